What follows belongs to an exercise in optimizing a design on an open flow for small area, a short achievable clock period and few clock cycles per item; a production flow would make more cautious choices. In this exercise RTL edits were held to simulation tests only and were not proved equivalent to the original. Runs are listed by start time; runs that overlapped did not see each other's results, and the first one shown may already differ from the original design. Some runs may be left out. An edit can pass the tests and still lose a function that they never use. Power and IR drop assume default switching activity.

`design/flow/design.v`:
```
package dimh_pkg;
  localparam int MASS_W   = 20;
  localparam int OUT_W    = 28;
  localparam int MODE_W   = 2;
  localparam int CHARGE_W = 2;
  localparam int CFG_IDX_W = 3;
  localparam logic [OUT_W-1:0] OUT_MAX = {OUT_W{1'b1}};
  localparam logic [MODE_W-1:0] MODE_KAON     = 2'd0;
  localparam logic [MODE_W-1:0] MODE_JPSI     = 2'd1;
  localparam logic [MODE_W-1:0] MODE_PION_ONE = 2'd2;
  localparam logic [MODE_W-1:0] MODE_PION_TWO = 2'd3;
  localparam logic [CHARGE_W-1:0] CHG_NEG   = 2'd0;
  localparam logic [CHARGE_W-1:0] CHG_POS   = 2'd1;
  localparam logic [CHARGE_W-1:0] CHG_UNDEF = 2'd2;
  localparam logic [CFG_IDX_W-1:0] REG_PION_MASS   = 3'd0;
  localparam logic [CFG_IDX_W-1:0] REG_KAON_MASS   = 3'd1;
  localparam logic [CFG_IDX_W-1:0] REG_JPSI_MASS   = 3'd2;
  localparam logic [CFG_IDX_W-1:0] REG_WINDOW_LOW  = 3'd3;
  localparam logic [CFG_IDX_W-1:0] REG_WINDOW_HIGH = 3'd4;
  localparam logic [MASS_W-1:0] PION_MASS_RST   = 20'd2233;
  localparam logic [MASS_W-1:0] KAON_MASS_RST   = 20'd7899;
  localparam logic [MASS_W-1:0] JPSI_MASS_RST   = 20'd49550;
  localparam logic [MASS_W-1:0] WINDOW_LOW_RST  = 20'd83232;
  localparam logic [MASS_W-1:0] WINDOW_HIGH_RST = 20'd84000;
endpackage
module decay_invariant_mass_hypotheses
#(
  parameter int MOM_WIDTH = 28
) (
  input  logic                        clk,
  input  logic                        rst_n,
  input  logic                        cfg_we,
  input  logic [dimh_pkg::CFG_IDX_W-1:0]        cfg_index,
  input  logic [dimh_pkg::MASS_W-1:0]           cfg_wdata,
  input  logic                        in_valid,
  output logic                        in_ready,
  input  logic [dimh_pkg::MODE_W-1:0]           in_mode,
  input  logic signed [MOM_WIDTH-1:0] in_mom_x,
  input  logic signed [MOM_WIDTH-1:0] in_mom_y,
  input  logic signed [MOM_WIDTH-1:0] in_mom_z,
  input  logic [dimh_pkg::CHARGE_W-1:0]         in_charge_code,
  input  logic [dimh_pkg::MASS_W-1:0]           in_candidate_mass,
  output logic                        out_valid,
  input  logic                        out_ready,
  output logic [dimh_pkg::OUT_W-1:0]            out_mass_kaon_as_pion,
  output logic [dimh_pkg::OUT_W-1:0]            out_mass_jpsi_kaon_pion,
  output logic                        out_in_window
);
  localparam int OUT_W_L = dimh_pkg::OUT_W;
  localparam int MW   = MOM_WIDTH;
  localparam int EW   = ((MW > 21) ? MW : 21) + 3;   
  localparam int SW   = 2 * EW;                      
  localparam int AW   = SW + 2;                      
  localparam int SUMW = MW + 2;                      
  localparam int CW   = $clog2(EW);
  typedef enum logic [2:0] {
    S_IDLE, S_LOAD, S_MUL, S_SQRT_INIT, S_SQRT, S_ROUND, S_ACCUM, S_FIN
  } state_t;
  localparam state_t S_OUT_UNUSED = S_IDLE;
  typedef enum logic {S_WAIT_OUT_NO, S_WAIT_OUT_YES} out_wait_t;
  state_t state_r, state_nxt;
  out_wait_t hold_r, hold_nxt;
  logic [dimh_pkg::MASS_W-1:0] pion_mass_r, kaon_mass_r, jpsi_mass_r, win_low_r, win_high_r;
  logic [dimh_pkg::CHARGE_W-1:0] kaon_chg_r, kaon_chg_nxt, pion1_chg_r, pion1_chg_nxt;
  logic signed [MW-1:0] trk_x_r [4];
  logic signed [MW-1:0] trk_y_r [4];
  logic signed [MW-1:0] trk_z_r [4];
  logic pass_r, pass_nxt, mph_r, mph_nxt, win_r, win_nxt;
  logic [1:0] cnt_r, cnt_nxt, sq_r, sq_nxt;
  logic [AW-1:0] acc_r, acc_nxt, md_r, md_nxt;
  logic [EW-1:0] mq_r, mq_nxt, root_r, root_nxt, se_r, se_nxt;
  logic [SW-1:0] rad_r, rad_nxt;
  logic [CW-1:0] scnt_r, scnt_nxt;
  logic signed [SUMW-1:0] sx_r, sx_nxt, sy_r, sy_nxt, sz_r, sz_nxt;
  logic [dimh_pkg::OUT_W-1:0] m1_r, m1_nxt, m2_r, m2_nxt;
  logic out_valid_r, out_valid_nxt, out_win_r, out_win_nxt;
  logic [dimh_pkg::OUT_W-1:0] out_m1_r, out_m1_nxt, out_m2_r, out_m2_nxt;
  logic in_accept;
  logic [dimh_pkg::MODE_W-1:0] cur_slot, pion_sel;
  logic has_pion, last_trk;
  logic [dimh_pkg::MASS_W-1:0] cur_mass;
  logic signed [MW-1:0] trk_c;
  logic signed [SUMW-1:0] sum_c;
  logic [MW-1:0] trk_mag;
  logic [SUMW-1:0] sum_mag;
  logic [EW-1:0] opnd;
  logic [AW-1:0] alu_a, alu_b, alu_sum, remx, trial;
  logic alu_sub, sat;
  logic [dimh_pkg::OUT_W-1:0] mass_val;
  assign in_ready  = (state_r == S_IDLE) && (hold_r == S_WAIT_OUT_NO);
  assign in_accept = in_valid && in_ready;
  assign out_valid               = out_valid_r;
  assign out_mass_kaon_as_pion   = out_m1_r;
  assign out_mass_jpsi_kaon_pion = out_m2_r;
  assign out_in_window           = out_win_r;
  always_comb begin
    has_pion = (kaon_chg_r == dimh_pkg::CHG_POS) || (kaon_chg_r == dimh_pkg::CHG_NEG);
    if (kaon_chg_r == dimh_pkg::CHG_POS) begin
      pion_sel = (pion1_chg_r == dimh_pkg::CHG_NEG) ? dimh_pkg::MODE_PION_ONE : dimh_pkg::MODE_PION_TWO;
    end else begin
      pion_sel = (pion1_chg_r == dimh_pkg::CHG_POS) ? dimh_pkg::MODE_PION_ONE : dimh_pkg::MODE_PION_TWO;
    end
  end
  always_comb begin
    case (cnt_r)
      2'd0:    cur_slot = dimh_pkg::MODE_JPSI;
      2'd1:    cur_slot = dimh_pkg::MODE_KAON;
      2'd2:    cur_slot = pass_r ? pion_sel : dimh_pkg::MODE_PION_ONE;
      default: cur_slot = dimh_pkg::MODE_PION_TWO;
    endcase
    if (pass_r) begin
      last_trk = (cnt_r == (has_pion ? 2'd2 : 2'd1));
    end else begin
      last_trk = (cnt_r == 2'd3);
    end
    if (cur_slot == dimh_pkg::MODE_JPSI) begin
      cur_mass = jpsi_mass_r;
    end else if (cur_slot == dimh_pkg::MODE_KAON && pass_r) begin
      cur_mass = kaon_mass_r;
    end else begin
      cur_mass = pion_mass_r;
    end
  end
  always_comb begin
    case (sq_r)
      2'd1: begin
        trk_c = trk_x_r[cur_slot];
        sum_c = sx_r;
      end
      2'd2: begin
        trk_c = trk_y_r[cur_slot];
        sum_c = sy_r;
      end
      default: begin
        trk_c = trk_z_r[cur_slot];
        sum_c = sz_r;
      end
    endcase
    trk_mag = trk_c[MW-1] ? MW'(-trk_c) : MW'(trk_c);
    sum_mag = sum_c[SUMW-1] ? SUMW'(-sum_c) : SUMW'(sum_c);
    if (sq_r == 2'd0) begin
      opnd = mph_r ? se_r : EW'(cur_mass);
    end else begin
      opnd = mph_r ? EW'(sum_mag) : EW'(trk_mag);
    end
  end
  assign remx  = {acc_r[SW-1:0], rad_r[SW-1:SW-2]};
  assign trial = AW'({root_r, 2'b01});
  assign alu_sum = alu_a + (alu_sub ? ~alu_b : alu_b) + AW'(alu_sub);
  always_comb begin
    sat      = (EW > dimh_pkg::OUT_W) && ((root_r >> dimh_pkg::OUT_W) != '0);
    mass_val = sat ? dimh_pkg::OUT_MAX : OUT_W_L'(root_r);
  end
  always_comb begin
    state_nxt     = state_r;
    hold_nxt      = hold_r;
    kaon_chg_nxt  = kaon_chg_r;
    pion1_chg_nxt = pion1_chg_r;
    pass_nxt      = pass_r;
    mph_nxt       = mph_r;
    win_nxt       = win_r;
    cnt_nxt       = cnt_r;
    sq_nxt        = sq_r;
    acc_nxt       = acc_r;
    md_nxt        = md_r;
    mq_nxt        = mq_r;
    root_nxt      = root_r;
    se_nxt        = se_r;
    rad_nxt       = rad_r;
    scnt_nxt      = scnt_r;
    sx_nxt        = sx_r;
    sy_nxt        = sy_r;
    sz_nxt        = sz_r;
    m1_nxt        = m1_r;
    m2_nxt        = m2_r;
    out_valid_nxt = out_valid_r;
    out_win_nxt   = out_win_r;
    out_m1_nxt    = out_m1_r;
    out_m2_nxt    = out_m2_r;
    alu_a         = acc_r;
    alu_b         = md_r;
    alu_sub       = 1'b0;
    if (out_valid_r && out_ready) begin
      out_valid_nxt = 1'b0;
    end
    if (hold_r == S_WAIT_OUT_YES && (!out_valid_r || out_ready)) begin
      out_valid_nxt = 1'b1;
      out_m1_nxt    = m1_r;
      out_m2_nxt    = m2_r;
      out_win_nxt   = win_r;
      hold_nxt      = S_WAIT_OUT_NO;
    end
    case (state_r)
      S_IDLE: begin
        if (in_accept) begin
          if (in_mode == dimh_pkg::MODE_KAON) begin
            kaon_chg_nxt = in_charge_code;
          end
          if (in_mode == dimh_pkg::MODE_PION_ONE) begin
            pion1_chg_nxt = in_charge_code;
          end
          if (in_mode == dimh_pkg::MODE_PION_TWO) begin
            pass_nxt  = 1'b0;
            mph_nxt   = 1'b0;
            cnt_nxt   = '0;
            sq_nxt    = '0;
            acc_nxt   = '0;
            se_nxt    = '0;
            sx_nxt    = '0;
            sy_nxt    = '0;
            sz_nxt    = '0;
            win_nxt   = (in_candidate_mass > win_low_r) && (in_candidate_mass < win_high_r);
            state_nxt = S_LOAD;
          end
        end
      end
      S_LOAD: begin
        md_nxt    = AW'(opnd);
        mq_nxt    = opnd;
        state_nxt = S_MUL;
      end
      S_MUL: begin
        alu_sub = mph_r && (sq_r != 2'd0);
        if (mq_r == '0) begin
          if (sq_r == 2'd3) begin
            if (mph_r && (acc_r[AW-1] || acc_r == '0)) begin
              root_nxt  = '0;
              state_nxt = S_FIN;
            end else begin
              state_nxt = S_SQRT_INIT;
            end
          end else begin
            sq_nxt    = sq_r + 2'd1;
            state_nxt = S_LOAD;
          end
        end else begin
          if (mq_r[0]) begin
            acc_nxt = alu_sum;
          end
          md_nxt = {md_r[AW-2:0], 1'b0};
          mq_nxt = {1'b0, mq_r[EW-1:1]};
        end
      end
      S_SQRT_INIT: begin
        rad_nxt   = acc_r[SW-1:0];
        acc_nxt   = '0;
        root_nxt  = '0;
        scnt_nxt  = CW'(EW - 1);
        state_nxt = S_SQRT;
      end
      S_SQRT: begin
        alu_a   = remx;
        alu_b   = trial;
        alu_sub = 1'b1;
        if (!alu_sum[AW-1]) begin
          acc_nxt  = alu_sum;
          root_nxt = {root_r[EW-2:0], 1'b1};
        end else begin
          acc_nxt  = remx;
          root_nxt = {root_r[EW-2:0], 1'b0};
        end
        rad_nxt = {rad_r[SW-3:0], 2'b00};
        if (scnt_r == '0) begin
          state_nxt = S_ROUND;
        end else begin
          scnt_nxt = scnt_r - CW'(1);
        end
      end
      S_ROUND: begin
        alu_a   = AW'(root_r);
        alu_b   = acc_r;
        alu_sub = 1'b1;
        if (alu_sum[AW-1]) begin
          root_nxt = root_r + EW'(1);
        end
        state_nxt = mph_r ? S_FIN : S_ACCUM;
      end
      S_ACCUM: begin
        se_nxt  = se_r + root_r;
        sx_nxt  = sx_r + SUMW'(trk_x_r[cur_slot]);
        sy_nxt  = sy_r + SUMW'(trk_y_r[cur_slot]);
        sz_nxt  = sz_r + SUMW'(trk_z_r[cur_slot]);
        acc_nxt = '0;
        sq_nxt  = '0;
        if (last_trk) begin
          mph_nxt = 1'b1;
        end else begin
          cnt_nxt = cnt_r + 2'd1;
        end
        state_nxt = S_LOAD;
      end
      S_FIN: begin
        if (!pass_r) begin
          m1_nxt = mass_val;
          if (win_r) begin
            pass_nxt  = 1'b1;
            mph_nxt   = 1'b0;
            cnt_nxt   = '0;
            sq_nxt    = '0;
            acc_nxt   = '0;
            se_nxt    = '0;
            sx_nxt    = '0;
            sy_nxt    = '0;
            sz_nxt    = '0;
            state_nxt = S_LOAD;
          end else begin
            m2_nxt    = '0;
            hold_nxt  = S_WAIT_OUT_YES;
            state_nxt = S_OUT_UNUSED;
          end
        end else begin
          m2_nxt    = mass_val;
          hold_nxt  = S_WAIT_OUT_YES;
          state_nxt = S_IDLE;
        end
      end
      default: state_nxt = S_IDLE;
    endcase
  end
  always_ff @(posedge clk) begin
    if (in_accept) begin
      trk_x_r[in_mode] <= in_mom_x;
      trk_y_r[in_mode] <= in_mom_y;
      trk_z_r[in_mode] <= in_mom_z;
    end
  end
  always_ff @(posedge clk) begin
    if (!rst_n) begin
      state_r     <= S_IDLE;
      hold_r      <= S_WAIT_OUT_NO;
      out_valid_r <= 1'b0;
      kaon_chg_r  <= dimh_pkg::CHG_UNDEF;
      pion1_chg_r <= dimh_pkg::CHG_UNDEF;
      pion_mass_r <= dimh_pkg::PION_MASS_RST;
      kaon_mass_r <= dimh_pkg::KAON_MASS_RST;
      jpsi_mass_r <= dimh_pkg::JPSI_MASS_RST;
      win_low_r   <= dimh_pkg::WINDOW_LOW_RST;
      win_high_r  <= dimh_pkg::WINDOW_HIGH_RST;
    end else begin
      state_r     <= state_nxt;
      hold_r      <= hold_nxt;
      out_valid_r <= out_valid_nxt;
      kaon_chg_r  <= kaon_chg_nxt;
      pion1_chg_r <= pion1_chg_nxt;
      if (cfg_we) begin
        case (cfg_index)
          dimh_pkg::REG_PION_MASS:   pion_mass_r <= cfg_wdata;
          dimh_pkg::REG_KAON_MASS:   kaon_mass_r <= cfg_wdata;
          dimh_pkg::REG_JPSI_MASS:   jpsi_mass_r <= cfg_wdata;
          dimh_pkg::REG_WINDOW_LOW:  win_low_r   <= cfg_wdata;
          dimh_pkg::REG_WINDOW_HIGH: win_high_r  <= cfg_wdata;
          default: ;
        endcase
      end
    end
    pass_r   <= pass_nxt;
    mph_r    <= mph_nxt;
    win_r    <= win_nxt;
    cnt_r    <= cnt_nxt;
    sq_r     <= sq_nxt;
    acc_r    <= acc_nxt;
    md_r     <= md_nxt;
    mq_r     <= mq_nxt;
    root_r   <= root_nxt;
    se_r     <= se_nxt;
    rad_r    <= rad_nxt;
    scnt_r   <= scnt_nxt;
    sx_r     <= sx_nxt;
    sy_r     <= sy_nxt;
    sz_r     <= sz_nxt;
    m1_r     <= m1_nxt;
    m2_r     <= m2_nxt;
    out_win_r <= out_win_nxt;
    out_m1_r <= out_m1_nxt;
    out_m2_r <= out_m2_nxt;
  end
endmodule
```
`design/flow/run.sh`:
```
#!/bin/bash
# synth_recipe.tcl (not shown) runs the flow's synth.tcl, then flattens the netlist and writes it again
# the make line also repeats each setting of config.mk as NAME=value (left out here)
make -C /OpenROAD-flow-scripts/flow DESIGN_CONFIG=/design/flow/config.mk WORK_HOME=/design/flow/orfs CLKGATE_MAP_FILE= SYNTH_SCRIPT=/design/flow/synth_recipe.tcl finish
```
`design/flow/config.mk`:
```
export PLATFORM = sky130hd
export DESIGN_NAME = decay_invariant_mass_hypotheses
export DESIGN_NICKNAME = decay_invariant_mass_hypotheses
export VERILOG_FILES = /design/flow/design.v
export SDC_FILE = /design/flow/constraint.sdc
export NUM_CORES = 4
export LEC_CHECK = 0
export CAP_MARGIN = 20
export CORE_MARGIN = 2
export CORE_UTILIZATION = 40
export PLACE_DENSITY = 0.6
export SLEW_MARGIN = 20
```
`design/flow/constraint.sdc`:
```
create_clock -name core_clock -period 8.0 [get_ports {clk}]
set_input_delay 1.6000 -clock core_clock [delete_from_list [all_inputs] [get_ports {clk}]]
set_output_delay 1.6000 -clock core_clock [all_outputs]
set_load 0.01 [all_outputs]
```
==> flow_summary.rst, run 1 <==
.. list-table::
   :header-rows: 1

   * - Metric
     - Value
   * - Syn. warnings
     - 1
   * - Power density over the cells
     - 193 mW/mm²
   * - Average cell area after synthesis
     - 10.3 µm²
   * - Count of hold buffers inserted by post-cts repair
     - 0
   * - Setup Buffers After CTS
     - 0
   * - Global-route wire length before repair
     - 236000 µm
   * - Worst-skew pair later-pin latency
     - 740 ps
   * - DP HPWL
     - 109000 µm
   * - Die Span Y
     - 368 µm
   * - Die ar.
     - 0.136 mm²
   * - Commonest non-fill, non-tap cells in the layout
     - edfxtp_1, nand2_1, a21oi_1
   * - Via total after detailed routing
     - 40200
   * - Setup repair after global routing missed its margin
     - false
   * - Max-slew violation count
     - 0
   * - Global router's overall resource usage
     - 0.223
   * - Worst IR drop on VDD
     - 178 µV
   * - Type of element capturing the critical path
     - register
   * - Worst slack on hold paths
     - 417 ps
   * - Max Cap Violations
     - 0
   * - Most utilized layer in the global route result
     - met2
   * - IO Port Bufs
     - 194
   * - Iter 0 DRT Violations
     - 3694
   * - EDFF count, synth
     - 834
   * - Clock transition at path regs
     - 60 ps
   * - Sequential-to-total area share from yosys stat
     - 0.513
   * - Share of final-layout standard cells stronger than drive strength 1
     - 0.0628
   * - Net count after synthesis
     - 5531
   * - # setup viols final
     - 0
   * - Ratio of final minimum period to clock period
     - 0.768
   * - Total power
     - 11.7 mW
   * - Global routing met2 resource utilization
     - 0.367
   * - Number of antenna violations at the first check in global routing
     - 2
   * - Worst relative slew slack
     - 0.215
   * - Cell types occupying the most area after synthesis
     - edfxtp_1, nand2_1, ha_1
   * - Main synth FF type
     - edfxtp_1
   * - Slew at the pin closest to its max-slew limit
     - 1170 ps
   * - Placed Area
     - 0.0569 mm²
   * - Minimum period implied by the final worst setup slack
     - 6150 ps
   * - Peak clock frequency supported by timing
     - 163 MHz
   * - Proportion of register bits with asynchronous set or reset after synthesis
     - 0
   * - Critical path arrival
     - 6690 ps
   * - Startpoint types
     - register
   * - Number of distinct library cells after synthesis
     - 94
   * - Critical path type
     - reg -> reg
   * - Std-Cell Core Area
     - 0.132 mm²
   * - Cell area after technology mapping
     - 0.0531 mm²
   * - Final routed DRC violation total
     - 0
   * - Die Span X
     - 368 µm
   * - Total congestion overflow after global routing
     - 0
   * - Clock Root Buffer
     - clkbuf_16
   * - Number of ports placed on the die boundary
     - 195
   * - Clk buf depth
     - 3
   * - Number of cells traversed by the worst register-to-register path
     - 18
   * - Standard-cell rows
     - 133
   * - Worst Hold Class
     - reg -> reg
   * - Weighted congestion at the end of routability-driven global placement
     - 0.946
   * - Cells after Synth
     - 5160
   * - Mean number of vias per cell
     - 5.68
   * - Design Area, Final
     - 0.0602 mm²
   * - Number of placed cells counting well taps
     - 6884
   * - CTS HTree Levels
     - 3
   * - Post-route clock skew
     - 38.8 ps
   * - Post-layout net count
     - 5608
   * - Synthesized flop and latch total
     - 943
   * - Top-area cell type share of the netlist area
     - 0.472
   * - Flop-to-flop setup slack
     - 1850 ps
   * - Area delta synth->final
     - 13.4%
   * - Sink Count
     - 943
   * - Detailed Routing Iterations Pass 1
     - 5
   * - Reg-to-Reg End
     - acc_r[37]$_DFFE_PP_
   * - Run status
     - complete, no violations
   * - Post-CTS Resized
     - 0
   * - Final hold violation count
     - 0
   * - Non-filler instance count after layout
     - 7078
   * - Initial standard-cell utilization of the core
     - 0.403
   * - Leading cell type in the layout, fill and taps excluded
     - edfxtp_1
   * - Leakage power
     - 21.7 nW
   * - Number of nets with antenna violations after detailed routing
     - 0
   * - CP Max Fanout
     - 34
   * - Total CTS buffers
     - 106
   * - Hold wc startpoint
     - m2_r[26]$_SDFFCE_PN0P_
   * - Pin count of the biggest net entering global routing
     - 129
   * - Global routing usage on met3
     - 0.0349
   * - Post-detailed-route wirelength per cell
     - 21.8 µm
   * - Routed WL
     - 154000 µm
   * - Post-synthesis cell type with the largest combined area
     - edfxtp_1
   * - Number of global-route vias before repair
     - 38600
   * - Total negative slack for setup checks
     - 0 ps
   * - CP required
     - 8540 ps
   * - Grt met1 use
     - 0.306
   * - WHS Endpoint
     - out_m2_r[26]$_DFFE_PP_
   * - CTS tree
     - built
   * - Number of cells on the worst hold path
     - 0
   * - R2r startpoint
     - state_r[1]$_SDFFE_PN0P_
[final cells by class]
| type | count | area, µm² |
|---|---|---|
| fillers | 12300 | 71400 |
| well taps | 1755 | 2200 |
| multi-input cells | 3780 | 24400 |
| diodes | 1 | 2.50 |
| flip-flops and latches | 943 | 27200 |
| repair buffers | 264 | 2500 |
| clock buffers | 137 | 2880 |
| inverters | 142 | 534 |
| clock inverters | 56 | 485 |
[through the flow]
stage	worst slack (ps)	util
4_1_cts	1810	0.457
3_5_place_dp	1880	0.432
2_1_floorplan	-435	-
3_3_place_gp	1990	0.432
5_1_grt	1470	0.457
6_report	1850	0.457
[power by group]
part / switching (mW) / total [mW] / internal, mW
Combinational: 0.795 / 1.30 / 0.507
Sequential: 0.0861 / 5.57 / 5.48
Clock: 2.10 / 4.78 / 2.68
[critical path, stage by stage (launching register included)]
cell and delay [ps]:
dfxtp_1 640, or3b_2 540, o21ai_4 420, buf_4 590, xnor2_1 160, ha_1 490
nand3_1 150, nor4_1 590, nand3_1 150, a211oi_1 290, o21ai_0 140, nand2_1 130
a21oi_1 120, xor2_1 160, buf_4 200, nor2_4 630, buf_12 280, nand2_1 70
o21ai_0 90
[registers in the layout, summed over array words and instances (netlist names), 5 cells and up]
| register | count |
|---|---|
| acc_r | 64 |
| jpsi_mass_r | 20 |
| kaon_mass_r | 20 |
| m1_r | 28 |
| m2_r | 28 |
| md_r | 64 |
| mq_r | 31 |
| out_m1_r | 28 |
| out_m2_r | 28 |
| pion_mass_r | 20 |
| rad_r | 62 |
| root_r | 31 |
| scnt_r | 5 |
| se_r | 31 |
| sx_r | 30 |
| sy_r | 30 |
| sz_r | 30 |
| trk_x_r | 112 |
| trk_y_r | 112 |
| trk_z_r | 112 |
| win_high_r | 20 |
| win_low_r | 20 |
[metal layers]
layer  vias up  share of wire
li1      19200              -
met1     19600           0.45
met2      1212           0.47
met3       222          0.059
met5         -       0.000097
met4         2          0.022
[kinds of logic after synthesis]
group	count (synthesis)	synth area share
mux	191	0.0394
compound gates	1290	0.159
simple gates	1807	0.159
xor+xnor	257	0.0424
buf+inv	437	0.0319
flops	943	0.513
fa+ha+maj	235	0.0561
[worst max path at each step]
stage	startpoint	to	slack, ps	cells after the start
after global routing	state_r[1]$_SDFFE_PN0P_	acc_r[31]$_DFFE_PP_	1470	18
after detailed placement	state_r[1]$_SDFFE_PN0P_	acc_r[37]$_DFFE_PP_	1880	18
final	state_r[1]$_SDFFE_PN0P_	acc_r[37]$_DFFE_PP_	1850	18
after floorplan	in_valid	cnt_r[0]$_SDFFCE_PN0P_	-430	3
after CTS	state_r[1]$_SDFFE_PN0P_	acc_r[37]$_DFFE_PP_	1810	18
after global placement	state_r[1]$_SDFFE_PN0P_	acc_r[38]$_DFFE_PP_	1990	18
[synthesized netlist by cell type (55+ instances only)]
master	instances
edfxtp_1	834
nand2_1	778
a21oi_1	341
nor2_1	339
o21ai_0	272
ha_1	230
clkbuf_1	229
xnor2_1	177
mux2i_1	166
inv_1	142
nand3_1	120
dfxtp_1	109
and2_1	101
a21o_1	96
nor3_1	88
a21boi_0	80
xor2_1	80
nand2b_1	63
and3_1	58
nor4_1	55
Testbench counts, summed over its fixed seeds: cycles 2,228,214, items 3,200.
--- run 2: outline of the changes from run 1 ---
design/flow/design.v: 377 -> 7995 lines; modules unchanged: 0
  decay_invariant_mass_hypotheses: edited, 352 -> 7970 lines, shown in part
==> module decay_invariant_mass_hypotheses as of run 2, first 41 of 7970 lines <==
module decay_invariant_mass_hypotheses
#(
  parameter int MOM_WIDTH = 28
) (
  input  logic                        clk,
  input  logic                        rst_n,
  input  logic                        cfg_we,
  input  logic [dimh_pkg::CFG_IDX_W-1:0]        cfg_index,
  input  logic [dimh_pkg::MASS_W-1:0]           cfg_wdata,
  input  logic                        in_valid,
  output logic                        in_ready,
  input  logic [dimh_pkg::MODE_W-1:0]           in_mode,
  input  logic signed [MOM_WIDTH-1:0] in_mom_x,
  input  logic signed [MOM_WIDTH-1:0] in_mom_y,
  input  logic signed [MOM_WIDTH-1:0] in_mom_z,
  input  logic [dimh_pkg::CHARGE_W-1:0]         in_charge_code,
  input  logic [dimh_pkg::MASS_W-1:0]           in_candidate_mass,
  output logic                        out_valid,
  input  logic                        out_ready,
  output logic [dimh_pkg::OUT_W-1:0]            out_mass_kaon_as_pion,
  output logic [dimh_pkg::OUT_W-1:0]            out_mass_jpsi_kaon_pion,
  output logic                        out_in_window
);
  localparam int NCTX = 3;
  localparam int NF   = 5;
  localparam int NT   = 15;
  localparam logic [2:0] K_KPI = 3'd0;   
  localparam logic [2:0] K_J   = 3'd1;   
  localparam logic [2:0] K_P1  = 3'd2;   
  localparam logic [2:0] K_P2  = 3'd3;   
  localparam logic [2:0] K_KK  = 3'd4;   
  localparam logic [2:0] K_M1  = 3'd5;   
  localparam logic [2:0] K_M2  = 3'd6;   
  localparam logic [1:0] I_NONE = 2'd0;
  localparam logic [1:0] I_KK   = 2'd1;
  localparam logic [1:0] I_M1   = 2'd2;
  localparam logic [1:0] I_M2   = 2'd3;
  logic [19:0] pion_mass_r, kaon_mass_r, jpsi_mass_r, win_low_r, win_high_r;
  logic [1:0]  kaon_chg_r, pion1_chg_r;
  always_ff @(posedge clk) begin
    if (!rst_n) begin
==> run 2 against run 1 <==
  * Still clean on timing, DRC and antenna
  * Non-clock buffer count grew 175
  * Sequential cell count grew 1852
  * Clock skew rose by 68 ps
  * Wire length grew to 3.2 times the previous value
  * Via count grew to 3.1 times the previous value
==> flow_summary.rst, run 2 <==
.. list-table::
   :header-rows: 1

   * - Metric
     - Value
   * - EDFF count, synth
     - 1446 (was 834)
   * - Final hold violation count
     - 0 (unchanged)
   * - Top-area cell type share of the netlist area
     - 0.231 (was 0.472)
   * - Leading cell type by number of instances after synthesis
     - inv_1 (was edfxtp_1)
   * - Clock Root Buffer
     - clkbuf_16 (unchanged)
   * - Number of distinct library cells after synthesis
     - 101 (was 94)
   * - Main synth FF type
     - edfxtp_1 (unchanged)
   * - Commonest non-fill, non-tap cells in the layout
     - inv_1, fa_1, edfxtp_1 (was edfxtp_1, nand2_1, a21oi_1)
   * - Average cell area after synthesis
     - 10.9 µm² (was 10.3 µm²)
   * - IO Port Bufs
     - 194 (unchanged)
   * - DP HPWL
     - 361000 µm (was 109000 µm)
   * - Initial standard-cell utilization of the core
     - 0.402 (was 0.403)
   * - Total CTS buffers
     - 302 (was 106)
   * - Ratio of final minimum period to clock period
     - 0.944 (was 0.768)
   * - Worst-skew pair later-pin latency
     - 990 ps (was 740 ps)
   * - Die ar.
     - 0.475 mm² (was 0.136 mm²)
   * - Die Span X
     - 689 µm (was 368 µm)
   * - Sequential-to-total area share from yosys stat
     - 0.375 (was 0.513)
   * - Max-slew violation count
     - 0 (unchanged)
   * - Die Span Y
     - 689 µm (was 368 µm)
   * - Std-Cell Core Area
     - 0.468 mm² (was 0.132 mm²)
   * - CP Buf/Inv Count
     - 3 (unchanged)
   * - Clk buf depth
     - 4 (was 3)
   * - Number of global-route vias before repair
     - 127000 (was 38600)
   * - Cell types occupying the most area after synthesis
     - edfxtp_1, fa_1, dfxtp_1 (was edfxtp_1, nand2_1, ha_1)
   * - Via total after detailed routing
     - 123000 (was 40200)
   * - Critical path arrival
     - 8360 ps (was 6690 ps)
   * - Net count after synthesis
     - 20300 (was 5531)
   * - Slew at the pin closest to its max-slew limit
     - 1260 ps (was 1170 ps)
   * - Post-layout net count
     - 20400 (was 5608)
   * - Pin count of the biggest net entering global routing
     - 129 (unchanged)
   * - Count of hold buffers inserted by post-cts repair
     - 0 (unchanged)
   * - Family with the most delay on the worst path
     - compound AO/OA/AOI/OAI gates (was simple AND/OR/NAND/NOR gates)
   * - Number of nets with antenna violations after detailed routing
     - 0 (unchanged)
   * - CP required
     - 8810 ps (was 8540 ps)
   * - Run status
     - complete, no violations (unchanged)
   * - Type of element capturing the critical path
     - register (unchanged)
   * - Placed Area
     - 0.197 mm² (was 0.0569 mm²)
   * - Weighted congestion at the end of routability-driven global placement
     - 0.919 (was 0.946)
   * - Detailed Routing Iterations Pass 1
     - 6 (was 5)
   * - Largest Register
     - fq_d
   * - Synthesized flop and latch total
     - 2795 (was 943)
   * - Mean number of vias per cell
     - 5.18 (was 5.68)
   * - Worst Hold Class
     - reg -> reg (unchanged)
   * - Post-synth top cells
     - inv_1, fa_1, edfxtp_1, dfxtp_1, and2_1 (was edfxtp_1, nand2_1, a21oi_1, nor2_1, o21ai_0)
   * - Longest individual stage delay on the worst path
     - 410 ps (was 640 ps)
   * - Final routed DRC violation total
     - 0 (unchanged)
   * - Max Cap Violations
     - 0 (unchanged)
   * - Startpoint types
     - register (unchanged)
   * - Number of ports placed on the die boundary
     - 195 (unchanged)
   * - Post-detailed-route wirelength per cell
     - 21.1 µm (was 21.8 µm)
   * - Leading cell type in the layout, fill and taps excluded
     - inv_1 (was edfxtp_1)
   * - Post-route clock skew
     - 107 ps (was 38.8 ps)
   * - Top cell by count, worst path
     - o21a_1
   * - Clock transition at path regs
     - 60 ps (about the same)
   * - Syn. warnings
     - 6 (was 1)
   * - Minimum period implied by the final worst setup slack
     - 7550 ps (was 6150 ps)
   * - Number of antenna violations at the first check in global routing
     - 41 (was 2)
   * - # setup viols final
     - 0 (unchanged)
   * - CTS HTree Levels
     - 5 (was 3)
   * - Routed WL
     - 501000 µm (was 154000 µm)
   * - Design Area, Final
     - 0.208 mm² (was 0.0602 mm²)
   * - Peak clock frequency supported by timing
     - 132 MHz (was 163 MHz)
   * - CP Max Fanout
     - 11 (was 34)
   * - Post-synthesis cell type with the largest combined area
     - edfxtp_1 (unchanged)
   * - CTS tree
     - built (unchanged)
   * - Global router's overall resource usage
     - 0.211 (was 0.223)
   * - Area delta synth->final
     - 10.6% (was 13.4%)
   * - Flip-flop count of the largest register after layout
     - 285
   * - Proportion of register bits with asynchronous set or reset after synthesis
     - 0 (unchanged)
   * - Sink Count
     - 2795 (was 943)
   * - Worst relative slew slack
     - 0.151 (was 0.215)
   * - Critical path type
     - reg -> reg (unchanged)
   * - Cells after Synth
     - 17200 (was 5160)
   * - Critical-path cell with the highest stage delay
     - xor3_2 (was dfxtp_1)
   * - Cell area after technology mapping
     - 0.188 mm² (was 0.0531 mm²)
   * - Total congestion overflow after global routing
     - 0 (unchanged)
   * - Global-route wire length before repair
     - 770000 µm (was 236000 µm)
   * - Standard-cell rows
     - 251 (was 133)
   * - Share of final-layout standard cells stronger than drive strength 1
     - 0.0667 (was 0.0628)
   * - Iter 0 DRT Violations
     - 9226 (was 3694)
## run 2: changes by cell type after synthesis, moves of 278 or more
cell / previous run / this run
a21oi_1: 341 / 737
and2_1: 101 / 1272
clkbuf_1: 229 / 507
dfxtp_1: 109 / 1349
edfxtp_1: 834 / 1446
fa_1: 5 / 1879
ha_1: 230 / 1086
inv_1: 142 / 2452
nand2_1: 778 / 1163
nor2_1: 339 / 810
xnor2_1: 177 / 832
xor2_1: 80 / 430
## run 2: per-layer routing
layer | up-vias | track usage | wire [µm]
met5 | - | 0 | 59
met4 | 8 | 0.0698 | 19100
met3 | 1047 | 0.0311 | 33500
met2 | 4003 | 0.347 | 233000
met1 | 61600 | 0.286 | 216000
li1 | 56500 | - | -
## run 2: final cells by class
type                    count  area (µm²)
diodes                     23        57.6
clock buffers             383        8350
clock inverters           164        1840
fillers                 43600      260000
inverters                2464        9250
multi-input cells       11300      106000
flip-flops and latches   2795       70500
well taps                6198        7750
repair buffers            439        3920
## run 2: through the flow
step / hold slack [ps] / std cells / setup slack (ps) / setup TNS [ps] / utilization
floorplan: 310 / 17200 / 0.179 / 0 / -
global placement: 310 / 23200 / 120 / 0 / 0.422
detailed placement: 312 / 23200 / 154 / 0 / 0.422
CTS: 275 / 23700 / 87.6 / 0 / 0.444
global route: 293 / 23800 / -59.8 / -86.1 / 0.444
finish: 271 / 23800 / 452 / 0 / 0.444
## run 2: worst register-to-register path, delay by kind of cell, from the launching register on
kind                       cells  cell delay [ps]
AOI/OAI and AO/OA             20             4020
and+or+nand+nor                2              220
adders and majority gates      3              880
DFF                            1              340
xor gates and xnor gates       7             1340
buffers and inverters          3              590
## run 2: cell families (layout without fill, tap and decap cells)
logic type,count (synthesis),in the layout,share of synthesized area
other,0,23,0
muxes,492,492,0.0377
xor gates and xnor gates,1270,1270,0.0597
AOI/OAI and AO/OA,2380,2380,0.0812
adders and majority gates,2965,2965,0.273
buffers and inverters,3078,3450,0.0620
DFF,2795,2795,0.375
and+or+nand+nor,4201,4201,0.112
## run 2: timing repair
| action | CTS | global route |
|---|---|---|
| resized for setup | 0 | 13 |
| setup buffers | 0 | 2 |
| setup endpoints to repair | 0 | 10 |
## run 2: path summary, 6_finish.rpt
path | startpoint | to | slack (ps) | depth (start not counted)
min | tk[12][2]$_DFF_P_ | tk[13][2]$_DFF_P_ | 270 | 0
max reg2reg | st2_R[13]$_DFF_P_ | st3_R[16]$_DFF_P_ | 450 | 35
min reg2reg | tk[12][2]$_DFF_P_ | tk[13][2]$_DFF_P_ | 270 | 0
max | st2_R[13]$_DFF_P_ | st3_R[16]$_DFF_P_ | 450 | 35
Testbench counts for the RTL of run 2, summed over its fixed seeds: cycles 19,721, items 3,200.
Power of run 2 is not shown: default switching activity piles up to over one toggle a cycle in this logic, so the estimate is an artifact.
==> run 3: too many edits to list; what changed since run 2 <==
design/flow/design.v: 7995 -> 7737 lines; modules unchanged: 0
  decay_invariant_mass_hypotheses: edited, 7970 -> 7712 lines, shown in part
==> module decay_invariant_mass_hypotheses, changes in run 3, first 58 of 3765 lines <==
@@ -188,19 +188,19 @@
       tx = ir_x; ty = ir_y; tz = ir_z;
     end
   end
-  always_ff @(posedge clk) begin
+  always_comb begin
     case (int_op)
       I_M1: begin
-        op_a <= e1_r; op_b <= cx1[crp]; op_c <= cy1[crp]; op_d <= cz1[crp]; op_neg <= 1'b1;
+        op_a = e1_r; op_b = cx1[crp]; op_c = cy1[crp]; op_d = cz1[crp]; op_neg = 1'b1;
       end
       I_M2: begin
-        op_a <= e2_r; op_b <= cx2[crp]; op_c <= cy2[crp]; op_d <= cz2[crp]; op_neg <= 1'b1;
+        op_a = e2_r; op_b = cx2[crp]; op_c = cy2[crp]; op_d = cz2[crp]; op_neg = 1'b1;
       end
       default: begin
-        if (int_op == I_KK) op_a <= 30'(kaon_mass_r);
-        else if (ir_mode == dimh_pkg::MODE_JPSI) op_a <= 30'(jpsi_mass_r);
-        else op_a <= 30'(pion_mass_r);
-        op_b <= 30'(tx); op_c <= 30'(ty); op_d <= 30'(tz); op_neg <= 1'b0;
+        if (int_op == I_KK) op_a = 30'(kaon_mass_r);
+        else if (ir_mode == dimh_pkg::MODE_JPSI) op_a = 30'(jpsi_mass_r);
+        else op_a = 30'(pion_mass_r);
+        op_b = 30'(tx); op_c = 30'(ty); op_d = 30'(tz); op_neg = 1'b0;
       end
     endcase
   end
@@ -5459,1525 +5459,11 @@
   assign qs_c1306 = (qs_c1246 & qs_s1247) | (qs_s1190 & (qs_c1246 ^ qs_s1247));
   assign qs_s1307 = qs_c1247 ^ qs_s1248 ^ 1'b1;
   assign qs_c1307 = (qs_c1247 & qs_s1248) | (1'b1 & (qs_c1247 ^ qs_s1248));
-  logic qa_s0;
-  logic qa_c0;
-  logic qa_s1;
-  logic qa_c1;
-  logic qa_s2;
-  logic qa_c2;
-  logic qa_s3;
-  logic qa_c3;
-  logic qa_s4;
-  logic qa_c4;
-  logic qa_s5;
-  logic qa_c5;
-  logic qa_s6;
-  logic qa_c6;
-  logic qa_s7;
-  logic qa_c7;
-  logic qa_s8;
-  logic qa_c8;
-  logic qa_s9;
-  logic qa_c9;
-  logic qa_s10;
-  logic qa_c10;
-  logic qa_s11;
-  logic qa_c11;
-  logic qa_s12;
-  logic qa_c12;
-  logic qa_s13;
==> run 3 against run 2 <==
  * Critical path type unchanged
  * Non-clock buffer count rose by 107
  * Global-route usage is 0.54 points lower
  * Wire length fell by 5.7%
  * Worst setup slack better by 34 ps
  * Register-to-register slack better by 30 ps
  * Still clean
  * Die area decreased by 3.7%
  * First-iteration DRC count shrank 8.8%
  * Sequential cell count decreased by 144
==> flow_summary.rst, run 3 <==
.. list-table::
   :header-rows: 1

   * - Metric
     - Value
   * - Critical path arrival
     - 8280 ps (was 8360 ps)
   * - Main synth FF type
     - edfxtp_1 (unchanged)
   * - Startpoint types
     - register (unchanged)
   * - Run status
     - complete, no violations (unchanged)
   * - Die Span Y
     - 676 µm (was 689 µm)
   * - Post-detailed-route wirelength per cell
     - 20.3 µm (was 21.1 µm)
   * - Number of global-route vias before repair
     - 124000 (was 127000)
   * - CTS tree
     - built (unchanged)
   * - Number of nets with antenna violations after detailed routing
     - 0 (unchanged)
   * - Global router's overall resource usage
     - 0.206 (was 0.211)
   * - Standard-cell rows
     - 246 (was 251)
   * - CTS HTree Levels
     - 5 (unchanged)
   * - Total CTS buffers
     - 295 (was 302)
   * - Max-slew violation count
     - 0 (unchanged)
   * - Top-area cell type share of the netlist area
     - 0.240 (was 0.231)
   * - IO Port Bufs
     - 194 (unchanged)
   * - Clock Root Buffer
     - clkbuf_16 (unchanged)
   * - Peak clock frequency supported by timing
     - 133 MHz (was 132 MHz)
   * - Leading cell type in the layout, fill and taps excluded
     - inv_1 (unchanged)
   * - Longest individual stage delay on the worst path
     - 850 ps (was 410 ps)
   * - Routed WL
     - 473000 µm (was 501000 µm)
   * - Clk buf depth
     - 4 (unchanged)
   * - Net count after synthesis
     - 19900 (was 20300)
   * - CP Buf/Inv Count
     - 6 (was 3)
   * - CP Max Fanout
     - 35 (was 11)
   * - Synthesized flop and latch total
     - 2651 (was 2795)
   * - Area taken by flip-flops and latches
     - 0.0676 mm² (was 0.0705 mm²)
   * - Family with the most delay on the worst path
     - adder cells (was compound AO/OA/AOI/OAI gates)
   * - Post-synthesis cell type with the largest combined area
     - edfxtp_1 (unchanged)
   * - Worst-skew pair later-pin latency
     - 950 ps (was 990 ps)
   * - Total congestion overflow after global routing
     - 0 (unchanged)
   * - Post-layout net count
     - 20100 (was 20400)
   * - Via total after detailed routing
     - 119000 (was 123000)
   * - Initial standard-cell utilization of the core
     - 0.402 (about the same)
   * - DP HPWL
     - 351000 µm (was 361000 µm)
   * - Die Span X
     - 676 µm (was 689 µm)
   * - # setup viols final
     - 0 (unchanged)
   * - Slew at the pin closest to its max-slew limit
     - 1110 ps (was 1260 ps)
   * - Ratio of final minimum period to clock period
     - 0.939 (was 0.944)
   * - Critical path type
     - reg -> reg (unchanged)
   * - Leading cell type by number of instances after synthesis
     - inv_1 (unchanged)
   * - Proportion of register bits with asynchronous set or reset after synthesis
     - 0 (unchanged)
   * - Top cell by count, worst path
     - fa_1 (was o21a_1)
   * - Average cell area after synthesis
     - 10.7 µm² (was 10.9 µm²)
   * - Final worst slack
     - 486 ps (was 452 ps)
   * - Number of antenna violations at the first check in global routing
     - 14 (was 41)
   * - Worst Hold Class
     - reg -> reg (unchanged)
   * - Cells after Synth
     - 16800 (was 17200)
   * - Largest Register
     - fq_d (unchanged)
   * - Worst slack on hold paths
     - 302 ps (was 271 ps)
   * - Weighted congestion at the end of routability-driven global placement
     - 0.947 (was 0.919)
   * - Number of placed cells counting well taps
     - 22700 (was 23200)
   * - Post-synth top cells
     - inv_1, fa_1, nor2_1, edfxtp_1, dfxtp_1 (was inv_1, fa_1, edfxtp_1, dfxtp_1, and2_1)
   * - Total negative slack for setup checks
     - 0 ps (unchanged)
   * - Sequential-to-total area share from yosys stat
     - 0.373 (was 0.375)
   * - EDFF count, synth
     - 1446 (unchanged)
   * - Critical-path cell with the highest stage delay
     - a21oi_2 (was xor3_2)
   * - Worst-case setup slack after placement
     - 430 ps (was 154 ps)
   * - Syn. warnings
     - 6 (unchanged)
   * - Global-route wire length before repair
     - 732000 µm (was 770000 µm)
   * - Flip-flop count of the largest register after layout
     - 285 (unchanged)
   * - Mean number of vias per cell
     - 5.11 (was 5.18)
   * - Final hold violation count
     - 0 (unchanged)
   * - Type of element capturing the critical path
     - register (unchanged)
   * - Commonest non-fill, non-tap cells in the layout
     - inv_1, fa_1, nor2_1 (was inv_1, fa_1, edfxtp_1)
   * - Number of ports placed on the die boundary
     - 195 (unchanged)
   * - Minimum period implied by the final worst setup slack
     - 7510 ps (was 7550 ps)
   * - Sink Count
     - 2651 (was 2795)
   * - Number of filler cells placed in the layout
     - 41900 (was 43600)
   * - Iter 0 DRT Violations
     - 8418 (was 9226)
   * - Non-filler instance count after layout
     - 23300 (was 23800)
   * - Final routed DRC violation total
     - 0 (unchanged)
   * - CP required
     - 8770 ps (was 8810 ps)
   * - Max Cap Violations
     - 0 (unchanged)
   * - Worst relative slew slack
     - 0.257 (was 0.151)
   * - Cell area after technology mapping
     - 0.181 mm² (was 0.188 mm²)
   * - Die ar.
     - 0.458 mm² (was 0.475 mm²)
   * - Detailed Routing Iterations Pass 1
     - 6 (unchanged)
   * - Pin count of the biggest net entering global routing
     - 149 (was 129)
   * - Clock transition at path regs
     - 70 ps (was 60 ps)
   * - Cell types occupying the most area after synthesis
     - edfxtp_1, fa_1, dfxtp_1 (unchanged)
   * - Ordered list of cells on the worst path
     - buf_4, mux4_2, nor2_1, a21oi_1, a21oi_2, buf_4, nor2_1, fa_1, inv_1, fa_1, fa_1, fa_1, inv_1, fa_1, inv_1, fa_1, inv_1, fa_1, fa_1
   * - Multi-input gate area
     - 0.103 mm² (was 0.106 mm²)
   * - Area delta synth->final
     - 11.6% (was 10.6%)
   * - Std-Cell Core Area
     - 0.450 mm² (was 0.468 mm²)
   * - Share of final-layout standard cells stronger than drive strength 1
     - 0.0810 (was 0.0667)
   * - Post-route clock skew
     - 72.3 ps (was 107 ps)
   * - Number of distinct library cells after synthesis
     - 88 (was 101)
run 3: per-stage QoR:
stage	cell area (µm²)	utilization
after floorplan	181000	-
after global placement	192000	0.426
after detailed placement	192000	0.426
after CTS	202000	0.449
after global routing	202000	0.449
final	202000	0.449
run 3: logic make-up after synthesis:
logic type / Yosys count / synth area share
fa+ha+maj: 2906 / 0.279
xor+xnor: 1270 / 0.0619
buf+inv: 3041 / 0.0635
mux: 496 / 0.0382
flops: 2651 / 0.373
simple gates: 4157 / 0.104
compound gates: 2316 / 0.0801
run 3: cell type report:
class                   instances  area share
repair buffers                546      0.0246
flip-flops and latches       2651       0.335
inverters                    2424      0.0451
clock buffers                 377      0.0407
well taps                    5952      0.0369
multi-input cells           11100       0.508
diodes                         25    0.000310
clock inverters               159     0.00938
run 3: repair_timing:
action	in CTS	in global routing
setup endpoints to repair	0	3
hold buffers	0	0
setup buffers	0	1
resized for setup	0	7
hold endpoints to repair	0	0
run 3: final timing paths:
| check | cells after the start | slack [ps] | end | startpoint |
|---|---|---|---|---|
| min | 0 | 300 | st5_v[4]$_DFF_P_ | st4_v[4]$_DFF_P_ |
| max reg2reg | 19 | 490 | qs_r1[42]$_DFF_P_ | int_op[0]$_SDFF_PN0_ |
| max | 19 | 490 | qs_r1[42]$_DFF_P_ | int_op[0]$_SDFF_PN0_ |
| min reg2reg | 0 | 300 | st5_v[4]$_DFF_P_ | st4_v[4]$_DFF_P_ |
run 3: routing by layer:
layer  routed length [µm]  share of wire  GRT usage  vias up
met2               221000           0.47      0.343     3391
met5                   13       0.000027          0        -
li1                     -              -          -    55300
met1               203000           0.43      0.269    59200
met4                20700          0.044     0.0802        2
met3                28300          0.060     0.0310      964
Testbench counts for the RTL of run 3, summed over its fixed seeds: cycles 19,721, items 3,200.
Power of run 3 is left out for the same reason.
==> run 4: changes to the inputs <==
--- a/design/flow/design.v
+++ b/design/flow/design.v
@@ -83,7 +83,6 @@
   logic        ir_v;
   logic [1:0]  ir_mode, ir_chg;
   logic signed [27:0] ir_x, ir_y, ir_z;
-  logic [19:0] ir_cand;
   logic        ir_iss, ir_win, p2_ok, m_next;
   logic [1:0]  int_op;
   assign in_ready = !ir_v || ir_iss;
@@ -96,7 +95,7 @@
       ir_x    <= in_mom_x;
       ir_y    <= in_mom_y;
       ir_z    <= in_mom_z;
-      ir_cand <= in_candidate_mass;
+      ir_win  <= (in_candidate_mass > win_low_r) && (in_candidate_mass < win_high_r);
     end
   end
   logic signed [27:0] sk_x, sk_y, sk_z, sj_x, sj_y, sj_z, s1_x, s1_y, s1_z;
@@ -126,7 +125,6 @@
     if (kaon_chg_r == dimh_pkg::CHG_POS) sel_p1 = (pion1_chg_r == dimh_pkg::CHG_NEG);
     else                                 sel_p1 = (pion1_chg_r == dimh_pkg::CHG_POS);
   end
-  assign ir_win = (ir_cand > win_low_r) && (ir_cand < win_high_r);
   logic signed [29:0] cx1 [NCTX];
   logic signed [29:0] cy1 [NCTX];
   logic signed [29:0] cz1 [NCTX];
--- a/design/flow/config.mk
+++ b/design/flow/config.mk
@@ -7,6 +7,7 @@
 export LEC_CHECK = 0
 export CAP_MARGIN = 20
 export CORE_MARGIN = 2
-export CORE_UTILIZATION = 40
-export PLACE_DENSITY = 0.6
+export CORE_UTILIZATION = 50
+export PLACE_DENSITY = 0.65
+export SETUP_SLACK_MARGIN = 1.5
 export SLEW_MARGIN = 20
==> run 4 against run 3 <==
  * Still clean on timing, DRC and antenna
  * Critical path depth rose by 5
  * Clock skew rose by 8.7 ps
  * Count of clock-buffer cells in the layout rose by 9
  * Non-clock buffer count rose by 416
  * Area after synthesis rose by 0.62%
  * First-iteration DRC count rose by 26%
  * Maximum frequency rose by 12%
==> flow_summary.rst, run 4 <==
.. list-table::
   :header-rows: 1

   * - Metric
     - Value
   * - Run status
     - complete, no violations (unchanged)
   * - Setup repair after global routing missed its margin
     - true
   * - Die Span X
     - 607 µm (was 676 µm)
   * - Post-layout net count
     - 20800 (was 20100)
   * - Net count after synthesis
     - 20100 (was 19900)
   * - Global router's overall resource usage
     - 0.272 (was 0.206)
   * - Post-synthesis cell type with the largest combined area
     - edfxtp_1 (unchanged)
   * - Number of antenna violations at the first check in global routing
     - 30 (was 14)
   * - Main combinational cell family by area after synthesis
     - adder cells (unchanged)
   * - Via total after detailed routing
     - 126000 (was 119000)
   * - Worst relative slew slack
     - 0.188 (was 0.257)
   * - DP HPWL
     - 363000 µm (was 351000 µm)
   * - Number of cells on the worst hold path
     - 0 (unchanged)
   * - Number of global-route vias before repair
     - 129000 (was 124000)
   * - Clock transition at path regs
     - 60 ps (was 70 ps)
   * - Minimum period implied by the final worst setup slack
     - 6710 ps (was 7510 ps)
   * - Share of synthesized area spent on multiplexers
     - 0.0390 (was 0.0382)
   * - Initial standard-cell utilization of the core
     - 0.502 (was 0.402)
   * - Sequential-to-total area share from yosys stat
     - 0.368 (was 0.373)
   * - Pin count of the biggest net entering global routing
     - 93 (was 149)
   * - Commonest non-fill, non-tap cells in the layout
     - inv_1, fa_1, nor2_1 (unchanged)
   * - Cell types occupying the most area after synthesis
     - edfxtp_1, fa_1, dfxtp_1 (unchanged)
   * - Flop-to-flop setup slack
     - 1290 ps (was 490 ps)
   * - Sink Count
     - 2632 (was 2651)
   * - Hold wc startpoint
     - st1_v[25]$_DFF_P_ (was st4_v[4]$_DFF_P_)
   * - CP Max Fanout
     - 6 (was 35)
   * - Leading cell type by number of instances after synthesis
     - inv_1 (unchanged)
   * - WHS Endpoint
     - st2_v[25]$_DFF_P_ (was st5_v[4]$_DFF_P_)
   * - Leading cell type in the layout, fill and taps excluded
     - inv_1 (unchanged)
   * - Standard-cell rows
     - 221 (was 246)
   * - Final hold violation count
     - 0 (unchanged)
   * - Number of nets with antenna violations after detailed routing
     - 0 (unchanged)
   * - Cells after Synth
     - 17100 (was 16800)
   * - Synthesized flop and latch total
     - 2632 (was 2651)
   * - Slew at the pin closest to its max-slew limit
     - 1190 ps (was 1110 ps)
   * - Total CTS buffers
     - 290 (was 295)
   * - Ratio of final minimum period to clock period
     - 0.839 (was 0.939)
   * - Critical path arrival
     - 7570 ps (was 8280 ps)
   * - Die Span Y
     - 607 µm (was 676 µm)
   * - Clk buf depth
     - 4 (unchanged)
   * - Clock Root Buffer
     - clkbuf_16 (unchanged)
   * - Max-slew violation count
     - 0 (unchanged)
   * - Main synth FF type
     - edfxtp_1 (unchanged)
   * - Post-detailed-route wirelength per cell
     - 22.7 µm (was 20.3 µm)
   * - Std-Cell Core Area
     - 0.362 mm² (was 0.450 mm²)
   * - Max Cap Violations
     - 0 (unchanged)
   * - Worst slack on hold paths
     - 307 ps (was 302 ps)
   * - Number of ports placed on the die boundary
     - 195 (unchanged)
   * - Post-synth top cells
     - inv_1, fa_1, nor2_1, edfxtp_1, dfxtp_1 (unchanged)
   * - Detail Route met2 WL
     - 240000 µm (was 221000 µm)
   * - Top-area cell type share of the netlist area
     - 0.235 (was 0.240)
   * - Reg-to-Reg End
     - qs_r1[39]$_DFF_P_ (was qs_r1[42]$_DFF_P_)
   * - Area share of and/or/nand/nor cells after synthesis
     - 0.108 (was 0.104)
   * - Area delta synth->final
     - 15.4% (was 11.6%)
   * - Type of element capturing the critical path
     - register (unchanged)
   * - CP required
     - 8860 ps (was 8770 ps)
   * - Global-route wire length before repair
     - 769000 µm (was 732000 µm)
   * - IO Port Bufs
     - 194 (unchanged)
   * - EDFF count, synth
     - 1427 (was 1446)
   * - Critical-path cell with the highest stage delay
     - fa_1 (was a21oi_2)
   * - Number of distinct library cells after synthesis
     - 107 (was 88)
   * - Core utilization of the finished layout
     - 0.580 (was 0.449)
   * - Flip-flop count of the largest register after layout
     - 285 (unchanged)
   * - Largest Register
     - fq_d (unchanged)
   * - Routed WL
     - 518000 µm (was 473000 µm)
   * - Peak clock frequency supported by timing
     - 149 MHz (was 133 MHz)
   * - Total negative slack for setup checks
     - 0 ps (unchanged)
   * - Worst-skew pair later-pin latency
     - 960 ps (was 950 ps)
   * - Highest metal layer with signal wires
     - met5 (unchanged)
   * - Average cell area after synthesis
     - 10.6 µm² (was 10.7 µm²)
   * - Ordered list of cells on the worst path
     - buf_12, buf_16, buf_12, buf_16, buf_6, mux2_4, a221oi_4, a21oi_2, a21oi_4, buf_12, buf_4, nor2_2, fa_1, inv_1, fa_1, fa_1, fa_1, inv_2, fa_1, inv_1, fa_2, fa_1, inv_2, fa_2 (was buf_4, mux4_2, nor2_1, a21oi_1, a21oi_2, buf_4, nor2_1, fa_1, inv_1, fa_1, fa_1, fa_1, inv_1, fa_1, inv_1, fa_1, inv_1, fa_1, fa_1)
   * - Xor/xnor cell area share of the yosys netlist
     - 0.0616 (was 0.0619)
   * - Weighted congestion at the end of routability-driven global placement
     - 0.956 (was 0.947)
   * - Post-route clock skew
     - 81.0 ps (was 72.3 ps)
   * - CTS HTree Levels
     - 5 (unchanged)
   * - Cell area after technology mapping
     - 0.182 mm² (was 0.181 mm²)
   * - Share of final-layout standard cells stronger than drive strength 1
     - 0.136 (was 0.0810)
   * - Final routed DRC violation total
     - 0 (unchanged)
   * - Family with the most delay on the worst path
     - adder cells (unchanged)
   * - Mean number of vias per cell
     - 5.53 (was 5.11)
   * - Met1 wire length
     - 201000 µm (was 203000 µm)
   * - Detailed Routing Iterations Pass 1
     - 7 (was 6)
   * - Total congestion overflow after global routing
     - 0 (unchanged)
   * - Longest individual stage delay on the worst path
     - 550 ps (was 850 ps)
   * - CTS tree
     - built (unchanged)
   * - Top cell by count, worst path
     - fa_1 (unchanged)
   * - Startpoint types
     - register (unchanged)
   * - Met3 WL post-DR
     - 43800 µm (was 28300 µm)
   * - Syn. warnings
     - 6 (unchanged)
   * - Iter 0 DRT Violations
     - 10600 (was 8418)
   * - Number of cells traversed by the worst register-to-register path
     - 24 (was 19)
   * - # setup viols final
     - 0 (unchanged)
   * - Proportion of register bits with asynchronous set or reset after synthesis
     - 0 (unchanged)
   * - Share of the synthesized area in compound gates (AO/OA/AOI/OAI)
     - 0.0822 (was 0.0801)
   * - Worst Hold Class
     - reg -> reg (unchanged)
   * - CP Buf/Inv Count
     - 11 (was 6)
   * - Post-synthesis share of cell area spent on full adders, half adders and majority gates
     - 0.277 (was 0.279)
   * - Critical path type
     - reg -> reg (unchanged)
   * - Die ar.
     - 0.369 mm² (was 0.458 mm²)
run 4: cell families (layout without fill, tap and decap cells):
| kind of cell | after synthesis | in the layout |
|---|---|---|
| and+or+nand+nor | 4347 | 4348 |
| buffers and inverters | 3077 | 3949 |
| adders and majority gates | 2906 | 2906 |
| DFF | 2632 | 2632 |
| AOI/OAI and AO/OA | 2351 | 2351 |
| xor gates and xnor gates | 1271 | 1271 |
| muxes | 513 | 513 |
| other | 0 | 33 |
run 4: through the flow:
stage | worst slack, ps | instance area, µm² | std cells
6_report | 1290 | 210000 | 22800
5_1_grt | 1060 | 210000 | 22800
4_1_cts | 1360 | 205000 | 22500
3_5_place_dp | 622 | 191000 | 21800
3_3_place_gp | 727 | 191000 | 21800
2_1_floorplan | 1070 | 182000 | 17100
run 4: layout make-up:
type / instances / area (µm²)
clock buffer: 386 / 8110
multi-input combinational: 11400 / 106000
sequential: 2632 / 67100
fill: 30200 / 152000
inverter: 2459 / 9340
clock inverter: 142 / 1620
timing repair buffer: 962 / 11300
antenna: 33 / 82.6
tap: 4794 / 6000
run 4: worst max-delay path by stage:
stage,endpoint,from,cells past startpoint
2_1_floorplan,cwin[1]$_DFFE_PP_,register,10
3_3_place_gp,qs_r1[31]$_DFF_P_,register,21
3_5_place_dp,st2_R[13]$_DFF_P_,st1_R[10]$_DFF_P_,34
4_1_cts,qs_r1[29]$_DFF_P_,register,21
5_1_grt,st2_R[13]$_DFF_P_,st1_R[10]$_DFF_P_,35
6_report,qs_r1[39]$_DFF_P_,register,24
run 4: metal layers:
metal | up-vias | global-route usage
li1 | 57200 | -
met1 | 62500 | 0.342
met2 | 4833 | 0.451
met3 | 1506 | 0.0530
met4 | 28 | 0.133
met5 | - | 0
run 4: repair_timing:
action                     CTS  global route
setup endpoints to repair  195           239
gates resized for setup    349           818
gates cloned                23            36
pin swaps                  107           380
hold buffers                 0             0
setup buffers              161           214
Testbench counts for the RTL of run 4, summed over its fixed seeds: cycles 19,721, items 3,200.
Power of run 4 is left out for the same reason.
==> run 5: changes to the inputs <==
--- a/design/flow/design.v
+++ b/design/flow/design.v
@@ -48,7 +48,7 @@
 );
   localparam int NCTX = 3;
   localparam int NF   = 5;
-  localparam int NT   = 15;
+  localparam int NT   = 16;
   localparam logic [2:0] K_KPI = 3'd0;   
   localparam logic [2:0] K_J   = 3'd1;   
   localparam logic [2:0] K_P1  = 3'd2;   
@@ -211,19 +211,19 @@
       tx = ir_x; ty = ir_y; tz = ir_z;
     end
   end
-  always_comb begin
+  always_ff @(posedge clk) begin
     case (int_op)
       I_M1: begin
-        op_a = e1_r; op_b = cx1[crp]; op_c = cy1[crp]; op_d = cz1[crp]; op_neg = 1'b1;
+        op_a <= e1_r; op_b <= cx1[crp]; op_c <= cy1[crp]; op_d <= cz1[crp]; op_neg <= 1'b1;
       end
       I_M2: begin
-        op_a = e2_r; op_b = cx2[crp]; op_c = cy2[crp]; op_d = cz2[crp]; op_neg = 1'b1;
+        op_a <= e2_r; op_b <= cx2[crp]; op_c <= cy2[crp]; op_d <= cz2[crp]; op_neg <= 1'b1;
       end
       default: begin
-        if (int_op == I_KK) op_a = 30'(kaon_mass_r);
-        else if (ir_mode == dimh_pkg::MODE_JPSI) op_a = 30'(jpsi_mass_r);
-        else op_a = 30'(pion_mass_r);
-        op_b = 30'(tx); op_c = 30'(ty); op_d = 30'(tz); op_neg = 1'b0;
+        if (int_op == I_KK) op_a <= 30'(kaon_mass_r);
+        else if (ir_mode == dimh_pkg::MODE_JPSI) op_a <= 30'(jpsi_mass_r);
+        else op_a <= 30'(pion_mass_r);
+        op_b <= 30'(tx); op_c <= 30'(ty); op_d <= 30'(tz); op_neg <= 1'b0;
       end
     endcase
   end
--- a/design/flow/config.mk
+++ b/design/flow/config.mk
@@ -9,5 +9,5 @@
 export CORE_MARGIN = 2
 export CORE_UTILIZATION = 50
 export PLACE_DENSITY = 0.65
-export SETUP_SLACK_MARGIN = 1.5
+export SETUP_SLACK_MARGIN = 2.5
 export SLEW_MARGIN = 20
==> run 5 against run 4 <==
  * Count of clock-buffer cells in the layout increased by 5
  * Via count decreased by 0.80%
  * Global-route usage down 0.52 points
  * Die area up 1.7%
  * Synthesized cell count fell by 1.1%
  * Cell area up 1.8%
  * Wire length shrank 2.0%
  * Sequential share of layout area rose by 0.75 points
  * Worst setup slack got worse by 100 ps
==> flow_summary.rst, run 5 <==
.. list-table::
   :header-rows: 1

   * - Metric
     - Value
   * - CP Buf/Inv Count
     - 11 (unchanged)
   * - Cell area after technology mapping
     - 0.185 mm² (was 0.182 mm²)
   * - Start point of the critical path
     - qa_r[2]$_DFF_P_
   * - Average cell area after synthesis
     - 11.0 µm² (was 10.6 µm²)
   * - Total negative slack for setup checks
     - 0 ps (unchanged)
   * - Clock transition at path regs
     - 60 ps (about the same)
   * - Detailed Routing Iterations Pass 1
     - 6 (was 7)
   * - Area delta synth->final
     - 15.4% (about the same)
   * - Clock Root Buffer
     - clkbuf_16 (unchanged)
   * - Count of hold buffers inserted by post-cts repair
     - 0 (unchanged)
   * - Number of nets with antenna violations after detailed routing
     - 0 (unchanged)
   * - Syn. warnings
     - 6 (unchanged)
   * - Type of element capturing the critical path
     - register (unchanged)
   * - Worst Hold Class
     - reg -> reg (unchanged)
   * - EDFF count, synth
     - 1427 (unchanged)
   * - Ratio of final minimum period to clock period
     - 0.851 (was 0.839)
   * - Post-route clock skew
     - 60.2 ps (was 81.0 ps)
   * - Number of distinct library cells after synthesis
     - 96 (was 107)
   * - CTS HTree Levels
     - 5 (unchanged)
   * - Initial standard-cell utilization of the core
     - 0.502 (about the same)
   * - Standard-cell rows
     - 223 (was 221)
   * - Via total after detailed routing
     - 125000 (was 126000)
   * - Global-route wire length before repair
     - 762000 µm (was 769000 µm)
   * - Leading cell type in the layout, fill and taps excluded
     - inv_1 (unchanged)
   * - Main synth FF type
     - edfxtp_1 (unchanged)
   * - Final hold violation count
     - 0 (unchanged)
   * - Number of stages on the worst setup path
     - 30 (was 24)
   * - Family with the most delay on the worst path
     - adder cells (unchanged)
   * - CTS tree
     - built (unchanged)
   * - Proportion of register bits with asynchronous set or reset after synthesis
     - 0 (unchanged)
   * - Flop-to-flop setup slack
     - 1190 ps (was 1290 ps)
   * - Reg-to-Reg End
     - rad_r[20]$_SDFF_PP0_ (was qs_r1[39]$_DFF_P_)
   * - Std-Cell Core Area
     - 0.369 mm² (was 0.362 mm²)
   * - Number of cells traversed by the worst register-to-register path
     - 30 (was 24)
   * - Commonest non-fill, non-tap cells in the layout
     - inv_1, fa_1, edfxtp_1 (was inv_1, fa_1, nor2_1)
   * - Number of ports placed on the die boundary
     - 195 (unchanged)
   * - Routed WL
     - 507000 µm (was 518000 µm)
   * - Flip-flop count of the largest register after layout
     - 285 (unchanged)
   * - Critical path arrival
     - 7610 ps (was 7570 ps)
   * - Critical path type
     - reg -> reg (unchanged)
   * - Pin count of the biggest net entering global routing
     - 149 (was 93)
   * - Worst-skew pair later-pin latency
     - 930 ps (was 960 ps)
   * - Number of global-route vias before repair
     - 127000 (was 129000)
   * - # setup viols final
     - 0 (unchanged)
   * - Weighted congestion at the end of routability-driven global placement
     - 0.979 (was 0.956)
   * - Die Span X
     - 612 µm (was 607 µm)
   * - Worst relative slew slack
     - 0.207 (was 0.188)
   * - Die ar.
     - 0.375 mm² (was 0.369 mm²)
   * - Share of final-layout standard cells stronger than drive strength 1
     - 0.138 (was 0.136)
   * - Cells after Synth
     - 16900 (was 17100)
   * - Synthesized flop and latch total
     - 2760 (was 2632)
   * - Iter 0 DRT Violations
     - 9866 (was 10600)
   * - Clk buf depth
     - 4 (unchanged)
   * - Post-synthesis cell type with the largest combined area
     - edfxtp_1 (unchanged)
   * - Sink Count
     - 2760 (was 2632)
   * - Max Cap Violations
     - 0 (unchanged)
   * - Mean number of vias per cell
     - 5.48 (was 5.53)
   * - CP Max Fanout
     - 8 (was 6)
   * - Cell types occupying the most area after synthesis
     - edfxtp_1, fa_1, dfxtp_1 (unchanged)
   * - Die Span Y
     - 612 µm (was 607 µm)
   * - Post-layout net count
     - 20600 (was 20800)
   * - Slew at the pin closest to its max-slew limit
     - 1190 ps (about the same)
   * - Net count after synthesis
     - 19900 (was 20100)
   * - Peak clock frequency supported by timing
     - 147 MHz (was 149 MHz)
   * - Leading cell type by number of instances after synthesis
     - inv_1 (unchanged)
   * - Minimum period implied by the final worst setup slack
     - 6810 ps (was 6710 ps)
   * - Top-area cell type share of the netlist area
     - 0.231 (was 0.235)
   * - Total congestion overflow after global routing
     - 0 (unchanged)
   * - Post-synth top cells
     - inv_1, fa_1, edfxtp_1, dfxtp_1, and2_1 (was inv_1, fa_1, nor2_1, edfxtp_1, dfxtp_1)
   * - Number of antenna violations at the first check in global routing
     - 51 (was 30)
   * - Critical-path cell with the highest stage delay
     - fa_1 (unchanged)
   * - DP HPWL
     - 352000 µm (was 363000 µm)
   * - Sequential-to-total area share from yosys stat
     - 0.376 (was 0.368)
   * - R2r startpoint
     - qa_r[2]$_DFF_P_
   * - Worst setup endpoint
     - rad_r[20]$_SDFF_PP0_ (was qs_r1[39]$_DFF_P_)
   * - Global router's overall resource usage
     - 0.267 (was 0.272)
   * - Post-detailed-route wirelength per cell
     - 22.2 µm (was 22.7 µm)
   * - Longest individual stage delay on the worst path
     - 540 ps (was 550 ps)
   * - Setup repair after global routing missed its margin
     - true (unchanged)
   * - Max-slew violation count
     - 0 (unchanged)
   * - Core utilization of the finished layout
     - 0.579 (was 0.580)
   * - Total CTS buffers
     - 297 (was 290)
   * - IO Port Bufs
     - 194 (unchanged)
   * - Run status
     - complete, no violations (unchanged)
   * - Final routed DRC violation total
     - 0 (unchanged)
   * - CP required
     - 8800 ps (was 8860 ps)
   * - Largest Register
     - fq_d (unchanged)
   * - Startpoint types
     - register (unchanged)
[run 5: cell types whose count changed in the layout (fill, tap and decap cells not counted), sizes merged, moves of 28 or more]
| cell | change |
|---|---|
| a21oi | -86 |
| and2 | +935 |
| buf | +60 |
| dfxtp | +128 |
| inv | -40 |
| nand2 | +75 |
| nand3 | -28 |
| nor2 | -998 |
| nor3 | -30 |
| o211ai | +74 |
| or2 | -114 |
[run 5: worst min path at each step]
stage	slack [ps]	from	cells after the start	endpoint
4_1_cts	280	st3_v[6]$_DFF_P_	0	st4_v[6]$_DFF_P_
5_1_grt	290	st0_v[6]$_DFF_P_	0	st1_v[6]$_DFF_P_
6_report	290	st0_v[6]$_DFF_P_	0	st1_v[6]$_DFF_P_
3_3_place_gp	310	st1_v[8]$_DFF_P_	0	st2_v[8]$_DFF_P_
3_5_place_dp	310	rad_r[15]$_SDFF_PP0_	0	st0_v[15]$_DFF_P_
2_1_floorplan	310	op_a[21]$_DFF_P_	0	qa_r[21]$_DFF_P_
[run 5: final cells by class]
| type | count | area [µm²] |
|---|---|---|
| diodes | 34 | 85.1 |
| clock buffers | 391 | 8450 |
| clock inverters | 156 | 1930 |
| fillers | 30700 | 155000 |
| inverters | 2393 | 9040 |
| multi-input cells | 11100 | 109000 |
| flip-flops and latches | 2760 | 69900 |
| well taps | 4950 | 6190 |
| repair buffers | 1002 | 9590 |
[run 5: timing repair]
| action | in CTS | in global routing |
|---|---|---|
| endpoints found under the setup margin | 371 | 294 |
| resized for setup | 584 | 586 |
| setup buffers | 312 | 221 |
| gates cloned | 9 | 7 |
| pin swaps | 330 | 388 |
[run 5: through the flow]
step           hold slack, ps  instances  worst slack (ps)  cell area [µm²]
2_1_floorplan             310      16900              1040           186000
3_3_place_gp              310      21700               338           194000
3_5_place_dp              312      21700               211           194000
4_1_cts                   281      22600              1310           209000
5_1_grt                   291      22800               911           214000
6_report                  286      22800              1190           214000
[run 5: cells by family after synthesis]
| logic type | count (synthesis) | synth area share |
|---|---|---|
| flops | 2760 | 0.376 |
| compound gates | 2311 | 0.0794 |
| buf+inv | 3012 | 0.0615 |
| xor+xnor | 1268 | 0.0604 |
| fa+ha+maj | 2906 | 0.272 |
| mux | 488 | 0.0380 |
| simple gates | 4159 | 0.113 |
[run 5: worst register-to-register path: cells and delay by family, from the launching register on]
family                     cells  cell delay, ps
adders and majority gates      7            3120
AOI/OAI and AO/OA              9            2000
buffers and inverters         11            1080
DFF                            1             360
and+or+nand+nor                3             110
[run 5: per-layer routing]
layer  up-vias  routed length, µm  global-route usage  part of all wire
li1      56700                  -                   -                 -
met1     62500             202000               0.342              0.40
met2      4572             239000               0.441              0.47
met3      1347              40900              0.0547             0.081
met4        22              25600               0.113             0.051
met5         -                150            0.000646           0.00030
Testbench counts for the RTL of run 5, summed over its fixed seeds: cycles 20,361, items 3,200.
Power of run 5 is left out for the same reason.
==> run 6: too many edits to list; what changed since run 5 <==
design/flow/design.v: 7735 -> 8009 lines; modules unchanged: 0
  decay_invariant_mass_hypotheses: edited, 7710 -> 7984 lines, shown in part
==> module decay_invariant_mass_hypotheses, changes in run 6, first 80 of 3847 lines <==
@@ -21,9 +21,9 @@
   output logic [dimh_pkg::OUT_W-1:0]            out_mass_jpsi_kaon_pion,
   output logic                        out_in_window
 );
-  localparam int NCTX = 3;
-  localparam int NF   = 5;
-  localparam int NT   = 16;
+  localparam int NCTX = 4;
+  localparam int NF   = 6;
+  localparam int NT   = 17;
   localparam logic [2:0] K_KPI = 3'd0;   
   localparam logic [2:0] K_J   = 3'd1;   
   localparam logic [2:0] K_P1  = 3'd2;   
@@ -5457,11 +5457,1525 @@
   assign qs_c1306 = (qs_c1246 & qs_s1247) | (qs_s1190 & (qs_c1246 ^ qs_s1247));
   assign qs_s1307 = qs_c1247 ^ qs_s1248 ^ 1'b1;
   assign qs_c1307 = (qs_c1247 & qs_s1248) | (1'b1 & (qs_c1247 ^ qs_s1248));
-  logic [61:0] qs_w0, qs_w1, qs_r0, qs_r1; logic [29:0] qa_r; logic qn_r;
+  logic qa_s0;
+  logic qa_c0;
+  logic qa_s1;
+  logic qa_c1;
+  logic qa_s2;
+  logic qa_c2;
+  logic qa_s3;
+  logic qa_c3;
+  logic qa_s4;
+  logic qa_c4;
+  logic qa_s5;
+  logic qa_c5;
+  logic qa_s6;
+  logic qa_c6;
+  logic qa_s7;
+  logic qa_c7;
+  logic qa_s8;
+  logic qa_c8;
+  logic qa_s9;
+  logic qa_c9;
+  logic qa_s10;
+  logic qa_c10;
+  logic qa_s11;
+  logic qa_c11;
+  logic qa_s12;
+  logic qa_c12;
+  logic qa_s13;
+  logic qa_c13;
+  logic qa_s14;
+  logic qa_c14;
+  logic qa_s15;
+  logic qa_c15;
+  logic qa_s16;
+  logic qa_c16;
+  logic qa_s17;
+  logic qa_c17;
+  logic qa_s18;
+  logic qa_c18;
+  logic qa_s19;
+  logic qa_c19;
+  logic qa_s20;
+  logic qa_c20;
+  logic qa_s21;
+  logic qa_c21;
+  logic qa_s22;
+  logic qa_c22;
+  logic qa_s23;
+  logic qa_c23;
+  logic qa_s24;
+  logic qa_c24;
+  logic qa_s25;
+  logic qa_c25;
+  logic qa_s26;
+  logic qa_c26;
+  logic qa_s27;
+  logic qa_c27;
+  logic qa_s28;
+  logic qa_c28;
+  logic qa_s29;
+  logic qa_c29;
+  logic qa_s30;
+  logic qa_c30;
==> run 6 against run 5 <==
  * Non-clock buffer count decreased by 166
  * Via count increased by 3.1%
  * Utilization decreased by 0.63 points
  * Area after synthesis increased by 6.4%
  * Hold slack got worse by 8.0 ps
  * Critical path type unchanged
==> flow_summary.rst, run 6 <==
.. list-table::
   :header-rows: 1

   * - Metric
     - Value
   * - IO Port Bufs
     - 194 (unchanged)
   * - Main synth FF type
     - edfxtp_1 (unchanged)
   * - Minimum period implied by the final worst setup slack
     - 5820 ps (was 6810 ps)
   * - Routed WL
     - 537000 µm (was 507000 µm)
   * - # setup viols final
     - 0 (unchanged)
   * - Cell types occupying the most area after synthesis
     - edfxtp_1, fa_1, dfxtp_1 (unchanged)
   * - Hold wc startpoint
     - st10_sat$_DFF_P_ (was st0_v[6]$_DFF_P_)
   * - Leading cell type in the layout, fill and taps excluded
     - inv_1 (unchanged)
   * - Cell area after technology mapping
     - 0.197 mm² (was 0.185 mm²)
   * - Die Span X
     - 632 µm (was 612 µm)
   * - Global-route wire length before repair
     - 804000 µm (was 762000 µm)
   * - Post-layout net count
     - 20900 (was 20600)
   * - Slew at the pin closest to its max-slew limit
     - 1020 ps (was 1190 ps)
   * - Final hold violation count
     - 0 (unchanged)
   * - CP Buf/Inv Count
     - 3 (was 11)
   * - Pin count of the biggest net entering global routing
     - 101 (was 149)
   * - Critical path type
     - reg -> reg (unchanged)
   * - Sink Count
     - 3151 (was 2760)
   * - Die Span Y
     - 632 µm (was 612 µm)
   * - Largest Register
     - fq_d (unchanged)
   * - Number of global-route vias before repair
     - 132000 (was 127000)
   * - CTS HTree Levels
     - 5 (unchanged)
   * - WHS Endpoint
     - st11_sat$_DFF_P_ (was st1_v[6]$_DFF_P_)
   * - Max Cap Violations
     - 0 (unchanged)
   * - Post-route clock skew
     - 77.9 ps (was 60.2 ps)
   * - Critical-path cell with the highest stage delay
     - o41a_1 (was fa_1)
   * - Syn. warnings
     - 6 (unchanged)
   * - Number of cells on the worst hold path
     - 0 (unchanged)
   * - Global router's overall resource usage
     - 0.265 (was 0.267)
   * - Number of nets with antenna violations after detailed routing
     - 0 (unchanged)
   * - Total congestion overflow after global routing
     - 0 (unchanged)
   * - Family with the most delay on the worst path
     - compound AO/OA/AOI/OAI gates (was adder cells)
   * - Standard-cell rows
     - 230 (was 223)
   * - Commonest non-fill, non-tap cells in the layout
     - inv_1, fa_1, edfxtp_1 (unchanged)
   * - Reg-to-Reg End
     - st7_R[21]$_DFF_P_ (was rad_r[20]$_SDFF_PP0_)
   * - Worst relative slew slack
     - 0.318 (was 0.207)
   * - Final routed DRC violation total
     - 0 (unchanged)
   * - Mean number of vias per cell
     - 5.52 (was 5.48)
   * - Setup repair after global routing missed its margin
     - true (unchanged)
   * - Std-Cell Core Area
     - 0.392 mm² (was 0.369 mm²)
   * - Number of ports placed on the die boundary
     - 195 (unchanged)
   * - Average cell area after synthesis
     - 11.4 µm² (was 11.0 µm²)
   * - Clk buf depth
     - 4 (unchanged)
   * - Share of final-layout standard cells stronger than drive strength 1
     - 0.125 (was 0.138)
   * - Ratio of final minimum period to clock period
     - 0.728 (was 0.851)
   * - CP Max Fanout
     - 3 (was 8)
   * - Synthesized flop and latch total
     - 3151 (was 2760)
   * - Type of element capturing the critical path
     - register (unchanged)
   * - Die ar.
     - 0.399 mm² (was 0.375 mm²)
   * - Iter 0 DRT Violations
     - 9906 (was 9866)
   * - Post-detailed-route wirelength per cell
     - 23.0 µm (was 22.2 µm)
   * - Post-synthesis cell type with the largest combined area
     - edfxtp_1 (unchanged)
   * - Via total after detailed routing
     - 129000 (was 125000)
   * - Count of hold buffers inserted by post-cts repair
     - 0 (unchanged)
   * - Peak clock frequency supported by timing
     - 172 MHz (was 147 MHz)
   * - Total negative slack for setup checks
     - 0 ps (unchanged)
   * - Detailed Routing Iterations Pass 1
     - 8 (was 6)
   * - Number of antenna violations at the first check in global routing
     - 40 (was 51)
   * - DP HPWL
     - 367000 µm (was 352000 µm)
   * - Post-synth top cells
     - inv_1, fa_1, edfxtp_1, dfxtp_1, nand2_1 (was inv_1, fa_1, edfxtp_1, dfxtp_1, and2_1)
   * - Startpoint types
     - register (unchanged)
   * - CTS tree
     - built (unchanged)
   * - Flop-to-flop setup slack
     - 2180 ps (was 1190 ps)
   * - R2r startpoint
     - st6_R[19]$_DFF_P_ (was qa_r[2]$_DFF_P_)
   * - Number of distinct library cells after synthesis
     - 94 (was 96)
   * - Weighted congestion at the end of routability-driven global placement
     - 0.954 (was 0.979)
   * - Top cell by count, worst path
     - a21oi_2
   * - Cells after Synth
     - 17300 (was 16900)
   * - Leading cell type by number of instances after synthesis
     - inv_1 (unchanged)
   * - Max-slew violation count
     - 0 (unchanged)
   * - Top-area cell type share of the netlist area
     - 0.254 (was 0.231)
   * - Worst Hold Class
     - reg -> reg (unchanged)
   * - Worst-skew pair later-pin latency
     - 980 ps (was 930 ps)
   * - Clock transition at path regs
     - 60 ps (about the same)
   * - EDFF count, synth
     - 1665 (was 1427)
   * - Longest individual stage delay on the worst path
     - 350 ps (was 540 ps)
   * - Clock Root Buffer
     - clkbuf_16 (unchanged)
   * - Number of cells traversed by the worst register-to-register path
     - 29 (was 30)
   * - Total CTS buffers
     - 340 (was 297)
   * - Area delta synth->final
     - 14.1% (was 15.4%)
   * - CP required
     - 8820 ps (was 8800 ps)
   * - Net count after synthesis
     - 20400 (was 19900)
   * - Run status
     - complete, no violations (unchanged)
   * - Flip-flop count of the largest register after layout
     - 342 (was 285)
   * - Proportion of register bits with asynchronous set or reset after synthesis
     - 0 (unchanged)
   * - Initial standard-cell utilization of the core
     - 0.502 (about the same)
   * - Critical path arrival
     - 6640 ps (was 7610 ps)
   * - Sequential-to-total area share from yosys stat
     - 0.405 (was 0.376)
-- run 6: cell types whose count changed in the layout (fill, tap and decap cells not counted), moves of 51 or more --
cell      before   now
xnor2_1      786   837
dfxtp_1     1193  1382
and2_1      1246  1069
fa_1        1819  1871
inv_1       2338  2396
ha_1         978  1030
edfxtp_1    1427  1665
mux2i_1      273   103
o211ai_1     116    43
mux4_2       167   339
nor2_1       613   708
buf_4        631   523
nand2_1     1232  1442
-- run 6: worst max path at each step --
stage                                 endpoint  slack [ps]  depth (start not counted)              start
after floorplan              st8_R[23]$_DFF_P_        1650                         30  st7_R[21]$_DFF_P_
after CTS                    st7_R[21]$_DFF_P_        2200                         29  st6_R[19]$_DFF_P_
after global placement    cx1[0][29]$_DFFE_PP_        1360                         26  sk_x[0]$_DFFE_PP_
after global routing         st7_R[21]$_DFF_P_        1850                         29  st6_R[19]$_DFF_P_
final                        st7_R[21]$_DFF_P_        2180                         29  st6_R[19]$_DFF_P_
after detailed placement  cx1[3][29]$_DFFE_PP_        1260                         26  sk_x[0]$_DFFE_PP_
-- run 6: area by class of cell --
class	count	area, µm²
flip-flops and latches	3151	80000
multi-input cells	11100	109000
diodes	37	92.6
clock buffers	424	9260
fillers	32300	167000
inverters	2425	9150
well taps	5220	6530
repair buffers	836	8090
clock inverters	211	2640
-- run 6: per-stage QoR --
step / instances / hold slack [ps] / area [µm²] / setup slack [ps] / util
finish: 23400 / 278 / 225000 / 2180 / 0.573
floorplan: 17300 / 310 / 197000 / 1650 / -
global route: 23400 / 263 / 225000 / 1850 / 0.573
detailed placement: 22300 / 312 / 205000 / 1260 / 0.523
global placement: 22300 / 310 / 205000 / 1360 / 0.523
CTS: 23100 / 263 / 221000 / 2200 / 0.563
-- run 6: metal layers --
metal | part of all wire | vias to the layer above | track usage
met5 | 0.00028 | - | 0
li1 | - | 57900 | -
met2 | 0.47 | 4989 | 0.437
met1 | 0.40 | 64700 | 0.343
met3 | 0.079 | 1359 | 0.0481
met4 | 0.051 | 16 | 0.118
-- run 6: repair_timing --
item                                    in CTS  in global routing
gates resized for setup                    407                427
endpoints found under the setup margin     432                342
pin swaps                                  203                323
setup buffers                              183                230
gates cloned                                 8                 10
hold endpoints to repair                     0                  0
-- run 6: logic make-up (layout without fill, tap and decap cells) --
kind of cell               Yosys count  in the layout  share of synthesized area
AOI/OAI and AO/OA                 2177           2177                     0.0701
xor gates and xnor gates          1281           1281                     0.0576
adders and majority gates         2968           2968                      0.260
buffers and inverters             3041           3896                     0.0583
DFF                               3151           3151                      0.405
muxes                              465            465                     0.0453
other                                0             37                          0
and+or+nand+nor                   4176           4177                      0.104
-- run 6: worst register-to-register path, delay by kind of cell (launching register included) --
| family | cells | cell delay [ps] |
|---|---|---|
| XOR/XNOR | 5 | 770 |
| adder cells (fa/ha/maj) | 2 | 650 |
| AO/OA/AOI/OAI | 17 | 3200 |
| multiplexers | 1 | 210 |
| flip-flops | 1 | 330 |
| buffers and inverters | 3 | 430 |
| AND/OR/NAND/NOR | 1 | 130 |
Testbench counts for the RTL of run 6, summed over its fixed seeds: cycles 19,854, items 3,200.
Power of run 6 is left out for the same reason.
==> run 7: changes to the inputs <==
--- a/design/flow/config.mk
+++ b/design/flow/config.mk
@@ -9,5 +9,5 @@
 export CORE_MARGIN = 2
 export CORE_UTILIZATION = 50
 export PLACE_DENSITY = 0.65
-export SETUP_SLACK_MARGIN = 2.5
+export SETUP_SLACK_MARGIN = 4.5
 export SLEW_MARGIN = 20
==> run 7 against run 6 <==
  * Still clean on timing, DRC and antenna
  * Sequential share of layout area fell by 3.3 points
  * Cell count is 5.1% higher
  * Non-clock buffer count is 1099 higher
  * Clock skew up 23 ps
  * Global-route usage up 3.6 points
  * Worst setup slack got worse by 6.0 ps
  * Die area did not move
  * Hold slack gained 27 ps
  * Utilization is 6.0 points higher
  * Maximum frequency fell by 0.10%
  * Critical path type unchanged
  * Largest cell class unchanged
==> flow_summary.rst, run 7 <==
.. list-table::
   :header-rows: 1

   * - Metric
     - Value
   * - Run status
     - complete, no violations (unchanged)
   * - Average cell area after synthesis
     - 11.4 µm² (unchanged)
   * - Number of ports placed on the die boundary
     - 195 (unchanged)
   * - Die ar.
     - 0.399 mm² (unchanged)
   * - Initial standard-cell utilization of the core
     - 0.502 (unchanged)
   * - Post-synthesis share of cell area spent on full adders, half adders and majority gates
     - 0.260 (unchanged)
   * - Top-area cell type share of the netlist area
     - 0.254 (unchanged)
   * - Final hold violation count
     - 0 (unchanged)
   * - Std-Cell Core Area
     - 0.392 mm² (unchanged)
   * - Syn. warnings
     - 6 (unchanged)
   * - Total negative slack for setup checks
     - 0 ps (unchanged)
   * - Reg-to-Reg End
     - cz1[0][28]$_DFFE_PP_ (was st7_R[21]$_DFF_P_)
   * - Number of global-route vias before repair
     - 141000 (was 132000)
   * - Number of antenna violations at the first check in global routing
     - 71 (was 40)
   * - CP Buf/Inv Count
     - 2 (was 3)
   * - Setup repair after global routing missed its margin
     - true (unchanged)
   * - Mean number of vias per cell
     - 5.63 (was 5.52)
   * - CP Max Fanout
     - 5 (was 3)
   * - Standard-cell rows
     - 230 (unchanged)
   * - Worst-skew pair later-pin latency
     - 990 ps (was 980 ps)
   * - Detailed Routing Iterations Pass 1
     - 7 (was 8)
   * - Total CTS buffers
     - 336 (was 340)
   * - IO Port Bufs
     - 194 (unchanged)
   * - Global router's overall resource usage
     - 0.302 (was 0.265)
   * - Area delta synth->final
     - 26.1% (was 14.1%)
   * - Worst relative slew slack
     - 0.269 (was 0.318)
   * - Number of distinct library cells after synthesis
     - 94 (unchanged)
   * - Post-detailed-route wirelength per cell
     - 25.2 µm (was 23.0 µm)
   * - Type of element capturing the critical path
     - register (unchanged)
   * - Global-route wire length before repair
     - 895000 µm (was 804000 µm)
   * - Flip-flop count of the largest register after layout
     - 342 (unchanged)
   * - CP required
     - 8700 ps (was 8820 ps)
   * - Main combinational cell family by area after synthesis
     - adder cells (unchanged)
   * - Sequential-to-total area share from yosys stat
     - 0.405 (unchanged)
   * - DP HPWL
     - 373000 µm (was 367000 µm)
   * - Weighted congestion at the end of routability-driven global placement
     - 0.944 (was 0.954)
   * - Critical path type
     - reg -> reg (unchanged)
   * - # setup viols final
     - 0 (unchanged)
   * - Net count after synthesis
     - 20400 (unchanged)
   * - Area share of and/or/nand/nor cells after synthesis
     - 0.104 (unchanged)
   * - Number of cells traversed by the worst register-to-register path
     - 25 (was 29)
   * - Cells after Synth
     - 17300 (unchanged)
   * - Highest metal layer with signal wires
     - met5 (unchanged)
   * - Main synth FF type
     - edfxtp_1 (unchanged)
   * - Post-layout net count
     - 22000 (was 20900)
   * - Slew at the pin closest to its max-slew limit
     - 1100 ps (was 1020 ps)
   * - Ratio of final minimum period to clock period
     - 0.728 (about the same)
   * - Final routed DRC violation total
     - 0 (unchanged)
   * - Largest Register
     - fq_d (unchanged)
   * - Number of filler cells placed in the layout
     - 28800 (was 32300)
   * - Commonest non-fill, non-tap cells in the layout
     - inv_1, edfxtp_1, fa_1 (was inv_1, fa_1, edfxtp_1)
   * - Peak clock frequency supported by timing
     - 172 MHz (about the same)
   * - Critical-path cell with the highest stage delay
     - or4b_4 (was o41a_1)
   * - Synthesized flop and latch total
     - 3151 (unchanged)
   * - Clock transition at path regs
     - 60 ps (about the same)
   * - Met3 WL post-DR
     - 55300 µm (was 42200 µm)
   * - Clk buf depth
     - 4 (unchanged)
   * - Hold wc startpoint
     - op_neg$_DFF_P_ (was st10_sat$_DFF_P_)
   * - Total congestion overflow after global routing
     - 0 (unchanged)
   * - Pin count of the biggest net entering global routing
     - 115 (was 101)
   * - Die Span Y
     - 632 µm (unchanged)
   * - Cell area after technology mapping
     - 0.197 mm² (unchanged)
   * - CTS HTree Levels
     - 5 (unchanged)
   * - Share of final-layout standard cells stronger than drive strength 1
     - 0.278 (was 0.125)
   * - Max Cap Violations
     - 0 (unchanged)
   * - Longest individual stage delay on the worst path
     - 520 ps (was 350 ps)
   * - Critical path arrival
     - 6530 ps (was 6640 ps)
   * - CTS tree
     - built (unchanged)
   * - Detail Route met2 WL
     - 284000 µm (was 253000 µm)
   * - Die Span X
     - 632 µm (unchanged)
   * - EDFF count, synth
     - 1665 (unchanged)
   * - Share of synthesized area spent on multiplexers
     - 0.0453 (unchanged)
   * - Met1 wire length
     - 227000 µm (was 214000 µm)
   * - Post-synth top cells
     - inv_1, fa_1, edfxtp_1, dfxtp_1, nand2_1 (unchanged)
   * - Sink Count
     - 3151 (unchanged)
   * - Xor/xnor cell area share of the yosys netlist
     - 0.0576 (unchanged)
   * - Cell types occupying the most area after synthesis
     - edfxtp_1, fa_1, dfxtp_1 (unchanged)
   * - Multi-input gate area
     - 0.119 mm² (was 0.109 mm²)
   * - Area taken by flip-flops and latches
     - 0.0803 mm² (was 0.0800 mm²)
   * - Proportion of register bits with asynchronous set or reset after synthesis
     - 0 (unchanged)
   * - Via total after detailed routing
     - 138000 (was 129000)
   * - Startpoint types
     - register (unchanged)
   * - R2r startpoint
     - sk_z[10]$_DFFE_PP_ (was st6_R[19]$_DFF_P_)
   * - Post-route clock skew
     - 101 ps (was 77.9 ps)
   * - Family with the most delay on the worst path
     - compound AO/OA/AOI/OAI gates (unchanged)
   * - Routed WL
     - 619000 µm (was 537000 µm)
   * - Minimum period implied by the final worst setup slack
     - 5830 ps (was 5820 ps)
   * - Number of cells on the worst hold path
     - 0 (unchanged)
   * - Clock Root Buffer
     - clkbuf_16 (unchanged)
   * - Post-synthesis cell type with the largest combined area
     - edfxtp_1 (unchanged)
   * - WHS Endpoint
     - qn_r$_DFF_P_ (was st11_sat$_DFF_P_)
   * - Worst Hold Class
     - reg -> reg (unchanged)
   * - Leading cell type in the layout, fill and taps excluded
     - inv_1 (unchanged)
   * - Max-slew violation count
     - 0 (unchanged)
   * - Number of nets with antenna violations after detailed routing
     - 0 (unchanged)
   * - Iter 0 DRT Violations
     - 12500 (was 9906)
   * - Share of the synthesized area in compound gates (AO/OA/AOI/OAI)
     - 0.0701 (unchanged)
   * - Flop-to-flop setup slack
     - 2170 ps (was 2180 ps)
   * - Leading cell type by number of instances after synthesis
     - inv_1 (unchanged)
-- run 7: cell counts after synthesis --
Identical to the previous run, type by type.
-- run 7: kinds of logic after synthesis --
family / after synthesis
XOR/XNOR: 1281
buffers and inverters: 3041
flip-flops: 3151
adder cells (fa/ha/maj): 2968
multiplexers: 465
AO/OA/AOI/OAI: 2177
AND/OR/NAND/NOR: 4176
-- run 7: metal layers --
metal,GRT usage,vias up
met5,0.00193,-
met4,0.201,12
met3,0.0612,2179
met2,0.480,6818
met1,0.374,69100
li1,-,60200
-- run 7: worst reg2reg max path: stages (launching register included) --
cell and delay, ps:
edfxtp_1 450, ha_4 320, and4_4 230, and2_4 170
nand3_2 70, or3_4 370, a31oi_4 240, o21ai_4 90
a21boi_2 230, o21a_1 150, nor2_1 60, xnor2_2 220
inv_1 100, fa_1 510, inv_1 70, ha_4 250
nand4_1 160, nor2_1 90, a21oi_2 160, o21ai_4 110
o41ai_4 350, o21ai_2 140, or4b_4 520, a31o_4 260
a21oi_4 160, xnor2_2 100
-- run 7: worst max-delay path by stage --
stage | startpoint | to | cells past startpoint | slack [ps]
final | sk_z[10]$_DFFE_PP_ | cz1[0][28]$_DFFE_PP_ | 25 | 2170
after global routing | sj_z[10]$_DFFE_PP_ | cz1[1][28]$_DFFE_PP_ | 25 | 2100
after floorplan | st6_R[19]$_DFF_P_ | st7_R[20]$_DFF_P_ | 30 | 2410
after global placement | sk_x[0]$_DFFE_PP_ | cx1[0][29]$_DFFE_PP_ | 26 | 1500
after detailed placement | sk_x[0]$_DFFE_PP_ | cx1[0][29]$_DFFE_PP_ | 26 | 1440
after CTS | st6_R[19]$_DFF_P_ | st7_R[20]$_DFF_P_ | 27 | 2330
-- run 7: cell type report --
type | count | area share
diodes | 129 | 0.00130
clock buffers | 436 | 0.0373
clock inverters | 189 | 0.0101
inverters | 2425 | 0.0376
multi-input cells | 11100 | 0.479
flip-flops and latches | 3151 | 0.323
well taps | 5220 | 0.0263
repair buffers | 1935 | 0.0851
repair inverters | 1 | 0.0000353
-- run 7: stage by stage --
step	hold slack, ps	setup slack, ps	utilization	area (µm²)	instances
finish	304	2170	0.633	248000	24600
floorplan	310	2410	-	197000	17300
global placement	310	1500	0.523	205000	22300
CTS	273	2330	0.611	240000	24100
detailed placement	312	1440	0.523	205000	22300
global route	282	2100	0.633	248000	24500
-- run 7: what timing repair did --
action                                  4_1_cts  5_1_grt
endpoints found under the setup margin     2225     1264
hold buffers                                  0        0
resized for setup                          3075     1212
setup buffers                              1082      379
gates cloned                                 68        4
hold endpoints to repair                      0        0
pin swaps                                  1538     1087
Power of run 7 is left out for the same reason.

==> afterwards: timing with drivers on the ports <==
Ports are ideal in the flow. The routed layouts listed here were re-timed in OpenROAD.
Step 1: set_driving_cell puts a clkbuf_16 on clk and a buf_2 on each other input, an assumption about the parent block.
Step 2 moves the port delays by t, midway between the first and last clock arrival at a register: inputs arrive t later, outputs are due t later. That takes back most of the time a late clock gives input paths.
Three values: ideal, step 1, step 2; two values: the first two.
| run | t (ns) | setup WS [ns] | latest minus earliest clock arrival (ns) |
|---|---|---|---|
| run 1 | 0.799 | 1.853 / 1.853 / 1.853 | 0.039 / 0.038 |
| run 2 | 1.052 | 0.452 / 0.452 / 0.452 | 0.109 / 0.110 |
| run 3 | 1.032 | 0.486 / 0.486 / 0.486 | 0.077 / 0.077 |
| run 4 | 1.030 | 1.288 / 1.288 / 1.288 | 0.087 / 0.087 |
| run 5 | 1.020 | 1.188 / 1.188 / 1.188 | 0.084 / 0.084 |
| run 6 | 1.051 | 2.179 / 2.179 / 2.179 | 0.087 / 0.088 |
| run 7 | 1.079 | 2.173 / 2.173 / 2.173 | 0.119 / 0.119 |
After both steps every run listed still meets setup and hold.
